This is an optimization exercise on Yosys and OpenROAD, whose aim is small area and a short achievable clock period, not a production implementation. The RTL was checked by simulation tests, not by an equivalence proof against the original design. Order is by start time. A run may have started before the one above it ended, and the first run may already hold edits. The series may have gaps, and a smaller design here may also do less where the tests do not look.

==> flow/design.v <==
`timescale 1ns/100ps
package rv_isa_pkg;
    localparam int XLEN = 32;
    localparam int REG_ADDR_W = 5;
    typedef enum logic [6:0] {
        OPC_OP     = 7'b0110011,
        OPC_OP_IMM = 7'b0010011,
        OPC_LUI    = 7'b0110111,
        OPC_AUIPC  = 7'b0010111,
        OPC_JAL    = 7'b1101111,
        OPC_BRANCH = 7'b1100011,
        OPC_SYSTEM = 7'b1110011
    } opcode_e;
    typedef enum logic [2:0] {
        F3_ADD  = 3'b000,
        F3_SLL  = 3'b001,
        F3_SLT  = 3'b010,
        F3_SLTU = 3'b011,
        F3_XOR  = 3'b100,
        F3_SR   = 3'b101,
        F3_OR   = 3'b110,
        F3_AND  = 3'b111
    } alu_funct3_e;
    typedef enum logic [2:0] {
        F3_BEQ  = 3'b000,
        F3_BNE  = 3'b001,
        F3_BLT  = 3'b100,
        F3_BGE  = 3'b101,
        F3_BLTU = 3'b110,
        F3_BGEU = 3'b111
    } branch_funct3_e;
    localparam logic [31:0] EBREAK_WORD = 32'h0010_0073;
    localparam logic [31:0] NOP_WORD = 32'h0000_0013;
endpackage
`timescale 1ns/100ps
package hart_pkg;
    localparam logic [31:0] RESET_ADDR = 32'h0000_0000;
    localparam int NUM_REGS = 32;
    typedef enum logic [1:0] {
        FETCH_IDLE,
        FETCH_REQUEST,
        FETCH_WAIT_RSP,
        FETCH_STOPPED
    } fetch_state_e;
    typedef enum logic [3:0] {
        ALU_ADD,
        ALU_SUB,
        ALU_SLL,
        ALU_SLT,
        ALU_SLTU,
        ALU_XOR,
        ALU_SRL,
        ALU_SRA,
        ALU_OR,
        ALU_AND,
        ALU_PASS_B
    } alu_op_e;
    typedef struct packed {
        logic [31:0] inst;
        logic [31:0] pc;
    } fetch_pkt_t;
    typedef struct packed {
        alu_op_e                    alu_op;
        logic                       a_is_pc;
        logic                       b_is_imm;
        logic                       is_branch;
        logic [2:0]                 branch_f3;
        logic                       is_jal;
        logic [4:0]                 rs1_addr;
        logic                       rs1_used;
        logic [4:0]                 rs2_addr;
        logic                       rs2_used;
        logic [4:0]                 rd_addr;
        logic                       rd_wen;
        logic [31:0]                imm;
        logic                       illegal;
        logic                       halt;
    } decoded_t;
    typedef struct packed {
        logic [31:0] result;
        logic [31:0] next_pc;
        logic        taken;
        logic        misaligned;
    } exec_result_t;
    typedef struct packed {
        logic [31:0] inst;
        logic        trap;
        logic        halt;
        logic [4:0]  rs1_raddr;
        logic [4:0]  rs2_raddr;
        logic [31:0] rs1_rdata;
        logic [31:0] rs2_rdata;
        logic [4:0]  rd_waddr;
        logic [31:0] rd_wdata;
        logic [31:0] pc;
        logic [31:0] next_pc;
    } retire_t;
    typedef struct packed {
        logic        valid;
        logic [31:0] next_pc;
        logic        stop;
    } redirect_t;
endpackage
`timescale 1ns/100ps
module fetch_unit (
    input  logic                 i_clk,
    input  logic                 i_rst,
    input  logic                 i_imem_ready,
    input  logic                 i_imem_valid,
    input  logic [31:0]          i_imem_rdata,
    input  hart_pkg::redirect_t  i_redirect,
    output logic                 o_imem_ren,
    output logic [31:0]          o_imem_raddr,
    output logic                 o_fetch_valid,
    output hart_pkg::fetch_pkt_t o_fetch
);
    hart_pkg::fetch_state_e state_q;
    hart_pkg::fetch_state_e state_d;
    logic [31:0]  pc_q;
    logic [31:0]  req_addr;
    logic         go_next;
    logic         accept;
    assign go_next = (state_q == hart_pkg::FETCH_IDLE) && i_redirect.valid && !i_redirect.stop;
    assign req_addr = i_redirect.valid ? i_redirect.next_pc : pc_q;
    assign o_imem_ren = (state_q == hart_pkg::FETCH_REQUEST) || go_next;
    assign o_imem_raddr = req_addr;
    assign accept = o_imem_ren && i_imem_ready;
    assign o_fetch_valid = i_imem_valid && (accept || state_q == hart_pkg::FETCH_WAIT_RSP);
    assign o_fetch.inst = i_imem_rdata;
    assign o_fetch.pc = req_addr;
    always_comb begin
        state_d = state_q;
        unique case (state_q)
            hart_pkg::FETCH_IDLE: begin
                if (!i_redirect.valid) begin
                    state_d = hart_pkg::FETCH_REQUEST;
                end else if (i_redirect.stop) begin
                    state_d = hart_pkg::FETCH_STOPPED;
                end else begin
                    state_d = o_fetch_valid ? hart_pkg::FETCH_IDLE
                            : accept ? hart_pkg::FETCH_WAIT_RSP : hart_pkg::FETCH_REQUEST;
                end
            end
            hart_pkg::FETCH_REQUEST: begin
                state_d = o_fetch_valid ? hart_pkg::FETCH_IDLE
                        : accept ? hart_pkg::FETCH_WAIT_RSP : hart_pkg::FETCH_REQUEST;
            end
            hart_pkg::FETCH_WAIT_RSP: begin
                if (i_imem_valid) begin
                    state_d = hart_pkg::FETCH_IDLE;
                end
            end
            hart_pkg::FETCH_STOPPED: state_d = hart_pkg::FETCH_STOPPED;
        endcase
    end
    always_ff @(posedge i_clk) begin
        if (i_rst) begin
            state_q <= hart_pkg::FETCH_IDLE;
            pc_q <= hart_pkg::RESET_ADDR;
        end else begin
            state_q <= state_d;
            pc_q <= req_addr;
        end
    end
endmodule
`timescale 1ns/100ps
module decoder (
    input  hart_pkg::fetch_pkt_t i_fetch,
    output hart_pkg::decoded_t   o_dec
);
    logic [6:0]             opcode;
    logic [2:0]             funct3;
    logic [6:0]             funct7;
    logic [rv_isa_pkg::XLEN-1:0]        imm_i;
    logic [rv_isa_pkg::XLEN-1:0]        imm_u;
    logic [rv_isa_pkg::XLEN-1:0]        imm_b;
    logic [rv_isa_pkg::XLEN-1:0]        imm_j;
    hart_pkg::alu_op_e                f3_op;
    logic                   op_f7_ok;
    logic                   imm_f7_ok;
    assign opcode = i_fetch.inst[6:0];
    assign funct3 = i_fetch.inst[14:12];
    assign funct7 = i_fetch.inst[31:25];
    assign imm_i = {{20{i_fetch.inst[31]}}, i_fetch.inst[31:20]};
    assign imm_u = {i_fetch.inst[31:12], 12'b0};
    assign imm_b = {{20{i_fetch.inst[31]}}, i_fetch.inst[7], i_fetch.inst[30:25],
                    i_fetch.inst[11:8], 1'b0};
    assign imm_j = {{12{i_fetch.inst[31]}}, i_fetch.inst[19:12], i_fetch.inst[20],
                    i_fetch.inst[30:21], 1'b0};
    assign op_f7_ok = (funct7 == 7'h00) ||
                      (funct7 == 7'h20 && (funct3 == rv_isa_pkg::F3_ADD || funct3 == rv_isa_pkg::F3_SR));
    assign imm_f7_ok = (funct3 == rv_isa_pkg::F3_SLL) ? (funct7 == 7'h00)
                     : (funct3 == rv_isa_pkg::F3_SR) ? (funct7 == 7'h00 || funct7 == 7'h20)
                     : 1'b1;
    always_comb begin
        unique case (funct3)
            rv_isa_pkg::F3_ADD:  f3_op = hart_pkg::ALU_ADD;
            rv_isa_pkg::F3_SLL:  f3_op = hart_pkg::ALU_SLL;
            rv_isa_pkg::F3_SLT:  f3_op = hart_pkg::ALU_SLT;
            rv_isa_pkg::F3_SLTU: f3_op = hart_pkg::ALU_SLTU;
            rv_isa_pkg::F3_XOR:  f3_op = hart_pkg::ALU_XOR;
            rv_isa_pkg::F3_SR:   f3_op = funct7[5] ? hart_pkg::ALU_SRA : hart_pkg::ALU_SRL;
            rv_isa_pkg::F3_OR:   f3_op = hart_pkg::ALU_OR;
            rv_isa_pkg::F3_AND:  f3_op = hart_pkg::ALU_AND;
        endcase
    end
    always_comb begin
        o_dec = '0;
        o_dec.alu_op = f3_op;
        o_dec.branch_f3 = funct3;
        o_dec.rs1_addr = i_fetch.inst[19:15];
        o_dec.rs2_addr = i_fetch.inst[24:20];
        o_dec.rd_addr = i_fetch.inst[11:7];
        unique case (opcode)
            rv_isa_pkg::OPC_OP: begin
                o_dec.rs1_used = 1'b1;
                o_dec.rs2_used = 1'b1;
                o_dec.rd_wen = 1'b1;
                if (funct3 == rv_isa_pkg::F3_ADD && funct7[5]) begin
                    o_dec.alu_op = hart_pkg::ALU_SUB;
                end
                o_dec.illegal = !op_f7_ok;
            end
            rv_isa_pkg::OPC_OP_IMM: begin
                o_dec.rs1_used = 1'b1;
                o_dec.rd_wen = 1'b1;
                o_dec.b_is_imm = 1'b1;
                o_dec.imm = imm_i;
                o_dec.illegal = !imm_f7_ok;
            end
            rv_isa_pkg::OPC_LUI: begin
                o_dec.alu_op = hart_pkg::ALU_PASS_B;
                o_dec.b_is_imm = 1'b1;
                o_dec.rd_wen = 1'b1;
                o_dec.imm = imm_u;
            end
            rv_isa_pkg::OPC_AUIPC: begin
                o_dec.alu_op = hart_pkg::ALU_ADD;
                o_dec.a_is_pc = 1'b1;
                o_dec.b_is_imm = 1'b1;
                o_dec.rd_wen = 1'b1;
                o_dec.imm = imm_u;
            end
            rv_isa_pkg::OPC_JAL: begin
                o_dec.is_jal = 1'b1;
                o_dec.rd_wen = 1'b1;
                o_dec.imm = imm_j;
            end
            rv_isa_pkg::OPC_BRANCH: begin
                o_dec.is_branch = 1'b1;
                o_dec.rs1_used = 1'b1;
                o_dec.rs2_used = 1'b1;
                o_dec.imm = imm_b;
                o_dec.illegal = (funct3[2:1] == 2'b01);
            end
            rv_isa_pkg::OPC_SYSTEM: begin
                o_dec.halt = (i_fetch.inst == rv_isa_pkg::EBREAK_WORD);
                o_dec.illegal = (i_fetch.inst != rv_isa_pkg::EBREAK_WORD);
            end
            default: o_dec.illegal = 1'b1;
        endcase
    end
endmodule
`timescale 1ns/100ps
module reg_file (
    input  logic        i_clk,
    input  logic        i_rst,
    input  logic [4:0]  i_rs1_addr,
    input  logic [4:0]  i_rs2_addr,
    output logic [31:0] o_rs1_data,
    output logic [31:0] o_rs2_data,
    input  logic        i_rd_wen,
    input  logic [4:0]  i_rd_addr,
    input  logic [31:0] i_rd_data
);
    logic [31:0] regs [hart_pkg::NUM_REGS];
    always_ff @(posedge i_clk) begin
        if (i_rst) begin
            for (int i = 0; i < hart_pkg::NUM_REGS; i++) begin
                regs[i] <= '0;
            end
        end else if (i_rd_wen && i_rd_addr != 5'd0) begin
            regs[i_rd_addr] <= i_rd_data;
        end
    end
    assign o_rs1_data = (i_rs1_addr == 5'd0) ? 32'd0 : regs[i_rs1_addr];
    assign o_rs2_data = (i_rs2_addr == 5'd0) ? 32'd0 : regs[i_rs2_addr];
endmodule
`timescale 1ns/100ps
module execute_unit (
    input  hart_pkg::decoded_t           i_dec,
    input  logic [rv_isa_pkg::XLEN-1:0]  i_pc,
    input  logic [rv_isa_pkg::XLEN-1:0]  i_rs1_data,
    input  logic [rv_isa_pkg::XLEN-1:0]  i_rs2_data,
    output hart_pkg::exec_result_t       o_exec
);
    logic [rv_isa_pkg::XLEN-1:0] op_a;
    logic [rv_isa_pkg::XLEN-1:0] op_b;
    logic [rv_isa_pkg::XLEN-1:0] alu;
    logic [rv_isa_pkg::XLEN-1:0] pc_plus4;
    logic [rv_isa_pkg::XLEN-1:0] target;
    logic [4:0]      shamt;
    logic            cond;
    logic            taken;
    assign op_a = i_dec.a_is_pc ? i_pc : i_rs1_data;
    assign op_b = i_dec.b_is_imm ? i_dec.imm : i_rs2_data;
    assign shamt = op_b[4:0];
    always_comb begin
        unique case (i_dec.alu_op)
            hart_pkg::ALU_ADD:    alu = op_a + op_b;
            hart_pkg::ALU_SUB:    alu = op_a - op_b;
            hart_pkg::ALU_SLL:    alu = op_a << shamt;
            hart_pkg::ALU_SLT:    alu = {{(rv_isa_pkg::XLEN-1){1'b0}}, $signed(op_a) < $signed(op_b)};
            hart_pkg::ALU_SLTU:   alu = {{(rv_isa_pkg::XLEN-1){1'b0}}, op_a < op_b};
            hart_pkg::ALU_XOR:    alu = op_a ^ op_b;
            hart_pkg::ALU_SRL:    alu = op_a >> shamt;
            hart_pkg::ALU_SRA:    alu = $signed(op_a) >>> shamt;
            hart_pkg::ALU_OR:     alu = op_a | op_b;
            hart_pkg::ALU_AND:    alu = op_a & op_b;
            hart_pkg::ALU_PASS_B: alu = op_b;
            default:    alu = '0;
        endcase
    end
    always_comb begin
        unique case (i_dec.branch_f3)
            rv_isa_pkg::F3_BEQ:  cond = (i_rs1_data == i_rs2_data);
            rv_isa_pkg::F3_BNE:  cond = (i_rs1_data != i_rs2_data);
            rv_isa_pkg::F3_BLT:  cond = $signed(i_rs1_data) < $signed(i_rs2_data);
            rv_isa_pkg::F3_BGE:  cond = $signed(i_rs1_data) >= $signed(i_rs2_data);
            rv_isa_pkg::F3_BLTU: cond = i_rs1_data < i_rs2_data;
            rv_isa_pkg::F3_BGEU: cond = i_rs1_data >= i_rs2_data;
            default: cond = 1'b0;
        endcase
    end
    assign pc_plus4 = i_pc + 32'd4;
    assign target = i_pc + i_dec.imm;
    assign taken = i_dec.is_jal || (i_dec.is_branch && cond);
    assign o_exec.result = i_dec.is_jal ? pc_plus4 : alu;
    assign o_exec.next_pc = taken ? target : pc_plus4;
    assign o_exec.taken = taken;
    assign o_exec.misaligned = taken && (target[1:0] != 2'b00);
endmodule
`timescale 1ns/100ps
module retire_stage (
    input  logic                   i_clk,
    input  logic                   i_rst,
    input  logic                   i_fetch_valid,
    input  hart_pkg::fetch_pkt_t   i_fetch,
    input  hart_pkg::decoded_t     i_dec,
    input  logic [31:0]            i_rs1_data,
    input  logic [31:0]            i_rs2_data,
    input  hart_pkg::exec_result_t i_exec,
    output logic                   o_rd_wen,
    output logic [4:0]             o_rd_addr,
    output logic [31:0]            o_rd_data,
    output hart_pkg::redirect_t    o_redirect,
    output hart_pkg::retire_t      o_retire,
    output logic                   o_retire_valid
);
    hart_pkg::retire_t ret_d;
    hart_pkg::retire_t ret_q;
    logic    valid_q;
    logic    trap;
    logic    rd_live;
    assign trap = i_dec.illegal || i_exec.misaligned;
    assign rd_live = i_dec.rd_wen && !trap && (i_dec.rd_addr != 5'd0);
    always_comb begin
        ret_d.inst = i_fetch.inst;
        ret_d.trap = trap;
        ret_d.halt = i_dec.halt;
        ret_d.rs1_raddr = i_dec.rs1_used ? i_dec.rs1_addr : 5'd0;
        ret_d.rs2_raddr = i_dec.rs2_used ? i_dec.rs2_addr : 5'd0;
        ret_d.rs1_rdata = i_dec.rs1_used ? i_rs1_data : 32'd0;
        ret_d.rs2_rdata = i_dec.rs2_used ? i_rs2_data : 32'd0;
        ret_d.rd_waddr = rd_live ? i_dec.rd_addr : 5'd0;
        ret_d.rd_wdata = rd_live ? i_exec.result : 32'd0;
        ret_d.pc = i_fetch.pc;
        ret_d.next_pc = i_exec.next_pc;
    end
    assign o_rd_wen = i_fetch_valid && rd_live;
    assign o_rd_addr = ret_d.rd_waddr;
    assign o_rd_data = ret_d.rd_wdata;
    always_ff @(posedge i_clk) begin
        if (i_rst) begin
            valid_q <= 1'b0;
        end else begin
            valid_q <= i_fetch_valid;
        end
    end
    always_ff @(posedge i_clk) begin
        if (i_fetch_valid) begin
            ret_q <= ret_d;
        end
    end
    assign o_redirect.valid = valid_q;
    assign o_redirect.next_pc = ret_q.next_pc;
    assign o_redirect.stop = ret_q.halt || ret_q.trap;
    assign o_retire = ret_q;
    assign o_retire_valid = valid_q;
endmodule
`timescale 1ns/100ps
module hart_top (
    input  logic                         i_clk,
    input  logic                         i_rst,
    input  logic                         i_imem_ready,
    input  logic                         i_imem_valid,
    input  logic [rv_isa_pkg::XLEN-1:0]  i_imem_rdata,
    output logic                         o_imem_ren,
    output logic [rv_isa_pkg::XLEN-1:0]  o_imem_raddr,
    output logic                         o_retire_valid,
    output logic [208:0]                 o_retire
);
    hart_pkg::fetch_pkt_t            fetch;
    logic                  fetch_valid;
    hart_pkg::decoded_t              dec;
    hart_pkg::exec_result_t          exec;
    hart_pkg::redirect_t             redirect;
    logic [rv_isa_pkg::XLEN-1:0]       rs1_data;
    logic [rv_isa_pkg::XLEN-1:0]       rs2_data;
    logic                  rd_wen;
    logic [rv_isa_pkg::REG_ADDR_W-1:0] rd_addr;
    logic [rv_isa_pkg::XLEN-1:0]       rd_data;
    hart_pkg::retire_t               retire;
    assign o_retire = retire;
    fetch_unit u_fetch_unit (
        .i_clk         (i_clk),
        .i_rst         (i_rst),
        .i_imem_ready  (i_imem_ready),
        .i_imem_valid  (i_imem_valid),
        .i_imem_rdata  (i_imem_rdata),
        .i_redirect    (redirect),
        .o_imem_ren    (o_imem_ren),
        .o_imem_raddr  (o_imem_raddr),
        .o_fetch_valid (fetch_valid),
        .o_fetch       (fetch)
    );
    decoder u_decoder (
        .i_fetch (fetch),
        .o_dec   (dec)
    );
    reg_file u_reg_file (
        .i_clk      (i_clk),
        .i_rst      (i_rst),
        .i_rs1_addr (dec.rs1_addr),
        .i_rs2_addr (dec.rs2_addr),
        .o_rs1_data (rs1_data),
        .o_rs2_data (rs2_data),
        .i_rd_wen   (rd_wen),
        .i_rd_addr  (rd_addr),
        .i_rd_data  (rd_data)
    );
    execute_unit u_execute_unit (
        .i_dec      (dec),
        .i_pc       (fetch.pc),
        .i_rs1_data (rs1_data),
        .i_rs2_data (rs2_data),
        .o_exec     (exec)
    );
    retire_stage u_retire_stage (
        .i_clk          (i_clk),
        .i_rst          (i_rst),
        .i_fetch_valid  (fetch_valid),
        .i_fetch        (fetch),
        .i_dec          (dec),
        .i_rs1_data     (rs1_data),
        .i_rs2_data     (rs2_data),
        .i_exec         (exec),
        .o_rd_wen       (rd_wen),
        .o_rd_addr      (rd_addr),
        .o_rd_data      (rd_data),
        .o_redirect     (redirect),
        .o_retire       (retire),
        .o_retire_valid (o_retire_valid)
    );
endmodule
==> flow/run.sh <==
#!/bin/bash
# synth_recipe.tcl (not shown) runs the flow's synth.tcl, then flattens the netlist and writes it again
# the make line also repeats each setting of config.mk as NAME=value (left out here)
make -C /OpenROAD-flow-scripts/flow DESIGN_CONFIG=/design/flow/config.mk WORK_HOME=/design/flow/orfs CLKGATE_MAP_FILE= SYNTH_SCRIPT=/design/flow/synth_recipe.tcl finish
==> flow/config.mk <==
export PLATFORM = sky130hd
export DESIGN_NAME = hart_top
export DESIGN_NICKNAME = hart_top
export VERILOG_FILES = /design/flow/design.v
export SDC_FILE = /design/flow/constraint.sdc
export NUM_CORES = 4
export LEC_CHECK = 0
export CAP_MARGIN = 20
export CORE_MARGIN = 2
export CORE_UTILIZATION = 40
export SLEW_MARGIN = 20
==> flow/constraint.sdc <==
create_clock -name core_clock -period 9.0 [get_ports {i_clk}]
set_input_delay 1.8000 -clock core_clock [delete_from_list [all_inputs] [get_ports {i_clk}]]
set_output_delay 1.8000 -clock core_clock [all_outputs]
set_load 0.01 [all_outputs]
==> report_table.html, run 1 <==
<table>
<tr><th>Metric</th><th>Value</th></tr>
<tr><th colspan="2">Setup path</th></tr>
<tr><td>Crit path capture type</td><td>register</td></tr>
<tr><td>Delay of the slowest critical-path stage</td><td>~670 ps</td></tr>
<tr><td>Kind of critical path</td><td>input port to register</td></tr>
<tr><td>Critical path peak fanout</td><td>13</td></tr>
<tr><td>Startpoint Class</td><td>input port</td></tr>
<tr><td>Arrival time worst endpoint</td><td>9000 ps</td></tr>
<tr><td>Max stage delay cell, worst path</td><td>sky130_fd_sc_hd__clkdlybuf4s50_1</td></tr>
<tr><td>Slack of the worst reg-to-reg path</td><td>1880 ps</td></tr>
<tr><td>Worst path most repeated cell</td><td>sky130_fd_sc_hd__buf_4</td></tr>
<tr><td>CP required</td><td>approximately 9500 ps</td></tr>
<tr><th colspan="2">Final layout</th></tr>
<tr><td>P&amp;R area growth vs syn</td><td>19.9%</td></tr>
<tr><td>Total of fill cells in the finished design</td><td>between 15000 and 20000</td></tr>
<tr><td>Most frequent cells in the layout</td><td>sky130_fd_sc_hd__edfxtp_1, sky130_fd_sc_hd__nor2_1, sky130_fd_sc_hd__mux2i_1, sky130_fd_sc_hd__buf_4, sky130_fd_sc_hd__nand2_1</td></tr>
<tr><td>Most common library cell in the layout ignoring fill and taps</td><td>sky130_fd_sc_hd__edfxtp_1</td></tr>
<tr><td>Final standard cell count with taps included and fillers excluded</td><td>between 9000 and 10000</td></tr>
<tr><td>Number of nets at the end of the flow</td><td>about 7200</td></tr>
<tr><td>Share of post-route cells with drive strength above 1</td><td>roughly a fifth</td></tr>
<tr><th colspan="2">GRT</th></tr>
<tr><td>Total GRT Usage</td><td>34.0%</td></tr>
<tr><td>Grt ovf</td><td>0</td></tr>
<tr><td>Number of antenna violations at the first check in global routing</td><td>22</td></tr>
<tr><td>Global-route wire length before repair</td><td>between 400000 and 500000 um</td></tr>
<tr><td>Largest net degree at the start of global routing</td><td>between 100 and 150</td></tr>
<tr><td>Via count of the first global-routing pass</td><td>just under 60000</td></tr>
<tr><th colspan="2">CTS</th></tr>
<tr><td>Buffers inserted during post-CTS setup optimization</td><td>0</td></tr>
<tr><td>Cell at the root of the clock tree</td><td>sky130_fd_sc_hd__clkbuf_16</td></tr>
<tr><td>Hold buffer count at CTS</td><td>0</td></tr>
<tr><td>Clock-pin slew on the worst setup and hold paths</td><td>~60 ps</td></tr>
<tr><td>TritonCTS Buffers</td><td>around 140</td></tr>
<tr><td>Latest clock arrival within the worst-skew pair</td><td>a little over 800 ps</td></tr>
<tr><td>TritonCTS clock tree</td><td>built</td></tr>
<tr><td>Number of clock sinks</td><td>1268</td></tr>
<tr><td>Clock Path Buffers</td><td>3</td></tr>
<tr><td>Resized Gates After CTS</td><td>0</td></tr>
<tr><td>H-tree level count</td><td>4</td></tr>
<tr><th colspan="2">Status</th></tr>
<tr><td>Result of the run</td><td>complete, no violations</td></tr>
<tr><th colspan="2">Timing</th></tr>
<tr><td>Layout Skew</td><td>slightly below 60 ps</td></tr>
<tr><td>Least-Margin Pin Slew</td><td>1160 ps</td></tr>
<tr><td>Final setup vio count</td><td>0</td></tr>
<tr><td>Final-report max-slew violation count</td><td>0</td></tr>
<tr><td>Final worst-path cycle share</td><td>94.1%</td></tr>
<tr><td>TNS Setup</td><td>0 ps</td></tr>
<tr><td>Max Clock Freq</td><td>118 MHz</td></tr>
<tr><td>Final Hold Fails</td><td>0</td></tr>
<tr><td>Final critical path time including I/O delays and setup</td><td>~8500 ps</td></tr>
<tr><td>Worst hold margin</td><td>slightly below 500 ps</td></tr>
<tr><td>Worst rel slew slack</td><td>21.8%</td></tr>
<tr><td>RSZ-0062 raised after global routing</td><td>false</td></tr>
<tr><th colspan="2">Floorplanning</th></tr>
<tr><td>DIE AREA</td><td>roughly 0.19 mm2</td></tr>
<tr><td>Die width</td><td>437 um</td></tr>
<tr><td>Starting utilization of the core area</td><td>between 40% and 50%</td></tr>
<tr><td>Total number of placement rows</td><td>between 150 and 200</td></tr>
<tr><td>Area inside the core boundary</td><td>0.186 mm2</td></tr>
<tr><td>IO Count</td><td>279</td></tr>
<tr><td>Vertical extent of the die</td><td>roughly 440 um</td></tr>
<tr><th colspan="2">Synth</th></tr>
<tr><td>Library cells used by synthesis</td><td>98</td></tr>
<tr><td>Largest cells by area after synthesis</td><td>sky130_fd_sc_hd__edfxtp_1, sky130_fd_sc_hd__mux4_2, sky130_fd_sc_hd__mux2i_1, sky130_fd_sc_hd__nor2_1, sky130_fd_sc_hd__ha_1</td></tr>
<tr><td>Seq/Total Area, Yosys</td><td>just over 50%</td></tr>
<tr><td>Cell area after technology mapping</td><td>0.0751 mm2</td></tr>
<tr><td>Average cell area after synthesis</td><td>11.5 um2</td></tr>
<tr><td>Number of flops mapped to enable cells by yosys</td><td>between 1000 and 1500</td></tr>
<tr><td>Share of Yosys cell area claimed by the top area cell type</td><td>about half</td></tr>
<tr><td>Post-synthesis cell type with the largest combined area</td><td>sky130_fd_sc_hd__edfxtp_1</td></tr>
<tr><td>Synth Instances</td><td>approximately 6500</td></tr>
<tr><td>Flop and latch count out of synthesis</td><td>1268</td></tr>
<tr><td>Prevailing post-synth register cell</td><td>sky130_fd_sc_hd__edfxtp_1</td></tr>
<tr><td>Fraction of registers with async set or reset after synthesis</td><td>0%</td></tr>
<tr><td>Yosys warning count</td><td>5</td></tr>
<tr><th colspan="2">Route</th></tr>
<tr><td>Initial detailed-routing violation count</td><td>roughly 8400</td></tr>
<tr><td>Detailed-route wire length per cell</td><td>around 34 um</td></tr>
<tr><td>Routed WL</td><td>around 330000 um</td></tr>
<tr><td>Number of remaining DRC errors</td><td>0</td></tr>
<tr><td>Via count of the routed design</td><td>61293</td></tr>
<tr><td>Residual antenna-violating net count after detailed routing</td><td>0</td></tr>
<tr><td>Via-to-Cell Ratio</td><td>about 6.4</td></tr>
<tr><td>Number of iterations in the first detailed-routing pass</td><td>8</td></tr>
<tr><th colspan="2">Place</th></tr>
<tr><td>Total placed cells including tap cells</td><td>9380</td></tr>
<tr><td>I/O Buffers</td><td>approximately 280</td></tr>
<tr><td>Detail Placement HPWL</td><td>about 240000 um</td></tr>
<tr><td>Placer's final routability congestion estimate</td><td>about 1.1</td></tr>
<tr><th colspan="2">Hold path</th></tr>
<tr><td>Worst hold path class</td><td>register to register</td></tr>
<tr><th colspan="2">Flow run</th></tr>
<tr><td>Max-cap violations</td><td>0</td></tr>
</table>
logic make-up (layout without fill, tap and decap cells):
group | Yosys count | in the layout | share of synthesized area, %
simple gates | 2223 | 2223 | 13.1
flops | 1268 | 1268 | 50.3
fa+ha+maj | 162 | 162 | 2.73
other cells | 1 | 37 | 0.00500
buf+inv | 757 | 1369 | 4.63
xor+xnor | 72 | 72 | 0.840
compound gates | 1069 | 1069 | 9.66
mux | 963 | 963 | 18.8
through the flow:
step	cell area [um2]	util (%)	setup WS [ps]
floorplan	75200	-	252
global placement	85300	45.8	56.9
detailed placement	85300	45.9	76.7
CTS	90000	48.4	920
global route	90000	48.4	404
finish	90000	48.4	530
state kept, by name, indices dropped and copies added (netlist names):
register,count
u_retire_stage.valid_q,1
u_fetch_unit.state_q,2
u_retire_stage.ret_q,209
u_reg_file.regs,1024
u_fetch_unit.pc_q,32
synthesized netlist by cell type (27+ instances only):
cell type                  instances
sky130_fd_sc_hd__a211oi_1         32
sky130_fd_sc_hd__a21o_1           37
sky130_fd_sc_hd__a21oi_1         236
sky130_fd_sc_hd__a221oi_1         27
sky130_fd_sc_hd__a22oi_1         171
sky130_fd_sc_hd__and2_1           89
sky130_fd_sc_hd__and3_1           29
sky130_fd_sc_hd__buf_1            52
sky130_fd_sc_hd__buf_2           181
sky130_fd_sc_hd__buf_4            59
sky130_fd_sc_hd__clkbuf_1        275
sky130_fd_sc_hd__dfxtp_1          35
sky130_fd_sc_hd__edfxtp_1       1233
sky130_fd_sc_hd__ha_1            159
sky130_fd_sc_hd__inv_1           158
sky130_fd_sc_hd__mux2_2           43
sky130_fd_sc_hd__mux2i_1         568
sky130_fd_sc_hd__mux4_2          352
sky130_fd_sc_hd__nand2_1         366
sky130_fd_sc_hd__nand2b_1         64
sky130_fd_sc_hd__nand3_1         151
sky130_fd_sc_hd__nand4_1          99
sky130_fd_sc_hd__nor2_1         1193
sky130_fd_sc_hd__nor2b_1          55
sky130_fd_sc_hd__nor3_1           82
sky130_fd_sc_hd__o211ai_1         41
sky130_fd_sc_hd__o21ai_0         180
sky130_fd_sc_hd__o22ai_1          79
sky130_fd_sc_hd__xnor2_1          56
worst max-delay path, delay by kind of cell:
family / cells / cell delay (ps)
adder cells (fa/ha/maj): 1 / 440
AND/OR/NAND/NOR: 6 / 1690
AO/OA/AOI/OAI: 11 / 2440
buffers and inverters: 11 / 2600
per-layer routing:
metal  wire [um]  track usage [%]  vias to the layer above
li1            -                -                    25535
met1      123000             42.9                    31012
met2      154000             54.3                     3917
met3       33400             7.65                      807
met4       21500             18.4                       22
met5         147                0                        -
final timing paths:
path / start / end / cells after the start
worst min-delay path: u_fetch_unit.pc_q[29] / u_fetch_unit.pc_q[29] / 2
worst max-delay path: i_imem_rdata[18] / u_reg_file.regs[9][28] / 29
worst max register to register: u_reg_file.regs[5][1] / u_reg_file.regs[25][29] / 24
worst min register to register: u_fetch_unit.pc_q[29] / u_fetch_unit.pc_q[29] / 2
final cells by class:
cell class | instances | area, um2 | share of cell area, %
Inverter | 165 | 627 | 0.697
Antenna cell | 5 | 12.5 | 0.0139
Tap cell | 2480 | 3100 | 3.45
Clock buffer | 173 | 3810 | 4.23
Clock inverter | 85 | 868 | 0.965
Multi-Input combinational cell | 4521 | 34400 | 38.2
Timing Repair Buffer | 946 | 9450 | 10.5
Sequential cell | 1268 | 37700 | 41.9
Power of run 1 is not shown: the default activity estimate is doubtful for this run.
==> run 2, diff against run 1 <==
==> flow/design.v (replaced) <==
`timescale 1ns/100ps
package rv_isa_pkg;
    localparam int XLEN = 32;
    localparam int REG_ADDR_W = 5;
    typedef enum logic [6:0] {
        OPC_OP     = 7'b0110011,
        OPC_OP_IMM = 7'b0010011,
        OPC_LUI    = 7'b0110111,
        OPC_AUIPC  = 7'b0010111,
        OPC_JAL    = 7'b1101111,
        OPC_BRANCH = 7'b1100011,
        OPC_SYSTEM = 7'b1110011
    } opcode_e;
    typedef enum logic [2:0] {
        F3_ADD  = 3'b000,
        F3_SLL  = 3'b001,
        F3_SLT  = 3'b010,
        F3_SLTU = 3'b011,
        F3_XOR  = 3'b100,
        F3_SR   = 3'b101,
        F3_OR   = 3'b110,
        F3_AND  = 3'b111
    } alu_funct3_e;
    typedef enum logic [2:0] {
        F3_BEQ  = 3'b000,
        F3_BNE  = 3'b001,
        F3_BLT  = 3'b100,
        F3_BGE  = 3'b101,
        F3_BLTU = 3'b110,
        F3_BGEU = 3'b111
    } branch_funct3_e;
    localparam logic [31:0] EBREAK_WORD = 32'h0010_0073;
    localparam logic [31:0] NOP_WORD = 32'h0000_0013;
endpackage
`timescale 1ns/100ps
package hart_pkg;
    localparam logic [31:0] RESET_ADDR = 32'h0000_0000;
    localparam int NUM_REGS = 32;
    typedef enum logic [1:0] {
        FETCH_IDLE,
        FETCH_REQUEST,
        FETCH_WAIT_RSP,
        FETCH_STOPPED
    } fetch_state_e;
    typedef enum logic [3:0] {
        ALU_ADD,
        ALU_SUB,
        ALU_SLL,
        ALU_SLT,
        ALU_SLTU,
        ALU_XOR,
        ALU_SRL,
        ALU_SRA,
        ALU_OR,
        ALU_AND,
        ALU_PASS_B
    } alu_op_e;
    typedef struct packed {
        logic [31:0] inst;
        logic [31:0] pc;
    } fetch_pkt_t;
    typedef struct packed {
        alu_op_e                    alu_op;
        logic                       a_is_pc;
        logic                       b_is_imm;
        logic                       is_branch;
        logic [2:0]                 branch_f3;
        logic                       is_jal;
        logic [4:0]                 rs1_addr;
        logic                       rs1_used;
        logic [4:0]                 rs2_addr;
        logic                       rs2_used;
        logic [4:0]                 rd_addr;
        logic                       rd_wen;
        logic [31:0]                imm;
        logic                       illegal;
        logic                       halt;
    } decoded_t;
    typedef struct packed {
        logic [31:0] result;
        logic [31:0] next_pc;
        logic        taken;
        logic        misaligned;
    } exec_result_t;
    typedef struct packed {
        logic [31:0] inst;
        logic        trap;
        logic        halt;
        logic [4:0]  rs1_raddr;
        logic [4:0]  rs2_raddr;
        logic [31:0] rs1_rdata;
        logic [31:0] rs2_rdata;
        logic [4:0]  rd_waddr;
        logic [31:0] rd_wdata;
        logic [31:0] pc;
        logic [31:0] next_pc;
    } retire_t;
    typedef struct packed {
        logic        valid;
        logic [31:0] next_pc;
        logic        stop;
    } redirect_t;
endpackage
`timescale 1ns/100ps
`timescale 1ns/100ps
`timescale 1ns/100ps
module reg_file (
    input  logic        i_clk,
    input  logic        i_rst,
    input  logic [4:0]  i_rs1_addr,
    input  logic        i_rs1_en,
    input  logic [4:0]  i_rs2_addr,
    input  logic        i_rs2_en,
    output logic [31:0] o_rs1_data,
    output logic [31:0] o_rs2_data,
    input  logic        i_rd_wen,
    input  logic [4:0]  i_rd_addr,
    input  logic [31:0] i_rd_data
);
    logic [31:0] regs [1:31];
    logic [31:1] vld_q;
    logic [31:1] sel1;
    logic [31:1] sel2;
    logic [31:1] wsel;
    always_comb begin
        for (int i = 1; i < 32; i++) begin
            wsel[i] = i_rd_wen && (i_rd_addr == i[4:0]);
            sel1[i] = i_rs1_en && vld_q[i] && (i_rs1_addr == i[4:0]);
            sel2[i] = i_rs2_en && vld_q[i] && (i_rs2_addr == i[4:0]);
        end
    end
    always_ff @(posedge i_clk) begin
        if (i_rst) begin
            vld_q <= '0;
        end else begin
            vld_q <= vld_q | wsel;
        end
    end
    always_ff @(posedge i_clk) begin
        for (int i = 1; i < 32; i++) begin
            if (wsel[i]) begin
                regs[i] <= i_rd_data;
            end
        end
    end
    always_comb begin
        o_rs1_data = '0;
        o_rs2_data = '0;
        for (int i = 1; i < 32; i++) begin
            o_rs1_data = o_rs1_data | ({32{sel1[i]}} & regs[i]);
            o_rs2_data = o_rs2_data | ({32{sel2[i]}} & regs[i]);
        end
    end
endmodule
`timescale 1ns/100ps
module pfx_add (
    input  logic [31:0] i_a,
    input  logic [31:0] i_b,
    input  logic        i_cin,
    output logic [31:0] o_sum,
    output logic        o_cout
);
    logic [32:0] g [0:6];
    logic [32:0] p [0:6];
    logic [31:0] hp;
    assign hp = i_a ^ i_b;
    always_comb begin
        g[0][0] = i_cin;
        p[0][0] = 1'b0;
        for (int i = 0; i < 32; i++) begin
            g[0][i+1] = i_a[i] & i_b[i];
            p[0][i+1] = hp[i];
        end
        for (int l = 0; l < 6; l++) begin
            for (int i = 0; i < 33; i++) begin
                if (((i >> l) & 1) == 1) begin
                    g[l+1][i] = g[l][i] | (p[l][i] & g[l][((i >> l) << l) - 1]);
                    p[l+1][i] = p[l][i] & p[l][((i >> l) << l) - 1];
                end else begin
                    g[l+1][i] = g[l][i];
                    p[l+1][i] = p[l][i];
                end
            end
        end
        for (int i = 0; i < 32; i++) begin
            o_sum[i] = hp[i] ^ g[6][i];
        end
        o_cout = g[6][32];
    end
endmodule
`timescale 1ns/100ps
`timescale 1ns/100ps
module hart_top (
    input  logic         i_clk,
    input  logic         i_rst,
    input  logic         i_imem_ready,
    input  logic         i_imem_valid,
    input  logic [31:0]  i_imem_rdata,
    output logic         o_imem_ren,
    output logic [31:0]  o_imem_raddr,
    output logic         o_retire_valid,
    output logic [208:0] o_retire
);
    localparam logic [1:0] ST_IDLE    = 2'd0;
    localparam logic [1:0] ST_REQUEST = 2'd1;
    localparam logic [1:0] ST_WAIT    = 2'd2;
    localparam logic [1:0] ST_STOPPED = 2'd3;
    logic [1:0]  state_q;
    logic        valid_q;     
    logic [31:2] pc_q;        
    logic [31:0] inst_q;
    logic        illegal_q;
    logic        mis_q;       
    logic        taken_q;
    logic        halt_q;
    logic        rs1u_q;
    logic        rs2u_q;
    logic [31:0] rs1_q;
    logic [31:0] rs2_q;
    logic        live_q;      
    logic [4:0]  rd_q;        
    logic [31:0] res_q;
    logic [31:1] target_q;
    logic        stop;
    logic        wb_en;
    logic        trap;
    logic [31:2] pc4;
    logic [31:1] next_pc;
    assign pc4     = pc_q + 30'd1;
    assign next_pc = taken_q ? target_q : {pc4, 1'b0};
    assign trap    = illegal_q || (taken_q && mis_q);
    assign stop    = trap || halt_q;
    assign wb_en = valid_q && live_q;
    assign o_retire_valid = valid_q;
    assign o_retire = {
        inst_q,
        trap,
        halt_q,
        rs1u_q ? inst_q[19:15] : 5'd0,
        rs2u_q ? inst_q[24:20] : 5'd0,
        rs1u_q ? rs1_q : 32'd0,
        rs2u_q ? rs2_q : 32'd0,
        rd_q,
        live_q ? res_q : 32'd0,
        pc_q, 2'b00,
        next_pc, 1'b0
    };
    logic        accept;
    logic        fetch_valid;
    logic [31:0] fetch_pc;
    assign o_imem_ren   = (state_q == ST_REQUEST) || (valid_q && !stop);
    assign fetch_pc     = valid_q ? {next_pc, 1'b0} : {pc_q, 2'b00};
    assign o_imem_raddr = fetch_pc;
    assign accept       = o_imem_ren && i_imem_ready;
    assign fetch_valid  = i_imem_valid && (accept || state_q == ST_WAIT);
    always_ff @(posedge i_clk) begin
        if (i_rst) begin
            state_q <= ST_IDLE;
            valid_q <= 1'b0;
            pc_q    <= '0;
        end else begin
            valid_q <= fetch_valid;
            if (valid_q) begin
                pc_q <= next_pc[31:2];
            end
            unique case (state_q)
                ST_IDLE: begin
                    if (valid_q && stop) begin
                        state_q <= ST_STOPPED;
                    end else if (!valid_q) begin
                        state_q <= ST_REQUEST;
                    end else begin
                        state_q <= fetch_valid ? ST_IDLE : accept ? ST_WAIT : ST_REQUEST;
                    end
                end
                ST_REQUEST: state_q <= fetch_valid ? ST_IDLE : accept ? ST_WAIT : ST_REQUEST;
                ST_WAIT:    state_q <= i_imem_valid ? ST_IDLE : ST_WAIT;
                default:    state_q <= ST_STOPPED;
            endcase
        end
    end
    logic [31:0] w;
    logic [6:0]  opc;
    logic [2:0]  f3;
    logic [6:0]  f7;
    logic        is_op, is_opimm, is_lui, is_auipc, is_jal, is_br, is_sys;
    logic        ebreak;
    logic        illegal;
    logic        rs1_used, rs2_used;
    logic        rd_live;
    logic [31:0] imm_i, imm_u, imm_t;
    logic [31:0] rf_rs1, rf_rs2;
    logic        byp1, byp2;
    logic [31:0] a, rs2, b, bx;
    logic        sub;
    logic [32:0] sum;
    logic        lt_s, lt_u, eq;
    logic        cond;
    logic        taken;
    logic [31:0] target;
    logic [31:0] fetch_pc4;
    logic [4:0]  shamt;
    logic [31:0] sll_r;
    logic [32:0] sr_x;
    logic [31:0] alu;
    logic [31:0] result;
    assign w   = i_imem_rdata;
    assign opc = w[6:0];
    assign f3  = w[14:12];
    assign f7  = w[31:25];
    assign is_op    = (opc == 7'b0110011);
    assign is_opimm = (opc == 7'b0010011);
    assign is_lui   = (opc == 7'b0110111);
    assign is_auipc = (opc == 7'b0010111);
    assign is_jal   = (opc == 7'b1101111);
    assign is_br    = (opc == 7'b1100011);
    assign is_sys   = (opc == 7'b1110011);
    assign ebreak   = (w == 32'h0010_0073);
    always_comb begin
        if (is_op) begin
            illegal = !((f7 == 7'h00) || (f7 == 7'h20 && (f3 == 3'b000 || f3 == 3'b101)));
        end else if (is_opimm) begin
            illegal = (f3 == 3'b001) ? (f7 != 7'h00)
                    : (f3 == 3'b101) ? !(f7 == 7'h00 || f7 == 7'h20)
                    : 1'b0;
        end else if (is_lui || is_auipc || is_jal) begin
            illegal = 1'b0;
        end else if (is_br) begin
            illegal = (f3[2:1] == 2'b01);
        end else if (is_sys) begin
            illegal = !ebreak;
        end else begin
            illegal = 1'b1;
        end
    end
    assign rs1_used = is_op || is_opimm || is_br;
    assign rs2_used = is_op || is_br;
    assign rd_live = (is_op || is_opimm || is_lui || is_auipc || is_jal) && !illegal &&
                     !(is_jal && w[21]) && (w[11:7] != 5'd0);
    assign imm_i = {{20{w[31]}}, w[31:20]};
    assign imm_u = {w[31:12], 12'd0};
    assign imm_t = w[3] ? {{12{w[31]}}, w[19:12], w[20], w[30:21], 1'b0}
                 : w[6] ? {{20{w[31]}}, w[7], w[30:25], w[11:8], 1'b0}
                 : imm_u;
    assign byp1 = wb_en && (rd_q == w[19:15]);
    assign byp2 = wb_en && (rd_q == w[24:20]);
    reg_file u_reg_file (
        .i_clk      (i_clk),
        .i_rst      (i_rst),
        .i_rs1_addr (w[19:15]),
        .i_rs1_en   (1'b1),
        .i_rs2_addr (w[24:20]),
        .i_rs2_en   (1'b1),
        .o_rs1_data (rf_rs1),
        .o_rs2_data (rf_rs2),
        .i_rd_wen   (wb_en),
        .i_rd_addr  (rd_q),
        .i_rd_data  (res_q)
    );
    assign a   = byp1 ? res_q : rf_rs1;
    assign rs2 = byp2 ? res_q : rf_rs2;
    assign b   = w[5] ? rs2 : imm_i;
    assign sub = w[6] || (w[14:13] == 2'b01) || (w[5] && w[14:12] == 3'b000 && w[30]);
    assign bx  = b ^ {32{sub}};
    pfx_add u_add (
        .i_a    (a),
        .i_b    (bx),
        .i_cin  (sub),
        .o_sum  (sum[31:0]),
        .o_cout (sum[32])
    );
    assign lt_s = (a[31] == bx[31]) ? a[31] : sum[31];
    assign lt_u = !sum[32];
    assign eq   = (a == b);
    always_comb begin
        unique case (f3)
            3'b000:  cond = eq;
            3'b001:  cond = !eq;
            3'b100:  cond = lt_s;
            3'b101:  cond = !lt_s;
            3'b110:  cond = lt_u;
            3'b111:  cond = !lt_u;
            default: cond = 1'b0;
        endcase
    end
    assign taken = is_jal || (is_br && cond);
    assign target    = fetch_pc + imm_t;
    assign fetch_pc4 = fetch_pc + 32'd4;
    assign shamt = b[4:0];
    assign sll_r = a << shamt;
    assign sr_x  = $signed({w[30] && a[31], a}) >>> shamt;
    always_comb begin
        unique case (f3)
            3'b000:  alu = sum[31:0];
            3'b001:  alu = sll_r;
            3'b010:  alu = {31'd0, lt_s};
            3'b011:  alu = {31'd0, lt_u};
            3'b100:  alu = a ^ b;
            3'b101:  alu = sr_x[31:0];
            3'b110:  alu = a | b;
            default: alu = a & b;
        endcase
    end
    assign result = !w[2] ? alu         
                  : w[3]  ? fetch_pc4   
                  : w[5]  ? imm_u       
                  : target;             
    always_ff @(posedge i_clk) begin
        inst_q <= w;
        illegal_q <= illegal;
        mis_q  <= w[3] ? w[21] : w[8];
        taken_q <= taken;
        halt_q <= ebreak;
        rs1u_q <= rs1_used;
        rs2u_q <= rs2_used;
        rs1_q  <= a;
        rs2_q  <= rs2;
        live_q <= rd_live;
        rd_q   <= rd_live ? w[11:7] : 5'd0;
        res_q  <= result;
        target_q <= target[31:1];
    end
endmodule
--- a/flow/config.mk
+++ b/flow/config.mk
@@ -8,4 +8,5 @@
 export CAP_MARGIN = 20
 export CORE_MARGIN = 2
 export CORE_UTILIZATION = 40
+export SETUP_SLACK_MARGIN = 3.5
 export SLEW_MARGIN = 20
==> report_table.html, run 2 <==
<table>
<tr><th>Metric</th><th>Value</th></tr>
<tr><th colspan="2">Synth</th></tr>
<tr><td>Commonest cells in the synthesized netlist</td><td>sky130_fd_sc_hd__edfxtp_1, sky130_fd_sc_hd__nand3_1, sky130_fd_sc_hd__a22oi_1</td></tr>
<tr><td>Synth Instances</td><td>just under 6000</td></tr>
<tr><td>Compound-cell area share of the yosys netlist</td><td>15.3%</td></tr>
<tr><td>Number of flops mapped to enable cells by yosys</td><td>~990</td></tr>
<tr><td>Mux contribution to synthesized area</td><td>under 10%</td></tr>
<tr><td>Share of Yosys cell area claimed by the top area cell type</td><td>between 40% and 50%</td></tr>
<tr><td>Parity-gate share of the synthesized area counting xor and xnor cells</td><td>under 10%</td></tr>
<tr><td>Largest family of logic cells by synthesized area</td><td>simple AND/OR/NAND/NOR gates</td></tr>
<tr><td>Flop and latch count out of synthesis</td><td>about 1200</td></tr>
<tr><td>Library cells used by synthesis</td><td>100</td></tr>
<tr><td>Largest cells by area after synthesis</td><td>sky130_fd_sc_hd__edfxtp_1, sky130_fd_sc_hd__dfxtp_1, sky130_fd_sc_hd__nand3_1, sky130_fd_sc_hd__a22oi_1, sky130_fd_sc_hd__mux2i_1</td></tr>
<tr><td>Seq/Total Area, Yosys</td><td>54.4%</td></tr>
<tr><td>Simple logic cell fraction of the synthesized area</td><td>a little under a fifth</td></tr>
<tr><td>Prevailing post-synth register cell</td><td>sky130_fd_sc_hd__edfxtp_1</td></tr>
<tr><td>Post-synthesis cell type with the largest combined area</td><td>sky130_fd_sc_hd__edfxtp_1</td></tr>
<tr><td>Cell area after technology mapping</td><td>0.0635 mm2</td></tr>
<tr><td>Average cell area after synthesis</td><td>around 11 um2</td></tr>
<tr><td>Yosys warning count</td><td>6</td></tr>
<tr><td>Most common cell in the netlist</td><td>sky130_fd_sc_hd__edfxtp_1</td></tr>
<tr><td>Adder-cell share of the synthesized area</td><td>under 10%</td></tr>
<tr><td>Fraction of registers with async set or reset after synthesis</td><td>0%</td></tr>
<tr><th colspan="2">Route</th></tr>
<tr><td>Number of iterations in the first detailed-routing pass</td><td>17</td></tr>
<tr><td>Routed WL</td><td>around 400000 um</td></tr>
<tr><td>Initial detailed-routing violation count</td><td>approximately 14000</td></tr>
<tr><td>Detailed-route wire length per cell</td><td>roughly 47 um</td></tr>
<tr><td>Via count of the routed design</td><td>between 60000 and 70000</td></tr>
<tr><td>Residual antenna-violating net count after detailed routing</td><td>0</td></tr>
<tr><td>Number of remaining DRC errors</td><td>0</td></tr>
<tr><td>Via-to-Cell Ratio</td><td>7.44</td></tr>
<tr><th colspan="2">Final layout</th></tr>
<tr><td>Most frequent cells in the layout</td><td>sky130_fd_sc_hd__edfxtp_1, sky130_fd_sc_hd__nand3_1, sky130_fd_sc_hd__buf_4, sky130_fd_sc_hd__a22oi_1, sky130_fd_sc_hd__nand2_1</td></tr>
<tr><td>Number of nets at the end of the flow</td><td>roughly 6700</td></tr>
<tr><td>Share of post-route cells with drive strength above 1</td><td>a little over a fifth</td></tr>
<tr><td>Most common library cell in the layout ignoring fill and taps</td><td>sky130_fd_sc_hd__edfxtp_1</td></tr>
<tr><td>Flip-flop count of the largest register after layout</td><td>just under 1000</td></tr>
<tr><td>P&amp;R area growth vs syn</td><td>27.3%</td></tr>
<tr><td>Biggest register</td><td>u_reg_file.regs</td></tr>
<tr><th colspan="2">Setup path</th></tr>
<tr><td>Max stage delay cell, worst path</td><td>sky130_fd_sc_hd__a222oi_1</td></tr>
<tr><td>Kind of critical path</td><td>input port to register</td></tr>
<tr><td>Worst path most repeated cell</td><td>sky130_fd_sc_hd__a21oi_2</td></tr>
<tr><td>Arrival time worst endpoint</td><td>approximately 8000 ps</td></tr>
<tr><td>CP required</td><td>around 9700 ps</td></tr>
<tr><td>Setup crit start</td><td>i_imem_rdata[19]</td></tr>
<tr><td>Critical register-to-register path startpoint</td><td>u_reg_file.vld_q[24]</td></tr>
<tr><td>Crit path capture type</td><td>register</td></tr>
<tr><td>Delay of the slowest critical-path stage</td><td>between 900 and 1000 ps</td></tr>
<tr><td>Startpoint Class</td><td>input port</td></tr>
<tr><td>Critical path peak fanout</td><td>5</td></tr>
<tr><th colspan="2">Timing</th></tr>
<tr><td>Final-report max-slew violation count</td><td>0</td></tr>
<tr><td>TNS Setup</td><td>0 ps</td></tr>
<tr><td>Final critical path time including I/O delays and setup</td><td>7300 ps</td></tr>
<tr><td>Final setup vio count</td><td>0</td></tr>
<tr><td>Max Clock Freq</td><td>roughly 140 MHz</td></tr>
<tr><td>RSZ-0062 raised after global routing</td><td>true</td></tr>
<tr><td>Worst rel slew slack</td><td>6.28%</td></tr>
<tr><td>Layout Skew</td><td>39.3 ps</td></tr>
<tr><td>Final Hold Fails</td><td>0</td></tr>
<tr><td>Least-Margin Pin Slew</td><td>between 1000 and 1500 ps</td></tr>
<tr><td>Final worst-path cycle share</td><td>about four fifths</td></tr>
<tr><th colspan="2">Floorplanning</th></tr>
<tr><td>Starting utilization of the core area</td><td>40.2%</td></tr>
<tr><td>Die width</td><td>402 um</td></tr>
<tr><td>Vertical extent of the die</td><td>about 400 um</td></tr>
<tr><td>DIE AREA</td><td>roughly 0.16 mm2</td></tr>
<tr><td>Total number of placement rows</td><td>~150</td></tr>
<tr><td>Area inside the core boundary</td><td>between 0.15 and 0.2 mm2</td></tr>
<tr><td>IO Count</td><td>approximately 280</td></tr>
<tr><th colspan="2">Place</th></tr>
<tr><td>Placer's final routability congestion estimate</td><td>~1.1</td></tr>
<tr><td>Detail Placement HPWL</td><td>about 260000 um</td></tr>
<tr><td>I/O Buffers</td><td>around 270</td></tr>
<tr><th colspan="2">CTS</th></tr>
<tr><td>Cell at the root of the clock tree</td><td>sky130_fd_sc_hd__clkbuf_16</td></tr>
<tr><td>TritonCTS Buffers</td><td>141</td></tr>
<tr><td>Clock-pin slew on the worst setup and hold paths</td><td>70 ps</td></tr>
<tr><td>Clock Path Buffers</td><td>3</td></tr>
<tr><td>Latest clock arrival within the worst-skew pair</td><td>840 ps</td></tr>
<tr><td>Hold buffer count at CTS</td><td>0</td></tr>
<tr><td>TritonCTS clock tree</td><td>built</td></tr>
<tr><td>H-tree level count</td><td>4</td></tr>
<tr><td>Number of clock sinks</td><td>1227</td></tr>
<tr><th colspan="2">Hold path</th></tr>
<tr><td>Worst hold path class</td><td>register to register</td></tr>
<tr><td>Origin of the worst min-delay path</td><td>state_q[0]</td></tr>
<tr><th colspan="2">GRT</th></tr>
<tr><td>Grt ovf</td><td>0</td></tr>
<tr><td>Total GRT Usage</td><td>roughly 48%</td></tr>
<tr><td>Largest net degree at the start of global routing</td><td>73</td></tr>
<tr><td>Global-route wire length before repair</td><td>around 530000 um</td></tr>
<tr><td>Number of antenna violations at the first check in global routing</td><td>43</td></tr>
<tr><td>Via count of the first global-routing pass</td><td>between 50000 and 60000</td></tr>
<tr><th colspan="2">Status</th></tr>
<tr><td>Result of the run</td><td>complete, no violations</td></tr>
<tr><th colspan="2">Flow run</th></tr>
<tr><td>Max-cap violations</td><td>0</td></tr>
</table>
-- run 2: cell types whose count changed in the layout (fill, tap and decap cells not counted), sizes merged, moves of 76 or more --
cell / before / now
nor2: 1194 / 296
nand3: 151 / 639
mux2i: 568 / 180
mux4: 352 / 5
edfxtp: 1233 / 992
a22oi: 177 / 409
dfxtp: 35 / 235
and3: 29 / 160
nand4: 99 / 226
nand2: 366 / 279
and2: 90 / 166
-- run 2: metrics by stage --
stage	cell area (um2)	setup slack (ps)	utilization [%]	instances	hold WS (ps)
final	80800	1700	51.1	8712	553
after CTS	79500	2070	50.3	8624	529
after floorplan	63800	1830	-	5800	446
after global placement	71900	58.1	45.5	8224	501
after detailed placement	72000	26.2	45.6	8227	534
after global routing	80700	1730	51.1	8681	583
-- run 2: area by class of cell --
class                      instances  area (um2)
antenna                           38        95.1
clock buffer                     173        3700
clock inverter                    86         993
fill                           13980       77300
inverter                         144         553
multi-input combinational       3955       28700
sequential                      1227       34500
tap                             2072        2590
timing repair buffer            1017        9580
-- run 2: logic make-up (layout without fill, tap and decap cells) --
family / count (synthesis) / count (layout)
AND/OR/NAND/NOR: 2131 / 2132
AO/OA/AOI/OAI: 1333 / 1333
flip-flops: 1227 / 1227
buffers and inverters: 619 / 1420
multiplexers: 219 / 219
adder cells (fa/ha/maj): 134 / 134
XOR/XNOR: 133 / 133
other: 1 / 42
-- run 2: layer usage --
metal  routed length, um  global-route usage [%]  vias to the layer above
met5                 726                    1.93                        -
met4               42300                    38.3                       32
met3               62100                    21.1                     2250
met2              166000                    69.3                     6887
met1              136000                    56.4                    31590
li1                    -                       -                    24093
-- run 2: final timing paths --
kind                     end  slack (ps)  depth (start not counted)
setup / recovery   res_q[31]        1700                         26
hold / removal    state_q[1]         550                          2
setup reg to reg   res_q[31]        2420                         25
hold reg to reg   state_q[1]         550                          2
-- run 2: repair_timing --
action	4_1_cts	5_1_grt
setup buffers	128	47
gates cloned	10	3
pin swaps	88	60
endpoints found under the setup margin	57	44
gates resized for setup	363	156
-- run 2: critical path: cells and delay by family --
| family | cells | cell delay (ps) |
|---|---|---|
| AO/OA/AOI/OAI | 16 | 3630 |
| adder cells (fa/ha/maj) | 2 | 810 |
| buffers and inverters | 3 | 590 |
| multiplexers | 1 | 130 |
| AND/OR/NAND/NOR | 4 | 1020 |
Power of run 2 is not shown: the default activity estimate is doubtful for this run.
==> run 3, diff against run 2 <==
--- a/flow/design.v
+++ b/flow/design.v
@@ -153,26 +153,29 @@
     end
 endmodule
 `timescale 1ns/100ps
-module pfx_add (
-    input  logic [31:0] i_a,
-    input  logic [31:0] i_b,
-    input  logic        i_cin,
-    output logic [31:0] o_sum,
-    output logic        o_cout
+module pfx_add #(
+    parameter int W = 32
+) (
+    input  logic [W-1:0] i_a,
+    input  logic [W-1:0] i_b,
+    input  logic         i_cin,
+    output logic [W-1:0] o_sum,
+    output logic         o_cout
 );
-    logic [32:0] g [0:6];
-    logic [32:0] p [0:6];
-    logic [31:0] hp;
+    localparam int L = (W >= 32) ? 6 : (W >= 16) ? 5 : (W >= 8) ? 4 : 3;
+    logic [W:0]   g [0:L];
+    logic [W:0]   p [0:L];
+    logic [W-1:0] hp;
     assign hp = i_a ^ i_b;
     always_comb begin
         g[0][0] = i_cin;
         p[0][0] = 1'b0;
-        for (int i = 0; i < 32; i++) begin
+        for (int i = 0; i < W; i++) begin
             g[0][i+1] = i_a[i] & i_b[i];
             p[0][i+1] = hp[i];
         end
-        for (int l = 0; l < 6; l++) begin
-            for (int i = 0; i < 33; i++) begin
+        for (int l = 0; l < L; l++) begin
+            for (int i = 0; i <= W; i++) begin
                 if (((i >> l) & 1) == 1) begin
                     g[l+1][i] = g[l][i] | (p[l][i] & g[l][((i >> l) << l) - 1]);
                     p[l+1][i] = p[l][i] & p[l][((i >> l) << l) - 1];
@@ -182,10 +185,10 @@
                 end
             end
         end
-        for (int i = 0; i < 32; i++) begin
-            o_sum[i] = hp[i] ^ g[6][i];
+        for (int i = 0; i < W; i++) begin
+            o_sum[i] = hp[i] ^ g[L][i];
         end
-        o_cout = g[6][32];
+        o_cout = g[L][W];
     end
 endmodule
 `timescale 1ns/100ps
@@ -211,7 +214,9 @@
     logic [31:0] inst_q;
     logic        illegal_q;
     logic        mis_q;       
-    logic        taken_q;
+    logic        jal_q;
+    logic        br_q;
+    logic        eq_q;
     logic        halt_q;
     logic        rs1u_q;
     logic        rs2u_q;
@@ -219,18 +224,53 @@
     logic [31:0] rs2_q;
     logic        live_q;      
     logic [4:0]  rd_q;        
-    logic [31:0] res_q;
+    logic [15:0] lo_q;
+    logic        c16_q;
+    logic [15:0] hi0_q;
+    logic [15:0] hi1_q;
+    logic        co0_q;
+    logic        co1_q;
+    logic        a31_q;
+    logic        bx31_q;
+    logic [31:0] oth_q;
+    logic        use_sum_q;
+    logic        use_lt_q;
+    logic [31:0] res;
     logic [31:1] target_q;
     logic        stop;
+    logic [15:0] sum_hi;
+    logic        cout;
+    logic        lt_s, lt_u;
+    logic        cond;
+    logic        taken;
     logic        wb_en;
     logic        trap;
     logic [31:2] pc4;
     logic [31:1] next_pc;
     assign pc4     = pc_q + 30'd1;
-    assign next_pc = taken_q ? target_q : {pc4, 1'b0};
-    assign trap    = illegal_q || (taken_q && mis_q);
+    assign sum_hi  = c16_q ? hi1_q : hi0_q;
+    assign cout    = c16_q ? co1_q : co0_q;
+    assign lt_s    = (a31_q == bx31_q) ? a31_q : sum_hi[15];
+    assign lt_u    = !cout;
+    always_comb begin
+        unique case (inst_q[14:12])
+            3'b000:  cond = eq_q;
+            3'b001:  cond = !eq_q;
+            3'b100:  cond = lt_s;
+            3'b101:  cond = !lt_s;
+            3'b110:  cond = lt_u;
+            3'b111:  cond = !lt_u;
+            default: cond = 1'b0;
+        endcase
+    end
+    assign taken   = jal_q || (br_q && cond);
+    assign next_pc = taken ? target_q : {pc4, 1'b0};
+    assign trap    = illegal_q || (taken && mis_q);
     assign stop    = trap || halt_q;
     assign wb_en = valid_q && live_q;
+    assign res = use_sum_q ? {sum_hi, lo_q}
+               : use_lt_q  ? {31'd0, inst_q[12] ? lt_u : lt_s}
+               : oth_q;
     assign o_retire_valid = valid_q;
     assign o_retire = {
         inst_q,
@@ -241,7 +281,7 @@
         rs1u_q ? rs1_q : 32'd0,
         rs2u_q ? rs2_q : 32'd0,
         rd_q,
-        live_q ? res_q : 32'd0,
+        live_q ? res : 32'd0,
         pc_q, 2'b00,
         next_pc, 1'b0
     };
@@ -293,10 +333,10 @@
     logic        byp1, byp2;
     logic [31:0] a, rs2, b, bx;
     logic        sub;
-    logic [32:0] sum;
-    logic        lt_s, lt_u, eq;
-    logic        cond;
-    logic        taken;
+    logic [16:0] lo;
+    logic [16:0] hi0;
+    logic [16:0] hi1;
+    logic        eq;
     logic [31:0] target;
     logic [31:0] fetch_pc4;
     logic [4:0]  shamt;
@@ -355,35 +395,17 @@
         .o_rs2_data (rf_rs2),
         .i_rd_wen   (wb_en),
         .i_rd_addr  (rd_q),
-        .i_rd_data  (res_q)
+        .i_rd_data  (res)
     );
-    assign a   = byp1 ? res_q : rf_rs1;
-    assign rs2 = byp2 ? res_q : rf_rs2;
+    assign a   = byp1 ? res : rf_rs1;
+    assign rs2 = byp2 ? res : rf_rs2;
     assign b   = w[5] ? rs2 : imm_i;
     assign sub = w[6] || (w[14:13] == 2'b01) || (w[5] && w[14:12] == 3'b000 && w[30]);
     assign bx  = b ^ {32{sub}};
-    pfx_add u_add (
-        .i_a    (a),
-        .i_b    (bx),
-        .i_cin  (sub),
-        .o_sum  (sum[31:0]),
-        .o_cout (sum[32])
-    );
-    assign lt_s = (a[31] == bx[31]) ? a[31] : sum[31];
-    assign lt_u = !sum[32];
-    assign eq   = (a == b);
-    always_comb begin
-        unique case (f3)
-            3'b000:  cond = eq;
-            3'b001:  cond = !eq;
-            3'b100:  cond = lt_s;
-            3'b101:  cond = !lt_s;
-            3'b110:  cond = lt_u;
-            3'b111:  cond = !lt_u;
-            default: cond = 1'b0;
-        endcase
-    end
-    assign taken = is_jal || (is_br && cond);
+    pfx_add #(.W(16)) u_add_lo  (.i_a(a[15:0]),  .i_b(bx[15:0]),  .i_cin(sub),  .o_sum(lo[15:0]),  .o_cout(lo[16]));
+    pfx_add #(.W(16)) u_add_hi0 (.i_a(a[31:16]), .i_b(bx[31:16]), .i_cin(1'b0), .o_sum(hi0[15:0]), .o_cout(hi0[16]));
+    pfx_add #(.W(16)) u_add_hi1 (.i_a(a[31:16]), .i_b(bx[31:16]), .i_cin(1'b1), .o_sum(hi1[15:0]), .o_cout(hi1[16]));
+    assign eq  = (a == b);
     assign target    = fetch_pc + imm_t;
     assign fetch_pc4 = fetch_pc + 32'd4;
     assign shamt = b[4:0];
@@ -391,10 +413,7 @@
     assign sr_x  = $signed({w[30] && a[31], a}) >>> shamt;
     always_comb begin
         unique case (f3)
-            3'b000:  alu = sum[31:0];
             3'b001:  alu = sll_r;
-            3'b010:  alu = {31'd0, lt_s};
-            3'b011:  alu = {31'd0, lt_u};
             3'b100:  alu = a ^ b;
             3'b101:  alu = sr_x[31:0];
             3'b110:  alu = a | b;
@@ -409,7 +428,9 @@
         inst_q <= w;
         illegal_q <= illegal;
         mis_q  <= w[3] ? w[21] : w[8];
-        taken_q <= taken;
+        jal_q  <= is_jal;
+        br_q   <= is_br;
+        eq_q   <= eq;
         halt_q <= ebreak;
         rs1u_q <= rs1_used;
         rs2u_q <= rs2_used;
@@ -417,7 +438,17 @@
         rs2_q  <= rs2;
         live_q <= rd_live;
         rd_q   <= rd_live ? w[11:7] : 5'd0;
-        res_q  <= result;
+        lo_q   <= lo[15:0];
+        c16_q  <= lo[16];
+        hi0_q  <= hi0[15:0];
+        hi1_q  <= hi1[15:0];
+        co0_q  <= hi0[16];
+        co1_q  <= hi1[16];
+        a31_q  <= a[31];
+        bx31_q <= bx[31];
+        oth_q  <= result;
+        use_sum_q <= !w[2] && (w[14:12] == 3'b000);
+        use_lt_q  <= !w[2] && (w[14:13] == 2'b01);
         target_q <= target[31:1];
     end
 endmodule
==> flow/config.mk (replaced) <==
export PLATFORM = sky130hd
export DESIGN_NAME = hart_top
export DESIGN_NICKNAME = hart_top
export VERILOG_FILES = /design/flow/design.v
export SDC_FILE = /design/flow/constraint.sdc
export NUM_CORES = 4
export LEC_CHECK = 0
export CAP_MARGIN = 10
export CORE_MARGIN = 2
export CORE_UTILIZATION = 40
export CTS_BUF_LIST = sky130_fd_sc_hd__clkbuf_4 sky130_fd_sc_hd__clkbuf_8
export SETUP_SLACK_MARGIN = 4
export SLEW_MARGIN = 10
export TNS_END_PERCENT = 5
==> report_table.html, run 3 <==
<table>
<tr><th>Metric</th><th>Value</th></tr>
<tr><th colspan="2">Setup path</th></tr>
<tr><td>Worst path most repeated cell</td><td>sky130_fd_sc_hd__buf_4</td></tr>
<tr><td>Arrival time worst endpoint</td><td>approximately 6500 ps</td></tr>
<tr><td>Critical register-to-register path startpoint</td><td>c16_q</td></tr>
<tr><td>Critical path peak fanout</td><td>37</td></tr>
<tr><td>CP required</td><td>between 9000 and 10000 ps</td></tr>
<tr><td>Max stage delay cell, worst path</td><td>sky130_fd_sc_hd__or4_4</td></tr>
<tr><td>Endpoint of the most critical register-to-register path</td><td>oth_q[30]</td></tr>
<tr><td>Ordered cell list for the critical path</td><td>buf_6, buf_12, and3b_1, and3_4, buf_4, buf_4, a22oi_1, nand3_1, or4_4, a31oi_4, inv_8, buf_4, buf_8, mux2i_1, buf_4, mux2i_2, mux2_2, or3_1, a32o_1, a311oi_1, buf_4, a211o_1</td></tr>
<tr><td>Cell count of the worst reg-to-reg path</td><td>22</td></tr>
<tr><td>Worst path top cell family by delay</td><td>simple AND/OR/NAND/NOR gates</td></tr>
<tr><td>Kind of critical path</td><td>input port to register</td></tr>
<tr><td>Critical path buffer and inverter count</td><td>9</td></tr>
<tr><td>Delay of the slowest critical-path stage</td><td>510 ps</td></tr>
<tr><td>Crit path capture type</td><td>register</td></tr>
<tr><td>Slack of the worst reg-to-reg path</td><td>~3600 ps</td></tr>
<tr><td>Startpoint Class</td><td>input port</td></tr>
<tr><th colspan="2">Hold path</th></tr>
<tr><td>Depth of the worst hold-timing path</td><td>2</td></tr>
<tr><td>Worst hold path class</td><td>register to register</td></tr>
<tr><td>Origin of the worst min-delay path</td><td>state_q[0]</td></tr>
<tr><td>Hold Path End</td><td>state_q[1]</td></tr>
<tr><th colspan="2">Final layout</th></tr>
<tr><td>Flip-flop count of the largest register after layout</td><td>between 900 and 1000</td></tr>
<tr><td>Share of post-route cells with drive strength above 1</td><td>a little over a quarter</td></tr>
<tr><td>Number of nets at the end of the flow</td><td>about 7000</td></tr>
<tr><td>Biggest register</td><td>u_reg_file.regs</td></tr>
<tr><td>Most common library cell in the layout ignoring fill and taps</td><td>sky130_fd_sc_hd__edfxtp_1</td></tr>
<tr><td>P&amp;R area growth vs syn</td><td>29.4%</td></tr>
<tr><td>Footprint of the flip-flops and latches</td><td>0.0356 mm2</td></tr>
<tr><td>Area of all placed cells without fillers</td><td>0.0837 mm2</td></tr>
<tr><td>Core Util, Final</td><td>between 50% and 60%</td></tr>
<tr><td>Most frequent cells in the layout</td><td>sky130_fd_sc_hd__edfxtp_1, sky130_fd_sc_hd__buf_4, sky130_fd_sc_hd__a22oi_1, sky130_fd_sc_hd__nand2_1, sky130_fd_sc_hd__nor2_1</td></tr>
<tr><td>Total of fill cells in the finished design</td><td>14183</td></tr>
<tr><td>Area of combinational cells with multiple inputs</td><td>0.0298 mm2</td></tr>
<tr><th colspan="2">Place</th></tr>
<tr><td>I/O Buffers</td><td>274</td></tr>
<tr><td>Detail Placement HPWL</td><td>271000 um</td></tr>
<tr><td>Area after DPL</td><td>0.0727 mm2</td></tr>
<tr><td>Placer's final routability congestion estimate</td><td>between 1 and 1.5</td></tr>
<tr><th colspan="2">Status</th></tr>
<tr><td>Result of the run</td><td>complete, no violations</td></tr>
<tr><th colspan="2">CTS</th></tr>
<tr><td>Clock Path Buffers</td><td>3</td></tr>
<tr><td>H-tree level count</td><td>4</td></tr>
<tr><td>Clock-pin slew on the worst setup and hold paths</td><td>around 60 ps</td></tr>
<tr><td>Hold buffer count at CTS</td><td>0</td></tr>
<tr><td>TritonCTS Buffers</td><td>220</td></tr>
<tr><td>TritonCTS clock tree</td><td>built</td></tr>
<tr><td>Cell at the root of the clock tree</td><td>sky130_fd_sc_hd__clkbuf_8</td></tr>
<tr><td>Latest clock arrival within the worst-skew pair</td><td>1080 ps</td></tr>
<tr><td>Number of clock sinks</td><td>~1300</td></tr>
<tr><th colspan="2">GRT</th></tr>
<tr><td>Global-route wire length before repair</td><td>between 500000 and 600000 um</td></tr>
<tr><td>Via count of the first global-routing pass</td><td>60064</td></tr>
<tr><td>Total GRT Usage</td><td>between 40 and 50%</td></tr>
<tr><td>Number of antenna violations at the first check in global routing</td><td>60</td></tr>
<tr><td>Largest net degree at the start of global routing</td><td>between 50 and 60</td></tr>
<tr><td>Grt ovf</td><td>0</td></tr>
<tr><th colspan="2">Timing</th></tr>
<tr><td>Layout Skew</td><td>roughly 120 ps</td></tr>
<tr><td>Least-Margin Pin Slew</td><td>roughly 1300 ps</td></tr>
<tr><td>Final critical path time including I/O delays and setup</td><td>approximately 5600 ps</td></tr>
<tr><td>Max Clock Freq</td><td>~180 MHz</td></tr>
<tr><td>RSZ-0062 raised after global routing</td><td>true</td></tr>
<tr><td>Worst rel slew slack</td><td>15.2%</td></tr>
<tr><td>Final Hold Fails</td><td>0</td></tr>
<tr><td>Final worst-path cycle share</td><td>around 62%</td></tr>
<tr><td>TNS Setup</td><td>0 ps</td></tr>
<tr><td>Final-report max-slew violation count</td><td>0</td></tr>
<tr><td>Final setup vio count</td><td>0</td></tr>
<tr><th colspan="2">Route</th></tr>
<tr><td>Initial detailed-routing violation count</td><td>13947</td></tr>
<tr><td>Number of remaining DRC errors</td><td>0</td></tr>
<tr><td>Routed WL</td><td>between 400000 and 500000 um</td></tr>
<tr><td>Number of iterations in the first detailed-routing pass</td><td>11</td></tr>
<tr><td>Detailed-route wire length per cell</td><td>~46 um</td></tr>
<tr><td>Residual antenna-violating net count after detailed routing</td><td>0</td></tr>
<tr><td>Via count of the routed design</td><td>about 66000</td></tr>
<tr><td>Via-to-Cell Ratio</td><td>between 7 and 8</td></tr>
<tr><th colspan="2">Synth</th></tr>
<tr><td>Flop and latch count out of synthesis</td><td>about 1300</td></tr>
<tr><td>Fraction of registers with async set or reset after synthesis</td><td>0%</td></tr>
<tr><td>Post-synthesis cell type with the largest combined area</td><td>sky130_fd_sc_hd__edfxtp_1</td></tr>
<tr><td>Seq/Total Area, Yosys</td><td>between 50 and 60%</td></tr>
<tr><td>Average cell area after synthesis</td><td>11.1 um2</td></tr>
<tr><td>Cell area after technology mapping</td><td>around 0.065 mm2</td></tr>
<tr><td>Synth Instances</td><td>5816</td></tr>
<tr><td>Most common cell in the netlist</td><td>sky130_fd_sc_hd__edfxtp_1</td></tr>
<tr><td>Number of flops mapped to enable cells by yosys</td><td>slightly below 1000</td></tr>
<tr><td>Share of Yosys cell area claimed by the top area cell type</td><td>between 40% and 50%</td></tr>
<tr><td>Library cells used by synthesis</td><td>about 110</td></tr>
<tr><td>Yosys warning count</td><td>6</td></tr>
<tr><td>Largest cells by area after synthesis</td><td>sky130_fd_sc_hd__edfxtp_1, sky130_fd_sc_hd__dfxtp_1, sky130_fd_sc_hd__a22oi_1, sky130_fd_sc_hd__and3_1, sky130_fd_sc_hd__ha_1</td></tr>
<tr><td>Commonest cells in the synthesized netlist</td><td>sky130_fd_sc_hd__edfxtp_1, sky130_fd_sc_hd__a22oi_1, sky130_fd_sc_hd__nand2_1</td></tr>
<tr><td>Prevailing post-synth register cell</td><td>sky130_fd_sc_hd__edfxtp_1</td></tr>
<tr><th colspan="2">Floorplanning</th></tr>
<tr><td>Die width</td><td>between 400 and 500 um</td></tr>
<tr><td>DIE AREA</td><td>0.165 mm2</td></tr>
<tr><td>IO Count</td><td>around 280</td></tr>
<tr><td>Total number of placement rows</td><td>~150</td></tr>
<tr><td>Vertical extent of the die</td><td>slightly above 400 um</td></tr>
<tr><td>Area inside the core boundary</td><td>~0.16 mm2</td></tr>
<tr><td>Starting utilization of the core area</td><td>roughly 40%</td></tr>
<tr><th colspan="2">Flow run</th></tr>
<tr><td>Max-cap violations</td><td>0</td></tr>
</table>
==> run 3: changes by cell type after synthesis, sizes merged, moves of 74 or more <==
cell   change
a22oi    +165
and3     +100
nand2    +132
nand3    -487
nand4     -74
nor3      +84
==> run 3: logic make-up after synthesis <==
| group | Yosys count | synth area share, % |
|---|---|---|
| DFF | 1283 | 55.1 |
| AOI/OAI and AO/OA | 1597 | 18.1 |
| adders and majority gates | 140 | 2.86 |
| buffers and inverters | 576 | 3.74 |
| xor gates and xnor gates | 150 | 2.03 |
| other | 1 | 0.00580 |
| muxes | 185 | 3.01 |
| and+or+nand+nor | 1884 | 15.2 |
==> run 3: cell type report <==
cell class | count | share of cell area [%]
clock buffer | 321 | 4.76
multi-input combinational | 3962 | 35.6
clock inverter | 84 | 0.915
sequential | 1283 | 42.6
timing repair buffer | 1046 | 12.0
tap | 2160 | 3.23
timing repair inverter | 1 | 0.00748
antenna | 65 | 0.194
inverter | 140 | 0.661
==> run 3: how the worst max path moves through the flow <==
stage                                 from                to  slack [ps]  cells past startpoint
after floorplan           i_imem_rdata[22]          lo_q[15]        2750                     26
after global placement    i_imem_rdata[23]         oth_q[29]         270                     20
after detailed placement  i_imem_rdata[23]         oth_q[29]         420                     20
after CTS                            c16_q  o_imem_raddr[12]        3500                     10
after global routing      i_imem_rdata[23]         hi1_q[15]        3410                     26
final                     i_imem_rdata[21]         oth_q[27]        3420                     22
==> run 3: routing by layer <==
metal  up-vias  GRT usage (%)  part of all wire, %
met1     32026           58.7                   34
li1      24462              -                    -
met4        30           40.3                   10
met5         -          0.922                 0.14
met2      7273           69.0                   40
met3      2266           20.3                   15
==> run 3: worst min-delay path, delay by kind of cell, from the launching register on <==
kind,cells,cell delay [ps]
flops,1,340
compound gates,1,70
simple gates,1,70
==> run 3: per-stage QoR <==
stage                     std cells  hold WS (ps)  worst slack, ps
after floorplan                5819           484             2750
after global placement         8294           505              266
after detailed placement       8294           526              419
after CTS                      8924           525             3500
after global routing           9017           537             3410
final                          9062           552             3420
==> run 3: repair_timing <==
item	4_1_cts	5_1_grt
setup buffers	215	69
pin swaps	112	66
resized for setup	699	204
cloned	10	4
endpoints found under the setup margin	213	176
Power of run 3 is not shown: the default activity estimate is doubtful for this run.
==> run 4, diff against run 3 <==
--- a/flow/design.v
+++ b/flow/design.v
@@ -191,6 +191,47 @@
         o_cout = g[L][W];
     end
 endmodule
+module pfx_add2 #(
+    parameter int W = 16
+) (
+    input  logic [W-1:0] i_a,
+    input  logic [W-1:0] i_b,
+    output logic [W-1:0] o_sum0,
+    output logic [W-1:0] o_sum1,
+    output logic         o_cout0,
+    output logic         o_cout1
+);
+    localparam int L = (W >= 32) ? 6 : (W >= 16) ? 5 : (W >= 8) ? 4 : 3;
+    logic [W:0]   g [0:L];
+    logic [W:0]   p [0:L];
+    logic [W-1:0] hp;
+    assign hp = i_a ^ i_b;
+    always_comb begin
+        g[0][0] = 1'b0;
+        p[0][0] = 1'b1;
+        for (int i = 0; i < W; i++) begin
+            g[0][i+1] = i_a[i] & i_b[i];
+            p[0][i+1] = hp[i];
+        end
+        for (int l = 0; l < L; l++) begin
+            for (int i = 0; i <= W; i++) begin
+                if (((i >> l) & 1) == 1) begin
+                    g[l+1][i] = g[l][i] | (p[l][i] & g[l][((i >> l) << l) - 1]);
+                    p[l+1][i] = p[l][i] & p[l][((i >> l) << l) - 1];
+                end else begin
+                    g[l+1][i] = g[l][i];
+                    p[l+1][i] = p[l][i];
+                end
+            end
+        end
+        for (int i = 0; i < W; i++) begin
+            o_sum0[i] = hp[i] ^ g[L][i];
+            o_sum1[i] = hp[i] ^ (g[L][i] | p[L][i]);
+        end
+        o_cout0 = g[L][W];
+        o_cout1 = g[L][W] | p[L][W];
+    end
+endmodule
 `timescale 1ns/100ps
 `timescale 1ns/100ps
 module hart_top (
@@ -232,7 +273,11 @@
     logic        co1_q;
     logic        a31_q;
     logic        bx31_q;
-    logic [31:0] oth_q;
+    logic [31:0] oth_q;       
+    logic        sh16_q;
+    logic        shl_q;
+    logic        fill_q;
+    logic [31:0] oth;
     logic        use_sum_q;
     logic        use_lt_q;
     logic [31:0] res;
@@ -245,9 +290,8 @@
     logic        taken;
     logic        wb_en;
     logic        trap;
-    logic [31:2] pc4;
+    logic [31:2] pc4_q;       
     logic [31:1] next_pc;
-    assign pc4     = pc_q + 30'd1;
     assign sum_hi  = c16_q ? hi1_q : hi0_q;
     assign cout    = c16_q ? co1_q : co0_q;
     assign lt_s    = (a31_q == bx31_q) ? a31_q : sum_hi[15];
@@ -264,13 +308,16 @@
         endcase
     end
     assign taken   = jal_q || (br_q && cond);
-    assign next_pc = taken ? target_q : {pc4, 1'b0};
+    assign next_pc = taken ? target_q : {pc4_q, 1'b0};
     assign trap    = illegal_q || (taken && mis_q);
     assign stop    = trap || halt_q;
     assign wb_en = valid_q && live_q;
+    assign oth = !sh16_q ? oth_q
+               : shl_q   ? {oth_q[15:0], 16'd0}
+               : {{16{fill_q}}, oth_q[31:16]};
     assign res = use_sum_q ? {sum_hi, lo_q}
                : use_lt_q  ? {31'd0, inst_q[12] ? lt_u : lt_s}
-               : oth_q;
+               : oth;
     assign o_retire_valid = valid_q;
     assign o_retire = {
         inst_q,
@@ -403,14 +450,20 @@
     assign sub = w[6] || (w[14:13] == 2'b01) || (w[5] && w[14:12] == 3'b000 && w[30]);
     assign bx  = b ^ {32{sub}};
     pfx_add #(.W(16)) u_add_lo  (.i_a(a[15:0]),  .i_b(bx[15:0]),  .i_cin(sub),  .o_sum(lo[15:0]),  .o_cout(lo[16]));
-    pfx_add #(.W(16)) u_add_hi0 (.i_a(a[31:16]), .i_b(bx[31:16]), .i_cin(1'b0), .o_sum(hi0[15:0]), .o_cout(hi0[16]));
-    pfx_add #(.W(16)) u_add_hi1 (.i_a(a[31:16]), .i_b(bx[31:16]), .i_cin(1'b1), .o_sum(hi1[15:0]), .o_cout(hi1[16]));
+    pfx_add2 #(.W(16)) u_add_hi (
+        .i_a     (a[31:16]),
+        .i_b     (bx[31:16]),
+        .o_sum0  (hi0[15:0]),
+        .o_sum1  (hi1[15:0]),
+        .o_cout0 (hi0[16]),
+        .o_cout1 (hi1[16])
+    );
     assign eq  = (a == b);
     assign target    = fetch_pc + imm_t;
     assign fetch_pc4 = fetch_pc + 32'd4;
     assign shamt = b[4:0];
-    assign sll_r = a << shamt;
-    assign sr_x  = $signed({w[30] && a[31], a}) >>> shamt;
+    assign sll_r = a << shamt[3:0];
+    assign sr_x  = $signed({w[30] && a[31], a}) >>> shamt[3:0];
     always_comb begin
         unique case (f3)
             3'b001:  alu = sll_r;
@@ -447,6 +500,10 @@
         a31_q  <= a[31];
         bx31_q <= bx[31];
         oth_q  <= result;
+        pc4_q  <= fetch_pc4[31:2];
+        sh16_q <= !w[2] && (w[13:12] == 2'b01) && shamt[4];
+        shl_q  <= !w[14];
+        fill_q <= w[30] && a[31];
         use_sum_q <= !w[2] && (w[14:12] == 3'b000);
         use_lt_q  <= !w[2] && (w[14:13] == 2'b01);
         target_q <= target[31:1];
--- a/flow/config.mk
+++ b/flow/config.mk
@@ -9,6 +9,7 @@
 export CORE_MARGIN = 2
 export CORE_UTILIZATION = 40
 export CTS_BUF_LIST = sky130_fd_sc_hd__clkbuf_4 sky130_fd_sc_hd__clkbuf_8
+export PLACE_DENSITY = 0.45
 export SETUP_SLACK_MARGIN = 4
 export SLEW_MARGIN = 10
 export TNS_END_PERCENT = 5
==> report_table.html, run 4 <==
<table>
<tr><th>Metric</th><th>Value</th></tr>
<tr><th colspan="2">Setup path</th></tr>
<tr><td>Critical path buffer and inverter count</td><td>8</td></tr>
<tr><td>Ordered cell list for the critical path</td><td>buf_6, buf_12, and3b_2, and3_4, buf_4, buf_4, buf_4, a221oi_1, nand4_1, o22ai_2, inv_1, ha_1, and3_4, o211ai_1, buf_4, a31o_4, a21oi_4, a21oi_2, fa_2, inv_1</td></tr>
<tr><td>Delay of the slowest critical-path stage</td><td>580 ps</td></tr>
<tr><td>Startpoint Class</td><td>input port</td></tr>
<tr><td>Critical register-to-register path startpoint</td><td>c16_q</td></tr>
<tr><td>Slack of the worst reg-to-reg path</td><td>about 3400 ps</td></tr>
<tr><td>Crit path capture type</td><td>register</td></tr>
<tr><td>Endpoint of the most critical register-to-register path</td><td>oth_q[31]</td></tr>
<tr><td>CP required</td><td>between 9000 and 10000 ps</td></tr>
<tr><td>Number of gates on the worst path with buffers counted</td><td>20</td></tr>
<tr><td>Worst path most repeated cell</td><td>sky130_fd_sc_hd__buf_4</td></tr>
<tr><td>Arrival time worst endpoint</td><td>6740 ps</td></tr>
<tr><td>Critical path peak fanout</td><td>12</td></tr>
<tr><td>Worst path top cell family by delay</td><td>compound AO/OA/AOI/OAI gates</td></tr>
<tr><td>Cell count of the worst reg-to-reg path</td><td>21</td></tr>
<tr><td>Max stage delay cell, worst path</td><td>sky130_fd_sc_hd__a221oi_1</td></tr>
<tr><td>Capture point of the critical path</td><td>lo_q[15]</td></tr>
<tr><td>Kind of critical path</td><td>input port to register</td></tr>
<tr><td>Setup crit start</td><td>i_imem_rdata[17]</td></tr>
<tr><th colspan="2">Synth</th></tr>
<tr><td>Prevailing post-synth register cell</td><td>sky130_fd_sc_hd__edfxtp_1</td></tr>
<tr><td>Cell area after technology mapping</td><td>0.0634 mm2</td></tr>
<tr><td>Post-synthesis cell type with the largest combined area</td><td>sky130_fd_sc_hd__edfxtp_1</td></tr>
<tr><td>Fraction of registers with async set or reset after synthesis</td><td>0%</td></tr>
<tr><td>Largest cells by area after synthesis</td><td>sky130_fd_sc_hd__edfxtp_1, sky130_fd_sc_hd__dfxtp_1, sky130_fd_sc_hd__a22oi_1, sky130_fd_sc_hd__mux2i_1, sky130_fd_sc_hd__ha_1</td></tr>
<tr><td>Flop and latch count out of synthesis</td><td>1316</td></tr>
<tr><td>Most common cell in the netlist</td><td>sky130_fd_sc_hd__edfxtp_1</td></tr>
<tr><td>Synth Instances</td><td>around 5400</td></tr>
<tr><td>Yosys warning count</td><td>9</td></tr>
<tr><td>Seq/Total Area, Yosys</td><td>between 50 and 60%</td></tr>
<tr><td>Share of Yosys cell area claimed by the top area cell type</td><td>between 40% and 50%</td></tr>
<tr><td>Commonest cells in the synthesized netlist</td><td>sky130_fd_sc_hd__edfxtp_1, sky130_fd_sc_hd__a22oi_1, sky130_fd_sc_hd__nand2_1</td></tr>
<tr><td>Library cells used by synthesis</td><td>roughly 120</td></tr>
<tr><td>Number of flops mapped to enable cells by yosys</td><td>about 990</td></tr>
<tr><td>Average cell area after synthesis</td><td>roughly 12 um2</td></tr>
<tr><th colspan="2">Status</th></tr>
<tr><td>Result of the run</td><td>complete, no violations</td></tr>
<tr><th colspan="2">Timing</th></tr>
<tr><td>Least-Margin Pin Slew</td><td>between 1000 and 1500 ps</td></tr>
<tr><td>Max Clock Freq</td><td>roughly 170 MHz</td></tr>
<tr><td>Final-report max-slew violation count</td><td>0</td></tr>
<tr><td>Final worst-path cycle share</td><td>between 60% and 70%</td></tr>
<tr><td>Final setup vio count</td><td>0</td></tr>
<tr><td>RSZ-0062 raised after global routing</td><td>true</td></tr>
<tr><td>Worst hold margin</td><td>about 540 ps</td></tr>
<tr><td>Final critical path time including I/O delays and setup</td><td>5840 ps</td></tr>
<tr><td>Final Hold Fails</td><td>0</td></tr>
<tr><td>Worst rel slew slack</td><td>between 10% and 20%</td></tr>
<tr><td>Layout Skew</td><td>62.1 ps</td></tr>
<tr><td>TNS Setup</td><td>0 ps</td></tr>
<tr><th colspan="2">Floorplanning</th></tr>
<tr><td>Area inside the core boundary</td><td>around 0.16 mm2</td></tr>
<tr><td>Total number of placement rows</td><td>146</td></tr>
<tr><td>DIE AREA</td><td>approximately 0.16 mm2</td></tr>
<tr><td>Starting utilization of the core area</td><td>40.2%</td></tr>
<tr><td>Vertical extent of the die</td><td>402 um</td></tr>
<tr><td>IO Count</td><td>279</td></tr>
<tr><td>Die width</td><td>402 um</td></tr>
<tr><th colspan="2">Final layout</th></tr>
<tr><td>Final standard cell count with taps included and fillers excluded</td><td>between 8000 and 9000</td></tr>
<tr><td>Core Util, Final</td><td>roughly half</td></tr>
<tr><td>Flip-flop count of the largest register after layout</td><td>992</td></tr>
<tr><td>Number of nets at the end of the flow</td><td>6216</td></tr>
<tr><td>Most frequent cells in the layout</td><td>sky130_fd_sc_hd__edfxtp_1, sky130_fd_sc_hd__a22oi_1, sky130_fd_sc_hd__buf_4, sky130_fd_sc_hd__nand2_1, sky130_fd_sc_hd__dfxtp_1</td></tr>
<tr><td>Area of combinational cells with multiple inputs</td><td>~0.027 mm2</td></tr>
<tr><td>Share of post-route cells with drive strength above 1</td><td>approximately 22%</td></tr>
<tr><td>P&amp;R area growth vs syn</td><td>26.0%</td></tr>
<tr><td>Most common library cell in the layout ignoring fill and taps</td><td>sky130_fd_sc_hd__edfxtp_1</td></tr>
<tr><td>Footprint of the flip-flops and latches</td><td>around 0.036 mm2</td></tr>
<tr><td>Biggest register</td><td>u_reg_file.regs</td></tr>
<tr><td>Total of fill cells in the finished design</td><td>14070</td></tr>
<tr><th colspan="2">GRT</th></tr>
<tr><td>Grt ovf</td><td>0</td></tr>
<tr><td>Via count of the first global-routing pass</td><td>approximately 56000</td></tr>
<tr><td>Largest net degree at the start of global routing</td><td>65</td></tr>
<tr><td>Total GRT Usage</td><td>46.3%</td></tr>
<tr><td>Global-route wire length before repair</td><td>506000 um</td></tr>
<tr><td>Number of antenna violations at the first check in global routing</td><td>between 40 and 50</td></tr>
<tr><th colspan="2">Route</th></tr>
<tr><td>Residual antenna-violating net count after detailed routing</td><td>0</td></tr>
<tr><td>Met3 routed wirelength</td><td>between 50000 and 60000 um</td></tr>
<tr><td>Via count of the routed design</td><td>approximately 60000</td></tr>
<tr><td>Number of remaining DRC errors</td><td>0</td></tr>
<tr><td>Routed WL</td><td>around 390000 um</td></tr>
<tr><td>Number of iterations in the first detailed-routing pass</td><td>12</td></tr>
<tr><td>Detailed-route wire length per cell</td><td>46.4 um</td></tr>
<tr><td>Initial detailed-routing violation count</td><td>~12000</td></tr>
<tr><td>M1 WL</td><td>138000 um</td></tr>
<tr><td>Met2 wire len</td><td>159000 um</td></tr>
<tr><td>Highest routed layer</td><td>met5</td></tr>
<tr><td>Via-to-Cell Ratio</td><td>~7.2</td></tr>
<tr><th colspan="2">CTS</th></tr>
<tr><td>Clock Path Buffers</td><td>3</td></tr>
<tr><td>TritonCTS clock tree</td><td>built</td></tr>
<tr><td>Number of clock sinks</td><td>approximately 1300</td></tr>
<tr><td>Clock-pin slew on the worst setup and hold paths</td><td>approximately 60 ps</td></tr>
<tr><td>Cell at the root of the clock tree</td><td>sky130_fd_sc_hd__clkbuf_8</td></tr>
<tr><td>H-tree level count</td><td>4</td></tr>
<tr><td>Hold buffer count at CTS</td><td>0</td></tr>
<tr><td>TritonCTS Buffers</td><td>about 220</td></tr>
<tr><td>Latest clock arrival within the worst-skew pair</td><td>between 1000 and 1500 ps</td></tr>
<tr><th colspan="2">Flow run</th></tr>
<tr><td>Max-cap violations</td><td>0</td></tr>
<tr><th colspan="2">Hold path</th></tr>
<tr><td>Worst hold path class</td><td>register to register</td></tr>
<tr><th colspan="2">Place</th></tr>
<tr><td>Detail Placement HPWL</td><td>232000 um</td></tr>
<tr><td>I/O Buffers</td><td>between 200 and 300</td></tr>
<tr><td>Placer's final routability congestion estimate</td><td>around 1.1</td></tr>
<tr><td>Total placed cells including tap cells</td><td>about 7600</td></tr>
</table>
## run 4: worst reg2reg max path: cells and delay by family (launching register included)
family	cells	cell delay, ps
adders and majority gates	2	690
buffers and inverters	2	370
xor gates and xnor gates	2	500
muxes	2	490
DFF	1	390
and+or+nand+nor	3	630
AOI/OAI and AO/OA	10	2310
## run 4: worst min path at each step
stage / from / end / slack, ps / cells past startpoint
floorplan: u_reg_file.vld_q[1] / u_reg_file.vld_q[1] / 450 / 2
global placement: u_reg_file.vld_q[15] / u_reg_file.vld_q[15] / 510 / 2
detailed placement: u_reg_file.vld_q[1] / u_reg_file.vld_q[1] / 510 / 2
CTS: u_reg_file.vld_q[1] / u_reg_file.vld_q[1] / 530 / 2
global route: u_reg_file.vld_q[15] / u_reg_file.vld_q[15] / 570 / 2
finish: u_reg_file.vld_q[1] / u_reg_file.vld_q[1] / 540 / 2
## run 4: logic make-up (layout without fill, tap and decap cells)
| logic type | after synthesis | in the layout | synth area share (%) |
|---|---|---|---|
| and+or+nand+nor | 1539 | 1541 | 12.8 |
| DFF | 1316 | 1316 | 57.2 |
| adders and majority gates | 137 | 137 | 2.81 |
| muxes | 229 | 229 | 3.75 |
| other | 1 | 38 | 0.00592 |
| xor gates and xnor gates | 136 | 136 | 1.88 |
| AOI/OAI and AO/OA | 1497 | 1498 | 18.0 |
| buffers and inverters | 537 | 1374 | 3.57 |
## run 4: timing repair
item,CTS,global route
pin swaps,99,57
cloned,28,2
gates resized for setup,595,75
endpoints found under the setup margin,227,167
setup buffers,187,43
## run 4: metrics by stage
stage / cell area [um2] / worst slack, ps
6_report: 79900 / 3160
5_1_grt: 79800 / 3220
4_1_cts: 79000 / 3410
3_5_place_dp: 70100 / 584
3_3_place_gp: 70100 / 111
2_1_floorplan: 63500 / 2540
## run 4: cell type report
type                       instances  area share, %
inverter                         133          0.658
sequential                      1316           45.4
tap                             2072           3.25
antenna                           34          0.107
clock buffer                     303           4.71
clock inverter                   112           1.09
multi-input combinational       3545           33.9
timing repair buffer             824           10.8
timing repair inverter             2         0.0125
## run 4: per-layer routing
layer	GRT usage (%)	vias to the layer above
li1	-	22618
met1	57.0	29836
met2	66.0	6024
met3	17.8	1706
met4	33.6	30
met5	0.357	-
Power of run 4 is not shown: the default activity estimate is doubtful for this run.
==> run 5, diff against run 4 <==
--- a/flow/config.mk
+++ b/flow/config.mk
@@ -10,6 +10,6 @@
 export CORE_UTILIZATION = 40
 export CTS_BUF_LIST = sky130_fd_sc_hd__clkbuf_4 sky130_fd_sc_hd__clkbuf_8
 export PLACE_DENSITY = 0.45
-export SETUP_SLACK_MARGIN = 4
+export SETUP_SLACK_MARGIN = 5
 export SLEW_MARGIN = 10
 export TNS_END_PERCENT = 5
==> report_table.html, run 5 <==
<table>
<tr><th>Metric</th><th>Value</th></tr>
<tr><th colspan="2">Status</th></tr>
<tr><td>Result of the run</td><td>complete, no violations</td></tr>
<tr><th colspan="2">Synth</th></tr>
<tr><td>Prevailing post-synth register cell</td><td>sky130_fd_sc_hd__edfxtp_1</td></tr>
<tr><td>Seq/Total Area, Yosys</td><td>57.2%</td></tr>
<tr><td>Commonest cells in the synthesized netlist</td><td>sky130_fd_sc_hd__edfxtp_1, sky130_fd_sc_hd__a22oi_1, sky130_fd_sc_hd__nand2_1</td></tr>
<tr><td>Library cells used by synthesis</td><td>117</td></tr>
<tr><td>Average cell area after synthesis</td><td>11.8 um2</td></tr>
<tr><td>Share of Yosys cell area claimed by the top area cell type</td><td>between 40 and 50%</td></tr>
<tr><td>Fraction of registers with async set or reset after synthesis</td><td>0%</td></tr>
<tr><td>Largest cells by area after synthesis</td><td>sky130_fd_sc_hd__edfxtp_1, sky130_fd_sc_hd__dfxtp_1, sky130_fd_sc_hd__a22oi_1, sky130_fd_sc_hd__mux2i_1, sky130_fd_sc_hd__ha_1</td></tr>
<tr><td>Post-synthesis cell type with the largest combined area</td><td>sky130_fd_sc_hd__edfxtp_1</td></tr>
<tr><td>Yosys warning count</td><td>9</td></tr>
<tr><td>Cell area after technology mapping</td><td>0.0634 mm2</td></tr>
<tr><td>Flop and latch count out of synthesis</td><td>between 1000 and 1500</td></tr>
<tr><td>Number of flops mapped to enable cells by yosys</td><td>992</td></tr>
<tr><td>Synth Instances</td><td>5392</td></tr>
<tr><td>Most common cell in the netlist</td><td>sky130_fd_sc_hd__edfxtp_1</td></tr>
<tr><th colspan="2">Floorplanning</th></tr>
<tr><td>Vertical extent of the die</td><td>approximately 400 um</td></tr>
<tr><td>Area inside the core boundary</td><td>~0.16 mm2</td></tr>
<tr><td>Starting utilization of the core area</td><td>around 40%</td></tr>
<tr><td>DIE AREA</td><td>about 0.16 mm2</td></tr>
<tr><td>Total number of placement rows</td><td>146</td></tr>
<tr><td>Die width</td><td>402 um</td></tr>
<tr><td>IO Count</td><td>roughly 280</td></tr>
<tr><th colspan="2">Timing</th></tr>
<tr><td>Final worst-path cycle share</td><td>a little under two thirds</td></tr>
<tr><td>Worst rel slew slack</td><td>under 10%</td></tr>
<tr><td>Final critical path time including I/O delays and setup</td><td>5700 ps</td></tr>
<tr><td>RSZ-0062 raised after global routing</td><td>true</td></tr>
<tr><td>Final Hold Fails</td><td>0</td></tr>
<tr><td>Max Clock Freq</td><td>between 150 and 200 MHz</td></tr>
<tr><td>Least-Margin Pin Slew</td><td>1370 ps</td></tr>
<tr><td>Final-report max-slew violation count</td><td>0</td></tr>
<tr><td>Final setup vio count</td><td>0</td></tr>
<tr><td>Layout Skew</td><td>roughly 62 ps</td></tr>
<tr><td>TNS Setup</td><td>0 ps</td></tr>
<tr><th colspan="2">Setup path</th></tr>
<tr><td>Max stage delay cell, worst path</td><td>sky130_fd_sc_hd__buf_4</td></tr>
<tr><td>CP required</td><td>9900 ps</td></tr>
<tr><td>Startpoint Class</td><td>input port</td></tr>
<tr><td>Critical path buffer and inverter count</td><td>3</td></tr>
<tr><td>Ordered cell list for the critical path</td><td>buf_12, nor3b_4, and3_4, buf_4, a222oi_1, and3_1, a31oi_4, mux2i_1, xor2_1, ha_1, and3_1, o211ai_1, a31o_2, a21oi_4, a21oi_2, fa_2, inv_1</td></tr>
<tr><td>Worst path top cell family by delay</td><td>simple AND/OR/NAND/NOR gates</td></tr>
<tr><td>Critical register-to-register path startpoint</td><td>c16_q</td></tr>
<tr><td>Setup crit start</td><td>i_imem_rdata[22]</td></tr>
<tr><td>Crit path capture type</td><td>register</td></tr>
<tr><td>Arrival time worst endpoint</td><td>between 6000 and 7000 ps</td></tr>
<tr><td>Delay of the slowest critical-path stage</td><td>530 ps</td></tr>
<tr><td>Number of gates on the worst path with buffers counted</td><td>17</td></tr>
<tr><td>Worst path most repeated cell</td><td>sky130_fd_sc_hd__and3_1</td></tr>
<tr><td>Kind of critical path</td><td>input port to register</td></tr>
<tr><td>Cell count of the worst reg-to-reg path</td><td>21</td></tr>
<tr><td>Critical path peak fanout</td><td>15</td></tr>
<tr><th colspan="2">GRT</th></tr>
<tr><td>Number of antenna violations at the first check in global routing</td><td>23</td></tr>
<tr><td>Largest net degree at the start of global routing</td><td>between 60 and 70</td></tr>
<tr><td>Via count of the first global-routing pass</td><td>55493</td></tr>
<tr><td>Grt ovf</td><td>0</td></tr>
<tr><td>Total GRT Usage</td><td>~45%</td></tr>
<tr><td>Global-route wire length before repair</td><td>between 400000 and 500000 um</td></tr>
<tr><th colspan="2">CTS</th></tr>
<tr><td>Clock Path Buffers</td><td>3</td></tr>
<tr><td>Clock-pin slew on the worst setup and hold paths</td><td>60 ps</td></tr>
<tr><td>TritonCTS clock tree</td><td>built</td></tr>
<tr><td>Latest clock arrival within the worst-skew pair</td><td>around 1000 ps</td></tr>
<tr><td>Number of clock sinks</td><td>between 1000 and 1500</td></tr>
<tr><td>Cell at the root of the clock tree</td><td>sky130_fd_sc_hd__clkbuf_8</td></tr>
<tr><td>TritonCTS Buffers</td><td>between 200 and 250</td></tr>
<tr><td>H-tree level count</td><td>4</td></tr>
<tr><th colspan="2">Place</th></tr>
<tr><td>Placer's final routability congestion estimate</td><td>roughly 1.1</td></tr>
<tr><td>Detail Placement HPWL</td><td>242000 um</td></tr>
<tr><td>I/O Buffers</td><td>274</td></tr>
<tr><th colspan="2">Final layout</th></tr>
<tr><td>Most common library cell in the layout ignoring fill and taps</td><td>sky130_fd_sc_hd__edfxtp_1</td></tr>
<tr><td>Number of nets at the end of the flow</td><td>about 6300</td></tr>
<tr><td>Biggest register</td><td>u_reg_file.regs</td></tr>
<tr><td>Flip-flop count of the largest register after layout</td><td>between 900 and 1000</td></tr>
<tr><td>Share of post-route cells with drive strength above 1</td><td>24.2%</td></tr>
<tr><td>Most frequent cells in the layout</td><td>sky130_fd_sc_hd__edfxtp_1, sky130_fd_sc_hd__a22oi_1, sky130_fd_sc_hd__buf_4, sky130_fd_sc_hd__nand2_1, sky130_fd_sc_hd__dfxtp_1</td></tr>
<tr><td>P&amp;R area growth vs syn</td><td>26.9%</td></tr>
<tr><th colspan="2">Route</th></tr>
<tr><td>Number of remaining DRC errors</td><td>0</td></tr>
<tr><td>Initial detailed-routing violation count</td><td>around 12000</td></tr>
<tr><td>Number of iterations in the first detailed-routing pass</td><td>9</td></tr>
<tr><td>Detailed-route wire length per cell</td><td>~44 um</td></tr>
<tr><td>Via-to-Cell Ratio</td><td>between 7 and 8</td></tr>
<tr><td>Via count of the routed design</td><td>roughly 59000</td></tr>
<tr><td>Residual antenna-violating net count after detailed routing</td><td>0</td></tr>
<tr><td>Routed WL</td><td>roughly 370000 um</td></tr>
<tr><th colspan="2">Hold path</th></tr>
<tr><td>Origin of the worst min-delay path</td><td>u_reg_file.vld_q[15]</td></tr>
<tr><td>Worst hold path class</td><td>register to register</td></tr>
<tr><td>Depth of the worst hold-timing path</td><td>2</td></tr>
<tr><th colspan="2">Flow run</th></tr>
<tr><td>Max-cap violations</td><td>0</td></tr>
</table>
==> run 5: cell counts after synthesis <==
Identical to the previous run, type by type.
==> run 5: layer usage <==
| layer | up-vias | share of wire [%] | GRT usage [%] |
|---|---|---|---|
| met5 | - | 0.10 | 0.862 |
| met4 | 14 | 8.7 | 30.5 |
| met3 | 1622 | 13 | 15.2 |
| met2 | 5600 | 42 | 65.1 |
| met1 | 29326 | 36 | 55.6 |
| li1 | 22757 | - | - |
==> run 5: what timing repair did <==
action / in CTS / in global routing
pin swaps: 93 / 98
setup endpoints to repair: 418 / 308
hold buffers: 0 / 0
endpoints found under the hold margin: 0 / 0
gates resized for setup: 495 / 213
setup buffers: 166 / 90
gates cloned: 10 / 6
==> run 5: final timing paths <==
kind,end,slack [ps]
max,lo_q[15],3300
min,u_reg_file.vld_q[15],540
max reg2reg,oth_q[31],3420
min reg2reg,u_reg_file.vld_q[15],540
==> run 5: worst register-to-register path, stage by stage (launching register included) <==
cell	delay, ps
sky130_fd_sc_hd__dfxtp_4	380
sky130_fd_sc_hd__mux2_4	320
sky130_fd_sc_hd__maj3_4	380
sky130_fd_sc_hd__xor2_4	180
sky130_fd_sc_hd__buf_4	170
sky130_fd_sc_hd__buf_2	170
sky130_fd_sc_hd__nor4_1	470
sky130_fd_sc_hd__a221oi_4	80
sky130_fd_sc_hd__buf_4	200
sky130_fd_sc_hd__ha_1	400
sky130_fd_sc_hd__and3_1	230
sky130_fd_sc_hd__nand3_1	140
sky130_fd_sc_hd__a211oi_4	290
sky130_fd_sc_hd__o311ai_4	140
sky130_fd_sc_hd__a21oi_2	220
sky130_fd_sc_hd__o21ai_1	110
sky130_fd_sc_hd__a31o_2	250
sky130_fd_sc_hd__o2111ai_2	230
sky130_fd_sc_hd__a21oi_2	100
sky130_fd_sc_hd__xnor2_2	200
sky130_fd_sc_hd__mux2i_2	370
sky130_fd_sc_hd__o211ai_1	320
==> run 5: stage by stage <==
| stage | util [%] | area, um2 | hold slack (ps) | setup WS (ps) | instances |
|---|---|---|---|---|---|
| 5_1_grt | 51.0 | 80400 | 556 | 3240 | 8400 |
| 3_5_place_dp | 44.7 | 70600 | 525 | 366 | 7711 |
| 2_1_floorplan | - | 63700 | 446 | 2540 | 5395 |
| 4_1_cts | 49.8 | 78600 | 534 | 3300 | 8302 |
| 3_3_place_gp | 44.7 | 70600 | 518 | 403 | 7711 |
| 6_report | 51.0 | 80500 | 542 | 3300 | 8412 |
==> run 5: cells by family after synthesis <==
kind of cell	Yosys count	share of synthesized area [%]
buffers and inverters	537	3.57
XOR/XNOR	136	1.88
AND/OR/NAND/NOR	1539	12.8
adder cells (fa/ha/maj)	137	2.81
multiplexers	229	3.75
AO/OA/AOI/OAI	1497	18.0
other	1	0.00592
flip-flops	1316	57.2
==> run 5: cell type report <==
type,instances,area (um2)
Antenna cell,14,35.0
Sequential cell,1316,36300
Clock inverter,103,961
Tap cell,2072,2590
Multi-Input combinational cell,3545,27500
Timing Repair Buffer,917,8650
Inverter,133,515
Fill cell,14160,77400
Clock buffer,312,3900
Power of run 5 is not shown: the default activity estimate is doubtful for this run.
==> run 6, diff against run 5 <==
==> flow/design.v: back to that of run 3 <==
==> report_table.html, run 6 <==
<table>
<tr><th>Metric</th><th>Value</th></tr>
<tr><th colspan="2">Route</th></tr>
<tr><td>Initial detailed-routing violation count</td><td>around 13000</td></tr>
<tr><td>Residual antenna-violating net count after detailed routing</td><td>0</td></tr>
<tr><td>Detailed-route wire length per cell</td><td>46.1 um</td></tr>
<tr><td>Via count of the routed design</td><td>64301</td></tr>
<tr><td>Routed WL</td><td>roughly 400000 um</td></tr>
<tr><td>Number of remaining DRC errors</td><td>0</td></tr>
<tr><td>Via-to-Cell Ratio</td><td>7.21</td></tr>
<tr><td>Number of iterations in the first detailed-routing pass</td><td>10</td></tr>
<tr><th colspan="2">Hold path</th></tr>
<tr><td>Depth of the worst hold-timing path</td><td>2</td></tr>
<tr><td>Worst hold path class</td><td>register to register</td></tr>
<tr><th colspan="2">Setup path</th></tr>
<tr><td>Max stage delay cell, worst path</td><td>sky130_fd_sc_hd__fa_1</td></tr>
<tr><td>Delay of the slowest critical-path stage</td><td>560 ps</td></tr>
<tr><td>Crit path capture type</td><td>register</td></tr>
<tr><td>Ordered cell list for the critical path</td><td>buf_8, buf_12, xnor2_4, and4_1, and3b_2, a221o_1, a221oi_2, nand4_1, a211oi_2, a21oi_2, buf_4, mux2i_4, xor2_1, ha_1, nand2_2, nor2_4, o21ai_4, a311oi_4, a41oi_4, a21oi_4, a21oi_2, fa_1, inv_1</td></tr>
<tr><td>Arrival time worst endpoint</td><td>roughly 6700 ps</td></tr>
<tr><td>Critical path peak fanout</td><td>5</td></tr>
<tr><td>Startpoint Class</td><td>input port</td></tr>
<tr><td>Kind of critical path</td><td>input port to register</td></tr>
<tr><td>Worst path most repeated cell</td><td>sky130_fd_sc_hd__a21oi_2</td></tr>
<tr><td>Cell count of the worst reg-to-reg path</td><td>18</td></tr>
<tr><td>CP required</td><td>about 9900 ps</td></tr>
<tr><th colspan="2">Timing</th></tr>
<tr><td>Final setup vio count</td><td>0</td></tr>
<tr><td>Worst rel slew slack</td><td>about an eighth</td></tr>
<tr><td>Least-Margin Pin Slew</td><td>approximately 1300 ps</td></tr>
<tr><td>Final Hold Fails</td><td>0</td></tr>
<tr><td>TNS Setup</td><td>0 ps</td></tr>
<tr><td>Final critical path time including I/O delays and setup</td><td>a little under 6000 ps</td></tr>
<tr><td>RSZ-0062 raised after global routing</td><td>true</td></tr>
<tr><td>Final-report max-slew violation count</td><td>0</td></tr>
<tr><td>Max Clock Freq</td><td>172 MHz</td></tr>
<tr><td>Layout Skew</td><td>approximately 53 ps</td></tr>
<tr><td>Final worst-path cycle share</td><td>approximately 65%</td></tr>
<tr><th colspan="2">Synth</th></tr>
<tr><td>Adder-cell share of the synthesized area</td><td>under 10%</td></tr>
<tr><td>Parity-gate share of the synthesized area counting xor and xnor cells</td><td>between 2 and 2.5%</td></tr>
<tr><td>Largest cells by area after synthesis</td><td>sky130_fd_sc_hd__edfxtp_1, sky130_fd_sc_hd__dfxtp_1, sky130_fd_sc_hd__a22oi_1, sky130_fd_sc_hd__and3_1, sky130_fd_sc_hd__ha_1</td></tr>
<tr><td>Yosys warning count</td><td>6</td></tr>
<tr><td>Average cell area after synthesis</td><td>11.1 um2</td></tr>
<tr><td>Post-synthesis cell type with the largest combined area</td><td>sky130_fd_sc_hd__edfxtp_1</td></tr>
<tr><td>Mux contribution to synthesized area</td><td>under 10%</td></tr>
<tr><td>Share of Yosys cell area claimed by the top area cell type</td><td>between 40% and 50%</td></tr>
<tr><td>Flop and latch count out of synthesis</td><td>about 1300</td></tr>
<tr><td>Most common cell in the netlist</td><td>sky130_fd_sc_hd__edfxtp_1</td></tr>
<tr><td>Commonest cells in the synthesized netlist</td><td>sky130_fd_sc_hd__edfxtp_1, sky130_fd_sc_hd__a22oi_1, sky130_fd_sc_hd__nand2_1</td></tr>
<tr><td>Seq/Total Area, Yosys</td><td>approximately 55%</td></tr>
<tr><td>Prevailing post-synth register cell</td><td>sky130_fd_sc_hd__edfxtp_1</td></tr>
<tr><td>Fraction of registers with async set or reset after synthesis</td><td>0%</td></tr>
<tr><td>Number of flops mapped to enable cells by yosys</td><td>992</td></tr>
<tr><td>Cell area after technology mapping</td><td>0.0647 mm2</td></tr>
<tr><td>Compound-cell area share of the yosys netlist</td><td>between 10% and 20%</td></tr>
<tr><td>Synth Instances</td><td>roughly 5800</td></tr>
<tr><td>Simple logic cell fraction of the synthesized area</td><td>between 10% and 20%</td></tr>
<tr><td>Largest family of logic cells by synthesized area</td><td>compound AO/OA/AOI/OAI gates</td></tr>
<tr><td>Library cells used by synthesis</td><td>roughly 110</td></tr>
<tr><th colspan="2">Flow run</th></tr>
<tr><td>Max-cap violations</td><td>0</td></tr>
<tr><th colspan="2">Floorplanning</th></tr>
<tr><td>Die width</td><td>406 um</td></tr>
<tr><td>Starting utilization of the core area</td><td>between 40% and 50%</td></tr>
<tr><td>Area inside the core boundary</td><td>between 0.15 and 0.2 mm2</td></tr>
<tr><td>Total number of placement rows</td><td>approximately 150</td></tr>
<tr><td>IO Count</td><td>between 200 and 300</td></tr>
<tr><td>Vertical extent of the die</td><td>just over 400 um</td></tr>
<tr><td>DIE AREA</td><td>~0.16 mm2</td></tr>
<tr><th colspan="2">Final layout</th></tr>
<tr><td>Most common library cell in the layout ignoring fill and taps</td><td>sky130_fd_sc_hd__edfxtp_1</td></tr>
<tr><td>P&amp;R area growth vs syn</td><td>25.7%</td></tr>
<tr><td>Biggest register</td><td>u_reg_file.regs</td></tr>
<tr><td>Number of nets at the end of the flow</td><td>around 6700</td></tr>
<tr><td>Final standard cell count with taps included and fillers excluded</td><td>about 8900</td></tr>
<tr><td>Most frequent cells in the layout</td><td>sky130_fd_sc_hd__edfxtp_1, sky130_fd_sc_hd__a22oi_1, sky130_fd_sc_hd__buf_4, sky130_fd_sc_hd__nand2_1, sky130_fd_sc_hd__nor2_1</td></tr>
<tr><td>Share of post-route cells with drive strength above 1</td><td>22.9%</td></tr>
<tr><td>Flip-flop count of the largest register after layout</td><td>992</td></tr>
<tr><th colspan="2">GRT</th></tr>
<tr><td>Via count of the first global-routing pass</td><td>just under 60000</td></tr>
<tr><td>Largest net degree at the start of global routing</td><td>67</td></tr>
<tr><td>Global-route wire length before repair</td><td>between 500000 and 600000 um</td></tr>
<tr><td>Number of antenna violations at the first check in global routing</td><td>49</td></tr>
<tr><td>Grt ovf</td><td>0</td></tr>
<tr><td>Total GRT Usage</td><td>between 40 and 50%</td></tr>
<tr><th colspan="2">CTS</th></tr>
<tr><td>Cell at the root of the clock tree</td><td>sky130_fd_sc_hd__clkbuf_8</td></tr>
<tr><td>TritonCTS clock tree</td><td>built</td></tr>
<tr><td>TritonCTS Buffers</td><td>219</td></tr>
<tr><td>Clock Path Buffers</td><td>3</td></tr>
<tr><td>Hold buffer count at CTS</td><td>0</td></tr>
<tr><td>H-tree level count</td><td>4</td></tr>
<tr><td>Latest clock arrival within the worst-skew pair</td><td>around 1000 ps</td></tr>
<tr><td>Number of clock sinks</td><td>1283</td></tr>
<tr><td>Clock-pin slew on the worst setup and hold paths</td><td>70 ps</td></tr>
<tr><th colspan="2">Place</th></tr>
<tr><td>I/O Buffers</td><td>274</td></tr>
<tr><td>Detail Placement HPWL</td><td>261000 um</td></tr>
<tr><td>Total placed cells including tap cells</td><td>roughly 8200</td></tr>
<tr><td>Placer's final routability congestion estimate</td><td>between 1 and 1.5</td></tr>
<tr><th colspan="2">Status</th></tr>
<tr><td>Result of the run</td><td>complete, no violations</td></tr>
</table>
run 6: final cells by class:
| type | count | area [um2] |
|---|---|---|
| fill | 14535 | 79300 |
| tap | 2160 | 2700 |
| antenna | 61 | 153 |
| multi-input combinational | 3963 | 29000 |
| sequential | 1283 | 35600 |
| clock buffer | 301 | 3750 |
| timing repair buffer | 916 | 8570 |
| inverter | 140 | 552 |
| clock inverter | 94 | 887 |
run 6: final timing paths:
| check | to | startpoint | slack [ps] |
|---|---|---|---|
| max | lo_q[15] | i_imem_rdata[20] | 3170 |
| min | state_q[1] | state_q[0] | 520 |
| max reg2reg | lo_q[15] | use_sum_q | 3300 |
| min reg2reg | state_q[1] | state_q[0] | 520 |
run 6: routing by layer:
layer,wire (um),vias up,part of all wire (%),GRT usage [%]
met5,185,-,0.045,0
met4,38900,20,9.4,36.2
met3,60900,2077,15,20.5
met2,170000,6734,41,69.5
met1,142000,31284,34,57.6
li1,-,24186,-,-
run 6: cell families after synthesis:
kind of cell,Yosys count
and+or+nand+nor,1884
AOI/OAI and AO/OA,1597
DFF,1283
buffers and inverters,576
muxes,185
xor gates and xnor gates,150
adders and majority gates,140
other,1
run 6: what timing repair did:
| action | CTS | global route |
|---|---|---|
| setup buffers | 163 | 74 |
| pin swaps | 92 | 72 |
| resized for setup | 524 | 126 |
| endpoints found under the setup margin | 365 | 293 |
| cloned | 10 | 3 |
run 6: metrics by stage:
stage,hold WS [ps],cell area (um2),util (%),worst slack (ps)
after floorplan,484,65000,-,2750
after global placement,513,72000,44.8,544
after detailed placement,520,72000,44.8,531
after CTS,522,80000,49.8,3380
after global routing,574,81200,50.6,3220
final,521,81300,50.6,3170
run 6: critical path, delay by kind of cell:
family | cells | cell delay [ps]
and+or+nand+nor | 5 | 890
buffers and inverters | 4 | 490
muxes | 1 | 240
AOI/OAI and AO/OA | 9 | 2080
xor gates and xnor gates | 2 | 240
adders and majority gates | 2 | 950
Power of run 6 is not shown: the default activity estimate is doubtful for this run.

[port drivers added, routing unchanged]
No port has a modelled driver above. Below, the same layouts with a new extraction and two added sets of constraints.
Step 1: set_driving_cell puts a clkbuf_16 on i_clk and a buf_2 on each other input, an assumption about the parent block.
Step 2 times the ports against the registers' clock, not the clock port: input delays grow and output delays shrink by t, the midpoint of the rising clock arrivals with the driver on.
Three values: no drivers, after step 1, after step 2; two values: the first two.
run	shift t [ns]	setup slack, ns	worst hold slack (ns)	worst setup path after step 2
run 1	0.893	0.530 / 0.600 / -0.293	0.496 / 0.496 / 0.496	input to register
run 2	0.901	1.702 / 1.762 / 0.861	0.553 / 0.553 / 0.553	input to register
run 3	1.103	3.420 / 3.430 / 2.358	0.552 / 0.552 / 0.552	input to register
run 4	1.075	3.164 / 3.190 / 2.115	0.541 / 0.541 / 0.541	input to register
run 5	1.074	3.299 / 3.094 / 2.020	0.542 / 0.542 / 0.542	input to register
run 6	1.090	3.171 / 3.216 / 2.126	0.521 / 0.521 / 0.521	input to register
With both steps, setup timing fails in run 1, where it was met with ideal ports. The setup slack of run 5, which loses most, moves by -0.205 ns with the drivers and by -1.279 ns with both steps.
